Background: an optimization exercise with open tools, aiming at small area and a short achievable clock period. Do not read the settings as production practice.
In this exercise RTL edits were held to simulation tests only and were not proved equivalent to the original.
Order is by start time. A run may have started before the one above it ended, and the first run may already hold edits.
Not every run is shown, and edits may drop behaviour that the tests do not exercise.
Power and IR drop assume default switching activity.

==> design.v <==
`default_nettype none
package ndscore_pkg;
   typedef enum logic [5:0] {
      OPC_ALU1 = 6'b100000,
      OPC_ADDI = 6'b101000,
      OPC_ORI  = 6'b101100,
      OPC_XORI = 6'b101011,
      OPC_MOVI = 6'b100010
   } nds_opcode_e;
   typedef enum logic [4:0] {
      SUB_ADD   = 5'b00000,
      SUB_SUB   = 5'b00001,
      SUB_AND   = 5'b00010,
      SUB_XOR   = 5'b00011,
      SUB_OR    = 5'b00100,
      SUB_SLLI  = 5'b01000,
      SUB_SRLI  = 5'b01001,
      SUB_ROTRI = 5'b01011
   } nds_sub_e;
   typedef enum logic [3:0] {
      ALU_PASS,    
      ALU_ADD,
      ALU_SUB,
      ALU_AND,
      ALU_OR,
      ALU_XOR,
      ALU_SLL,
      ALU_SRL,
      ALU_ROTR
   } nds_alu_op_e;
   typedef struct packed {
      logic                    valid;
      nds_alu_op_e             alu_op;
      logic [32-1:0]  op_a;
      logic [32-1:0]  op_b;
      logic [5-1:0]  dest;
      logic                    wr_en;
   } nds_dec_t;
   typedef struct packed {
      logic                    wr_en;
      logic [5-1:0]  dest;
      logic [32-1:0]  data;
   } nds_wb_t;
endpackage
`default_nettype wire
`timescale 1ns/1ps
`default_nettype none
module ndscore_decoder (
   input  wire                        clk,
   input  wire                        rst_n_i,
   input  wire                        inst_valid_i,
   input  wire  [32-1:0]     inst_i,
   output logic [5-1:0]     rs1_addr_o,
   output logic [5-1:0]     rs2_addr_o,
   input  wire  [32-1:0]     rs1_data_i,
   input  wire  [32-1:0]     rs2_data_i,
   input  ndscore_pkg::nds_wb_t       bypass_i,
   output ndscore_pkg::nds_dec_t      dec_o
);
   ndscore_pkg::nds_opcode_e  opcode;
   ndscore_pkg::nds_sub_e     sub_op;
   ndscore_pkg::nds_alu_op_e  alu_op;
   logic                      writes;
   logic                      use_imm;
   logic [5-1:0]   shamt;
   logic [32-1:0]    imm;
   logic [32-1:0]    imm_se15;
   logic [32-1:0]    imm_ze15;
   logic [32-1:0]    imm_se20;
   logic [32-1:0]    imm_shamt;
   logic [32-1:0]    rs1_val;
   logic [32-1:0]    rs2_val;
   logic                      valid_q;
   logic                      wr_en_q;
   ndscore_pkg::nds_alu_op_e  alu_op_q;
   logic [32-1:0]    op_a_q;
   logic [32-1:0]    op_b_q;
   logic [5-1:0]    dest_q;
   assign opcode = ndscore_pkg::nds_opcode_e'(inst_i[30:25]);
   assign sub_op = ndscore_pkg::nds_sub_e'(inst_i[4:0]);
   assign shamt  = inst_i[14:10];
   assign rs1_addr_o = inst_i[19:15];
   assign rs2_addr_o = inst_i[14:10];
   assign imm_se15  = {{(32-14-1){inst_i[14]}},
                       inst_i[14:0]};
   assign imm_ze15  = {{(32-14-1){1'b0}}, inst_i[14:0]};
   assign imm_se20  = {{(32-19-1){inst_i[19]}},
                       inst_i[19:0]};
   assign imm_shamt = {{(32-5){1'b0}}, shamt};
   always_comb begin
      alu_op  = ndscore_pkg::ALU_PASS;
      writes  = 1'b0;
      use_imm = 1'b0;
      imm     = '0;
      case (opcode)
         ndscore_pkg::OPC_ALU1: begin
            case (sub_op)
               ndscore_pkg::SUB_ADD: begin
                  alu_op = ndscore_pkg::ALU_ADD;
                  writes = 1'b1;
               end
               ndscore_pkg::SUB_SUB: begin
                  alu_op = ndscore_pkg::ALU_SUB;
                  writes = 1'b1;
               end
               ndscore_pkg::SUB_AND: begin
                  alu_op = ndscore_pkg::ALU_AND;
                  writes = 1'b1;
               end
               ndscore_pkg::SUB_OR: begin
                  alu_op = ndscore_pkg::ALU_OR;
                  writes = 1'b1;
               end
               ndscore_pkg::SUB_XOR: begin
                  alu_op = ndscore_pkg::ALU_XOR;
                  writes = 1'b1;
               end
               ndscore_pkg::SUB_SLLI: begin
                  alu_op  = ndscore_pkg::ALU_SLL;
                  writes  = 1'b1;
                  use_imm = 1'b1;
                  imm     = imm_shamt;
               end
               ndscore_pkg::SUB_SRLI: begin
                  alu_op  = ndscore_pkg::ALU_SRL;
                  writes  = (shamt != '0);    
                  use_imm = 1'b1;
                  imm     = imm_shamt;
               end
               ndscore_pkg::SUB_ROTRI: begin
                  alu_op  = ndscore_pkg::ALU_ROTR;
                  writes  = 1'b1;
                  use_imm = 1'b1;
                  imm     = imm_shamt;
               end
               default: begin
                  writes = 1'b0;
               end
            endcase
         end
         ndscore_pkg::OPC_ADDI: begin
            alu_op  = ndscore_pkg::ALU_ADD;
            writes  = 1'b1;
            use_imm = 1'b1;
            imm     = imm_se15;
         end
         ndscore_pkg::OPC_ORI: begin
            alu_op  = ndscore_pkg::ALU_OR;
            writes  = 1'b1;
            use_imm = 1'b1;
            imm     = imm_ze15;
         end
         ndscore_pkg::OPC_XORI: begin
            alu_op  = ndscore_pkg::ALU_XOR;
            writes  = 1'b1;
            use_imm = 1'b1;
            imm     = imm_ze15;
         end
         ndscore_pkg::OPC_MOVI: begin
            writes  = 1'b1;          
            use_imm = 1'b1;
            imm     = imm_se20;
         end
         default: begin
            writes = 1'b0;
         end
      endcase
   end
   assign rs1_val = (bypass_i.wr_en && bypass_i.dest == rs1_addr_o) ? bypass_i.data
                                                                    : rs1_data_i;
   assign rs2_val = (bypass_i.wr_en && bypass_i.dest == rs2_addr_o) ? bypass_i.data
                                                                    : rs2_data_i;
   always_ff @(posedge clk or negedge rst_n_i) begin
      if (!rst_n_i) begin
         valid_q <= 1'b0;
         wr_en_q <= 1'b0;
      end else begin
         valid_q <= inst_valid_i;
         wr_en_q <= inst_valid_i && writes;
      end
   end
   always_ff @(posedge clk) begin
      if (inst_valid_i) begin
         alu_op_q <= alu_op;
         op_a_q   <= rs1_val;
         op_b_q   <= use_imm ? imm : rs2_val;
         dest_q   <= inst_i[24:20];
      end
   end
   assign dec_o.valid  = valid_q;
   assign dec_o.alu_op = alu_op_q;
   assign dec_o.op_a   = op_a_q;
   assign dec_o.op_b   = op_b_q;
   assign dec_o.dest   = dest_q;
   assign dec_o.wr_en  = wr_en_q;
endmodule
`default_nettype wire
`timescale 1ns/1ps
`default_nettype none
module ndscore_alu (
   input  ndscore_pkg::nds_dec_t  dec_i,
   output ndscore_pkg::nds_wb_t   wb_o
);
   logic [5-1:0]   shamt;
   logic [2*32-1:0]  rot_ext;
   logic [32-1:0]    result;
   assign shamt   = dec_i.op_b[5-1:0];
   assign rot_ext = {dec_i.op_a, dec_i.op_a} >> shamt;    
   always_comb begin
      case (dec_i.alu_op)
         ndscore_pkg::ALU_ADD: begin
            result = dec_i.op_a + dec_i.op_b;
         end
         ndscore_pkg::ALU_SUB: begin
            result = dec_i.op_a - dec_i.op_b;
         end
         ndscore_pkg::ALU_AND: begin
            result = dec_i.op_a & dec_i.op_b;
         end
         ndscore_pkg::ALU_OR: begin
            result = dec_i.op_a | dec_i.op_b;
         end
         ndscore_pkg::ALU_XOR: begin
            result = dec_i.op_a ^ dec_i.op_b;
         end
         ndscore_pkg::ALU_SLL: begin
            result = dec_i.op_a << shamt;
         end
         ndscore_pkg::ALU_SRL: begin
            result = dec_i.op_a >> shamt;
         end
         ndscore_pkg::ALU_ROTR: begin
            result = rot_ext[32-1:0];
         end
         default: begin
            result = dec_i.op_b;    
         end
      endcase
   end
   assign wb_o.wr_en = dec_i.valid & dec_i.wr_en;
   assign wb_o.dest  = dec_i.dest;
   assign wb_o.data  = result;
endmodule
`default_nettype wire
`timescale 1ns/1ps
`default_nettype none
module ndscore_regfile (
   input  wire                        clk,
   input  wire                        rst_n_i,
   input  wire  [5-1:0]     rs1_addr_i,
   input  wire  [5-1:0]     rs2_addr_i,
   output logic [32-1:0]     rs1_data_o,
   output logic [32-1:0]     rs2_data_o,
   input  ndscore_pkg::nds_wb_t       wb_i,
   output logic                       result_valid_o,
   output logic [5-1:0]     result_dest_o,
   output logic [32-1:0]     result_data_o
);
   logic [32-1:0] regs [32];
   assign rs1_data_o = regs[rs1_addr_i];
   assign rs2_data_o = regs[rs2_addr_i];
   always_ff @(posedge clk or negedge rst_n_i) begin
      if (!rst_n_i) begin
         for (int i = 0; i < 32; i++) begin
            regs[i] <= '0;
         end
      end else if (wb_i.wr_en) begin
         regs[wb_i.dest] <= wb_i.data;
      end
   end
   always_ff @(posedge clk or negedge rst_n_i) begin
      if (!rst_n_i) begin
         result_valid_o <= 1'b0;
      end else begin
         result_valid_o <= wb_i.wr_en;    
      end
   end
   always_ff @(posedge clk) begin
      if (wb_i.wr_en) begin
         result_dest_o <= wb_i.dest;
         result_data_o <= wb_i.data;
      end
   end
endmodule
`default_nettype wire
`timescale 1ns/1ps
`default_nettype none
module ndscore_top (
   input  wire                        clk,
   input  wire                        rst_n_i,
   input  wire                        inst_valid_i,
   input  wire  [32-1:0]     inst_i,
   output logic                       result_valid_o,
   output logic [5-1:0]     result_dest_o,
   output logic [32-1:0]     result_data_o
);
   logic [5-1:0]  rs1_addr;
   logic [5-1:0]  rs2_addr;
   logic [32-1:0]  rs1_data;
   logic [32-1:0]  rs2_data;
   ndscore_pkg::nds_dec_t   dec;
   ndscore_pkg::nds_wb_t    wb;    
   ndscore_decoder i_decoder (
      .clk          (clk),
      .rst_n_i      (rst_n_i),
      .inst_valid_i (inst_valid_i),
      .inst_i       (inst_i),
      .rs1_addr_o   (rs1_addr),
      .rs2_addr_o   (rs2_addr),
      .rs1_data_i   (rs1_data),
      .rs2_data_i   (rs2_data),
      .bypass_i     (wb),
      .dec_o        (dec)
   );
   ndscore_alu i_alu (
      .dec_i (dec),
      .wb_o  (wb)
   );
   ndscore_regfile i_regfile (
      .clk            (clk),
      .rst_n_i        (rst_n_i),
      .rs1_addr_i     (rs1_addr),
      .rs2_addr_i     (rs2_addr),
      .rs1_data_o     (rs1_data),
      .rs2_data_o     (rs2_data),
      .wb_i           (wb),
      .result_valid_o (result_valid_o),
      .result_dest_o  (result_dest_o),
      .result_data_o  (result_data_o)
   );
endmodule
`default_nettype wire
==> run.sh <==
#!/bin/bash
# synth_recipe.tcl (not shown) runs the flow's synth.tcl, then flattens the netlist and writes it again
# the make line also repeats each setting of config.mk as NAME=value (left out here)
make -C /OpenROAD-flow-scripts/flow DESIGN_CONFIG=/design/flow/config.mk WORK_HOME=/design/flow/orfs CLKGATE_MAP_FILE= SYNTH_SCRIPT=/design/flow/synth_recipe.tcl finish
==> config.mk <==
export PLATFORM = sky130hd
export DESIGN_NAME = ndscore_top
export DESIGN_NICKNAME = ndscore_top
export VERILOG_FILES = /design/flow/design.v
export SDC_FILE = /design/flow/constraint.sdc
export NUM_CORES = 4
export LEC_CHECK = 0
export CAP_MARGIN = 20
export CORE_MARGIN = 2
export CORE_UTILIZATION = 30
export SLEW_MARGIN = 20
==> constraint.sdc <==
create_clock -name core_clock -period 6.0 [get_ports {clk}]
set_input_delay 1.2000 -clock core_clock [delete_from_list [all_inputs] [get_ports {clk}]]
set_output_delay 1.2000 -clock core_clock [all_outputs]
set_load 0.01 [all_outputs]
==> results.txt, run 1 <==
wire per inst=35.98 µm; Yosys top cell by area=dfrtp_1; Netlist cell types=103; setup violators final=0; row count=168; main flop type after synthesis=dfrtp_1; Mean Syn Cell Area=9.071 µm²; I/O pin total=73; Core Area=209200 µm²; final wirelength=351700 µm; Tightest Pin Transition=1.344 ns; Initial Util=30.14%; NumNets Final=6979; Syn Nets=7081; initial antenna violation count=26; ratio of cells with drive above 1 in the final layout=13.79%; clock sinks=1137; Startpoint Class=register; synth top area cells=dfrtp_1 (41%), a22oi_1 (11%), nand2_1 (8.3%); Slew Limit Fails=0; Max IR drop VDD=0.3467 mV; drt via density=6.622; crit path capture type=register; clock tree from TritonCTS=built; Placed Cells=9516; Worst EP required=6.54 ns; Layout Area Growth over Synthesis=16.04%; Mapped Area=63030 µm²; Final period util=93.92%; DRC=0; grt total ovfl=0; Synth warnings=4; CTS root buffer=clkbuf_16; Post-CTS Setup Inserts=0; Clock Skew=0.03911 ns; drt initial violations=13200; largest net degree at the start of global routing=177; fmax=177.5 MHz; Final min period=5.635 ns; via count=64740; total power=18.31 mW; Placer Congestion=1.015; critical path class=register to register; Die Height=462.4 µm; final hold viol count=0; Die ar.=213800 µm²; first-pass iteration count of the detailed router=10; H-tree levels=4; Global Route Usage Sum=31.72%; Synth async-reset ratio=90.33%; outcome=complete, no violations; post-detailed-placement half-perimeter wirelength=224200 µm; Fin Setup TNS=0 ns; Worst slew margin=9.463%; final std cells w/o fill=9777; RSZ-0062 raised after global routing=no; MaxCap Viol Count=0; clock buffer depth=3; Mapped Cells=6948; sequential area share after synthesis=46.02%; Power Density=250.4 nW/µm²; Final ANT Viol Nets=0; Clock Pin Slew Worst Setup and Hold Paths=0.06 ns; Worst Path Max Fanout=33; Lkg Pwr=30.93 nW; vias in the first global route=60420; Num CTS Buffers=130; Yosys reg bits=1137; worst skew pair latency=0.83 ns; fill count=21290; die width=462.4 µm; first-pass GRT wire length=483600 µm; # port buffers=71; area fraction of the dominant cell type after synthesis=40.78%; Hold WC Path Type=input pin to async pin; number of synthesized flops with an enable pin=110; critical path arrival=6.17 ns
## stage by stage
stage,area [µm²],worst slack (ns),hold WS (ns),util (%)
after floorplan,63030,0.8367,0.4244,-
after global routing,73080,0.02734,0.3816,34.94
final,73140,0.3651,0.3623,34.97
after CTS,72990,0.2605,0.3793,34.90
after detailed placement,68730,0.2811,0.4890,32.86
after global placement,68730,0.3116,0.4801,32.86
## Yosys cell counts (all sizes together), types with 20 or more instances
library cell     n
nand2         1392
o21ai         1059
dfrtp         1027
a22oi          895
clkbuf         563
nor2           208
a21oi          172
mux2           162
edfxtp         110
nand4          108
buf            104
inv            103
ha              97
nor3            92
mux4            77
nand3           73
o211ai          66
nor4            65
mux2i           52
xnor2           44
a221oi          41
o31ai           41
a31oi           27
a222oi          22
nor2b           20
o22ai           20
## critical path: stages (launching register included)
cell and delay, ns:
edfxtp_1 0.44, nor4_2 0.53, and2_1 0.25, nand2_1 0.09, nor2_1 0.37, nand4_1 0.36, nor3_1 0.31, a41oi_1 0.18
xnor2_1 0.19, ha_1 0.42, a21oi_1 0.33, a21boi_0 0.46, nand2_1 0.14, o32ai_1 0.47, xnor2_2 0.14, a2bb2oi_2 0.18
buf_4 0.34, o21ai_0 0.15
## power by group
part	leakage, nW	internal, mW	switching, mW
clock	2.09	4.69	3.50
combinational	13.4	0.568	1.64
sequential	15.4	7.82	0.0979
total	30.9	13.1	5.23
## flip-flops by register name (all words and copies together), names as in the netlist, 4 cells and up
name,count
i_decoder.alu_op_q,4
i_decoder.dest_q,5
i_decoder.op_a_q,32
i_decoder.op_b_q,32
i_regfile.regs,1024
i_regfile.result_data_o,32
i_regfile.result_dest_o,5
## layout make-up
cell class | count | area [µm²] | area share (%)
multi-input cells | 5040 | 31910 | 43.64
flip-flops and latches | 1137 | 29000 | 39.66
repair buffers | 433 | 3989 | 5.454
clock buffers | 188 | 3777 | 5.165
well taps | 2805 | 3510 | 4.799
clock inverters | 43 | 484.2 | 0.6621
inverters | 104 | 390.4 | 0.5338
diodes | 27 | 67.56 | 0.09238
## final timing paths
| kind | from | endpoint | slack [ns] | cells after the start |
|---|---|---|---|---|
| worst min register to register | i_regfile.regs[0][9] | i_regfile.regs[0][9] | 0.50 | 2 |
| min in group core_clock | i_regfile.regs[0][9] | i_regfile.regs[0][9] | 0.50 | 2 |
| worst max register to register | i_decoder.op_b_q[2] | i_decoder.op_a_q[31] | 0.37 | 17 |
| worst min-delay path | rst_n_i | i_regfile.regs[9][6] | 0.36 | 1 |
| max in group asynchronous | rst_n_i | i_regfile.regs[9][26] | 4.15 | 2 |
| worst max-delay path | i_decoder.op_b_q[2] | i_decoder.op_a_q[31] | 0.37 | 17 |
## kinds of logic (layout without fill, tap and decap cells)
kind of cell	Yosys count	in the layout	share of synthesized area, %
adders and majority gates	98	98	1.957
muxes	291	291	6.515
buffers and inverters	771	768	4.909
other	0	27	0
AOI/OAI and AO/OA	2511	2511	25.54
xor gates and xnor gates	62	62	0.8735
DFF	1137	1137	46.02
and+or+nand+nor	2078	2078	14.19
## routing by layer
metal,wire length (µm),vias to the layer above,GRT usage [%]
met5,374,-,0.6684
met4,29290,26,21.07
met3,57210,1763,14.08
met2,136200,6090,42.67
met1,128600,31460,40.50
li1,-,25400,-
## layout by cell type, fill, tap and decap left out, types with 108 or more instances in the layout
cell / synthesis / final
a21oi_1: 170 / 170
a22oi_1: 894 / 894
buf_4: 17 / 319
clkbuf_16: 0 / 135
dfrtp_1: 1027 / 1027
edfxtp_1: 110 / 110
mux2_2: 161 / 161
nand2_1: 1392 / 1367
nand4_1: 108 / 108
nor2_1: 207 / 142
o21ai_0: 1038 / 1038
## timing repair
action,in CTS,in global routing
endpoints found under the setup margin,0,60
gates resized for setup,0,1
hold buffers,0,0
==> inputs of run 2 (changes only) <==
==> design.v (replaced) <==
`default_nettype none
package ndscore_pkg;
   localparam logic [5:0] OPC_ALU1 = 6'b100000;
   localparam logic [5:0] OPC_ADDI = 6'b101000;
   localparam logic [5:0] OPC_ORI  = 6'b101100;
   localparam logic [5:0] OPC_XORI = 6'b101011;
   localparam logic [5:0] OPC_MOVI = 6'b100010;
   localparam logic [4:0] SUB_ADD   = 5'b00000;
   localparam logic [4:0] SUB_SUB   = 5'b00001;
   localparam logic [4:0] SUB_AND   = 5'b00010;
   localparam logic [4:0] SUB_XOR   = 5'b00011;
   localparam logic [4:0] SUB_OR    = 5'b00100;
   localparam logic [4:0] SUB_SLLI  = 5'b01000;
   localparam logic [4:0] SUB_SRLI  = 5'b01001;
   localparam logic [4:0] SUB_ROTRI = 5'b01011;
endpackage
`default_nettype wire
`timescale 1ns/1ps
`default_nettype none
module ndscore_decoder (
   input  wire                        clk,
   input  wire                        rst_n_i,
   input  wire                        inst_valid_i,
   input  wire  [32-1:0]     inst_i,
   output logic [5-1:0]     rs1_addr_o,
   output logic                       rs1_en_o,
   output logic [5-1:0]     rs2_addr_o,
   output logic                       rs2_en_o,
   input  wire  [32-1:0]     rs1_data_i,
   input  wire  [32-1:0]     rs2_data_i,
   output logic                       wr_en_q,
   output logic [5-1:0]     dest_q,
   output logic [32-1:0]     op_a_q,
   output logic [32-1:0]     op_b_q,      
   output logic                       fwd_a_q,
   output logic                       fwd_b_q,
   output logic                       add_q,       
   output logic                       sub_q,
   output logic                       and_q,
   output logic                       or_q,        
   output logic                       xor_q,
   output logic                       shift_q,
   output logic                       srl_q,
   output logic                       sll_q,
   output logic [5-1:0]    shamt_q,
   output logic [5-1:0]    rot_q        
);
   logic [5:0]               opcode;
   logic [4:0]               sub_op;
   logic [5-1:0]  shamt;
   logic                     alu1;
   logic                     is_add, is_sub, is_and, is_or, is_xor;
   logic                     is_sll, is_srl, is_rotr;
   logic                     is_addi, is_ori, is_xori, is_movi;
   logic                     rr;         
   logic                     shift;
   logic                     writes;
   logic                     fwd_a, fwd_b;
   logic [32-1:0]   imm;
   logic [32-1:0]   b_val;
   assign opcode = inst_i[30:25];
   assign sub_op = inst_i[4:0];
   assign shamt  = inst_i[14:10];
   assign alu1    = (opcode == ndscore_pkg::OPC_ALU1);
   assign is_add  = alu1 && (sub_op == ndscore_pkg::SUB_ADD);
   assign is_sub  = alu1 && (sub_op == ndscore_pkg::SUB_SUB);
   assign is_and  = alu1 && (sub_op == ndscore_pkg::SUB_AND);
   assign is_or   = alu1 && (sub_op == ndscore_pkg::SUB_OR);
   assign is_xor  = alu1 && (sub_op == ndscore_pkg::SUB_XOR);
   assign is_sll  = alu1 && (sub_op == ndscore_pkg::SUB_SLLI);
   assign is_srl  = alu1 && (sub_op == ndscore_pkg::SUB_SRLI);
   assign is_rotr = alu1 && (sub_op == ndscore_pkg::SUB_ROTRI);
   assign is_addi = (opcode == ndscore_pkg::OPC_ADDI);
   assign is_ori  = (opcode == ndscore_pkg::OPC_ORI);
   assign is_xori = (opcode == ndscore_pkg::OPC_XORI);
   assign is_movi = (opcode == ndscore_pkg::OPC_MOVI);
   assign rr     = is_add | is_sub | is_and | is_or | is_xor;
   assign shift  = is_sll | is_srl | is_rotr;
   assign writes = rr | is_sll | is_rotr | (is_srl && (shamt != '0)) |
                   is_addi | is_ori | is_xori | is_movi;
   assign rs1_addr_o = inst_i[19:15];
   assign rs2_addr_o = inst_i[14:10];
   assign fwd_a = wr_en_q && (dest_q == rs1_addr_o) && !is_movi;
   assign fwd_b = wr_en_q && (dest_q == rs2_addr_o) && rr;
   assign rs1_en_o = !is_movi && !fwd_a;
   assign rs2_en_o = rr && !fwd_b;
   always_comb begin
      imm = '0;
      if (is_addi) begin
         imm = {{(32-14-1){inst_i[14]}},
                inst_i[14:0]};
      end else if (is_ori || is_xori) begin
         imm = {{(32-14-1){1'b0}}, inst_i[14:0]};
      end else if (is_movi) begin
         imm = {{(32-19-1){inst_i[19]}},
                inst_i[19:0]};
      end
   end
   assign b_val = (rs2_data_i | imm) ^ {32{is_sub}};
   always_ff @(posedge clk or negedge rst_n_i) begin
      if (!rst_n_i) begin
         wr_en_q <= 1'b0;
      end else begin
         wr_en_q <= inst_valid_i && writes;
      end
   end
   always_ff @(posedge clk) begin
      dest_q  <= inst_i[24:20];
      op_a_q  <= rs1_data_i;
      op_b_q  <= b_val;
      fwd_a_q <= fwd_a;
      fwd_b_q <= fwd_b;
      add_q   <= is_add | is_sub | is_addi;
      sub_q   <= is_sub;
      and_q   <= is_and;
      or_q    <= is_or | is_ori | is_movi;
      xor_q   <= is_xor | is_xori;
      shift_q <= shift;
      srl_q   <= is_srl;
      sll_q   <= is_sll;
      shamt_q <= shamt;
      rot_q   <= is_sll ? (~shamt + 1'b1) : shamt;
   end
endmodule
`default_nettype wire
`timescale 1ns/1ps
`default_nettype none
module ndscore_alu (
   input  wire  [32-1:0]     op_a_i,
   input  wire  [32-1:0]     op_b_i,      
   input  wire                        fwd_a_i,
   input  wire                        fwd_b_i,
   input  wire  [32-1:0]     last_i,      
   input  wire                        add_i,
   input  wire                        sub_i,
   input  wire                        and_i,
   input  wire                        or_i,
   input  wire                        xor_i,
   input  wire                        shift_i,
   input  wire                        srl_i,
   input  wire                        sll_i,
   input  wire  [5-1:0]    shamt_i,
   input  wire  [5-1:0]    rot_i,
   output logic [32-1:0]     result_o
);
   logic [32-1:0] a, b;
   logic [32-1:0] sum;
   logic [32-1:0] logic_res;
   logic [32-1:0] rot;
   logic [32-1:0] mask;
   logic [32-1:0] rs [5+1];
   assign a = op_a_i | ({32{fwd_a_i}} & last_i);
   assign b = op_b_i ^ ({32{fwd_b_i}} & last_i);
   assign sum = a + b + {{(32-1){1'b0}}, sub_i};
   always_comb begin
      logic_res = '0;
      if (and_i) logic_res = logic_res | (a & b);
      if (or_i)  logic_res = logic_res | (a | b);
      if (xor_i) logic_res = logic_res | (a ^ b);
   end
   assign rs[0] = a;
   for (genvar k = 0; k < 5; k++) begin : g_rot
      assign rs[k+1] = rot_i[k] ? {rs[k][(1<<k)-1:0], rs[k][32-1:(1<<k)]} : rs[k];
   end
   assign rot = rs[5];
   always_comb begin
      for (int i = 0; i < 32; i++) begin
         mask[i] = shift_i && !(srl_i && (i > 32 - 1 - shamt_i))
                           && !(sll_i && (i < shamt_i));
      end
   end
   assign result_o = ({32{add_i}} & sum) | logic_res | (rot & mask);
endmodule
`default_nettype wire
`timescale 1ns/1ps
`default_nettype none
module ndscore_regfile (
   input  wire                        clk,
   input  wire                        rst_n_i,
   input  wire  [5-1:0]     rs1_addr_i,
   input  wire                        rs1_en_i,
   input  wire  [5-1:0]     rs2_addr_i,
   input  wire                        rs2_en_i,
   output logic [32-1:0]     rs1_data_o,    
   output logic [32-1:0]     rs2_data_o,    
   input  wire                        wr_en_i,
   input  wire  [5-1:0]     wr_dest_i,
   input  wire  [32-1:0]     wr_data_i
);
   logic [32-1:0] valid_q;
   logic [32-1:0] we;
   logic [32-1:0] sel1;
   logic [32-1:0] sel2;
   logic [32-1:0]   regs [32];
   for (genvar r = 0; r < 32; r++) begin : g_reg
      assign we[r]   = wr_en_i && (wr_dest_i == r);
      assign sel1[r] = rs1_en_i && valid_q[r] && (rs1_addr_i == r);
      assign sel2[r] = rs2_en_i && valid_q[r] && (rs2_addr_i == r);
      always_ff @(posedge clk) begin
         if (we[r]) begin
            regs[r] <= wr_data_i;
         end
      end
   end
   always_ff @(posedge clk or negedge rst_n_i) begin
      if (!rst_n_i) begin
         valid_q <= '0;
      end else begin
         valid_q <= valid_q | we;
      end
   end
   always_comb begin
      rs1_data_o = '0;
      rs2_data_o = '0;
      for (int r = 0; r < 32; r++) begin
         rs1_data_o = rs1_data_o | ({32{sel1[r]}} & regs[r]);
         rs2_data_o = rs2_data_o | ({32{sel2[r]}} & regs[r]);
      end
   end
endmodule
`default_nettype wire
`timescale 1ns/1ps
`default_nettype none
module ndscore_top (
   input  wire                        clk,
   input  wire                        rst_n_i,
   input  wire                        inst_valid_i,
   input  wire  [32-1:0]     inst_i,
   output logic                       result_valid_o,
   output logic [5-1:0]     result_dest_o,
   output logic [32-1:0]     result_data_o
);
   logic [5-1:0]  rs1_addr, rs2_addr;
   logic                    rs1_en, rs2_en;
   logic [32-1:0]  rs1_data, rs2_data;
   logic                    wr_en;
   logic [5-1:0]  dest;
   logic [32-1:0]  op_a, op_b;
   logic                    fwd_a, fwd_b;
   logic                    op_add, op_sub, op_and, op_or, op_xor;
   logic                    op_shift, op_srl, op_sll;
   logic [5-1:0] shamt, rot;
   logic [32-1:0]  result;
   ndscore_decoder i_decoder (
      .clk          (clk),
      .rst_n_i      (rst_n_i),
      .inst_valid_i (inst_valid_i),
      .inst_i       (inst_i),
      .rs1_addr_o   (rs1_addr),
      .rs1_en_o     (rs1_en),
      .rs2_addr_o   (rs2_addr),
      .rs2_en_o     (rs2_en),
      .rs1_data_i   (rs1_data),
      .rs2_data_i   (rs2_data),
      .wr_en_q      (wr_en),
      .dest_q       (dest),
      .op_a_q       (op_a),
      .op_b_q       (op_b),
      .fwd_a_q      (fwd_a),
      .fwd_b_q      (fwd_b),
      .add_q        (op_add),
      .sub_q        (op_sub),
      .and_q        (op_and),
      .or_q         (op_or),
      .xor_q        (op_xor),
      .shift_q      (op_shift),
      .srl_q        (op_srl),
      .sll_q        (op_sll),
      .shamt_q      (shamt),
      .rot_q        (rot)
   );
   ndscore_alu i_alu (
      .op_a_i   (op_a),
      .op_b_i   (op_b),
      .fwd_a_i  (fwd_a),
      .fwd_b_i  (fwd_b),
      .last_i   (result_data_o),
      .add_i    (op_add),
      .sub_i    (op_sub),
      .and_i    (op_and),
      .or_i     (op_or),
      .xor_i    (op_xor),
      .shift_i  (op_shift),
      .srl_i    (op_srl),
      .sll_i    (op_sll),
      .shamt_i  (shamt),
      .rot_i    (rot),
      .result_o (result)
   );
   ndscore_regfile i_regfile (
      .clk        (clk),
      .rst_n_i    (rst_n_i),
      .rs1_addr_i (rs1_addr),
      .rs1_en_i   (rs1_en),
      .rs2_addr_i (rs2_addr),
      .rs2_en_i   (rs2_en),
      .rs1_data_o (rs1_data),
      .rs2_data_o (rs2_data),
      .wr_en_i    (wr_en),
      .wr_dest_i  (dest),
      .wr_data_i  (result)
   );
   always_ff @(posedge clk or negedge rst_n_i) begin
      if (!rst_n_i) begin
         result_valid_o <= 1'b0;
      end else begin
         result_valid_o <= wr_en;
      end
   end
   always_ff @(posedge clk) begin
      result_dest_o <= dest;
      result_data_o <= result;
   end
endmodule
`default_nettype wire
==> results.txt, run 2 <==
Worst Path Max Fanout=18 (-45%); Worst EP required=6.71 ns (+0.17 ns); largest net degree at the start of global routing=50 (-72%); first-pass iteration count of the detailed router=14 (+4); sequential area share after synthesis=62.88% (+17 points); Gate power share=3.1% (-8.9 points); Reg with most FFs=i_regfile.regs; Core Area=180200 µm² (-14%); Setup WS pre-CTS=0.4309 ns (+0.1498 ns); ratio of cells with drive above 1 in the final layout=16.30% (+2.5 points); MaxCap Viol Count=0 (unchanged); I/O pin total=73 (unchanged); Mean Syn Cell Area=12.93 µm² (+43%); Die Height=429.2 µm (-7.2%); commonest non-fill, non-tap cell in the layout=edfxtp_1; synth cell count leaders=edfxtp_1 (1024), a22oi_1 (616), clkbuf_1 (262); Worst slew margin=4.251% (-5.2 points); CTS root buffer=clkbuf_16; Syn Nets=4301 (-39%); area fraction of the dominant cell type after synthesis=56.70% (+16 points); Max IR drop VDD=0.2813 mV (-19%); initial antenna violation count=38 (+46%); fmax=194.4 MHz (+9.6%); vias in the first global route=44370 (-27%); outcome=complete, no violations; Slew Limit Fails=0 (unchanged); Layout Area Growth over Synthesis=18.61%; post-detailed-placement half-perimeter wirelength=179200 µm (-20%); Final min period=5.143 ns (-0.4916 ns); critical path class=input pin to register; H-tree levels=3 (-1); most frequent cells in the layout=edfxtp_1 (1024), a22oi_1 (616), buf_4 (257); Hold WC Path Type=register to register; number of synthesized flops with an enable pin=1024 (+830%); cell with the most instances after synthesis=edfxtp_1; Reg power frac=50.8% (+7.6 points); Synth warnings=6 (+2); Mapped Cells=4194 (-40%); Clock Pin Slew Worst Setup and Hold Paths=0.07 ns (about the same); crit path capture type=register; Power Internal=13.73 mW (+4.9%); clock buffer depth=3 (unchanged); Layout Cell Area excl Fill=64330 µm² (-12%); setup violators final=0 (unchanged); first-pass GRT wire length=388000 µm (-20%); # resized after CTS=0 (unchanged); sw power=3.913 mW (-25%); Clock Skew=0.07756 ns (+0.03845 ns); grt total ovfl=0 (unchanged); Synth async-reset ratio=2.874% (-87 points); row count=156 (-7.1%); clock tree from TritonCTS=built; DRC=0 (unchanged); post-cts hold buffer count=0 (unchanged); met3 Use GR=17.57% (+3.5 points); Netlist cell types=73 (-29%); # port buffers=71 (unchanged); Num CTS Buffers=117 (-10%); clock sinks=1183 (+4.0%); Post-CTS Setup Inserts=0 (unchanged); GR Util met1=35.85% (-4.7 points); hold slack=0.4799 ns (+0.1176 ns); Placer Congestion=1.015 (about the same); Startpoint Class=input pin; drt via density=7.196 (+8.7%); instance area after placement=59910 µm² (-13%); Tightest Pin Transition=1.436 ns (+0.09237 ns); final hold viol count=0 (unchanged); RSZ-0062 raised after global routing=no; drt initial violations=12020 (-8.9%); Switching Share=22.18% (-6.4 points); Placed Cells=6588 (-31%); synth top area cells=edfxtp_1 (57%), a22oi_1 (8.5%), dfxtp_1 (4.6%); Die ar.=184200 µm² (-14%); Fin Setup TNS=0 ns (unchanged); Mapped Area=54230 µm² (-14%); NumNets Final=4445 (-36%); via count=49300 (-24%); Global Route Usage Sum=30.76% (-0.96 points); worst skew pair latency=0.81 ns (-0.02 ns); Largest register FFs=1024 (unchanged); Power Density=274.3 nW/µm² (+9.5%); fin worst setup slack=0.8567 ns (+0.4916 ns); Final period util=85.72% (-8.2 points); Yosys reg bits=1183 (+4.0%); final std cells w/o fill=6850 (-30%); die width=429.2 µm (-7.2%); grt peak-use layer=met2; Clock power frac=46.1% (+1.4 points); wire per inst=43.13 µm (+20%); Lkg Pwr=23.54 nW (-24%); Final ANT Viol Nets=0 (unchanged); Yosys top cell by area=edfxtp_1; main flop type after synthesis=edfxtp_1; Initial Util=30.10% (-0.032 points); critical path arrival=5.85 ns (-0.32 ns); M2 GR Usage=42.08% (-0.59 points); final wirelength=295500 µm (-16%)
-- run 2: cell types whose count changed after synthesis, sizes merged, moves of 55 or more --
cell,before,now
a21oi,172,117
a222oi,22,102
a22oi,895,616
and3,14,172
clkbuf,563,263
dfrtp,1027,34
dfxtp,0,125
edfxtp,110,1024
mux2,162,23
nand2,1392,226
nand3,73,168
nor2,208,80
nor3,92,15
o21ai,1059,81
-- run 2: routing by layer --
metal  up-vias  part of all wire [%]  wire [µm]
met2      6197                    39     114400
met3      1967                    20      57770
met4        37                   9.6      28480
li1      17480                     -          -
met1     23620                    32      94440
met5         -                  0.12        369
-- run 2: power groups by stage --
| stage | Combinational (mW) | Sequential [mW] | Clock [mW] |
|---|---|---|---|
| finish | 0.540 | 8.96 | 8.14 |
| global route | 0.553 | 8.96 | 8.41 |
| CTS | 0.511 | 8.96 | 8.09 |
| detailed placement | 0.509 | 9.13 | 0 |
| global placement | 0.505 | 9.13 | 0 |
| floorplan | 0.290 | 9.07 | 0 |
-- run 2: critical path, stage by stage --
cell	delay, ns
clkdlybuf4s50_1	0.53
nor4_1	0.47
nand4b_1	0.27
buf_12	0.24
a2111oi_2	1.05
and2_2	0.83
buf_12	0.34
a22oi_1	0.15
and3_1	0.18
nand4_1	0.35
xnor2_1	0.17
-- run 2: logic make-up (layout without fill, tap and decap cells) --
logic type,Yosys count,in the layout,share of synthesized area [%]
compound gates,1267,1267,17.86
flops,1183,1183,62.88
simple gates,1046,1046,10.36
buf+inv,438,687,3.184
mux,99,99,2.595
xor+xnor,89,89,1.437
fa+ha+maj,72,72,1.689
other cells,0,37,0
-- run 2: final timing paths --
path	to	depth (start not counted)	start	slack, ns
max in group asynchronous	result_valid_o	1	rst_n_i	4.73
worst min register to register	i_regfile.valid_q[5]	1	i_regfile.valid_q[5]	0.48
min in group asynchronous	i_regfile.valid_q[13]	1	rst_n_i	0.61
worst min-delay path	i_regfile.valid_q[5]	1	i_regfile.valid_q[5]	0.48
worst max-delay path	i_decoder.op_b_q[6]	11	inst_i[26]	0.86
worst max register to register	i_regfile.regs[3][24]	14	result_data_o[0]	1.06
-- run 2: final cells by class --
class	count	area, µm²
fill	17210	115800
sequential	1183	34110
multi-input combinational	2573	18980
timing repair buffer	376	3596
clock buffer	152	3328
tap	2370	2965
clock inverter	72	925.9
inverter	87	326.6
antenna	37	92.59
-- run 2: stage by stage --
stage	utilization, %	total power, mW
2_1_floorplan	-	9.357
3_3_place_gp	33.19	9.636
3_5_place_dp	33.25	9.642
4_1_cts	35.62	17.56
5_1_grt	35.66	17.92
6_report	35.71	17.64
==> inputs of run 3 (changes only) <==
--- a/design.v
+++ b/design.v
@@ -23,26 +23,24 @@
    input  wire                        inst_valid_i,
    input  wire  [32-1:0]     inst_i,
    output logic [5-1:0]     rs1_addr_o,
-   output logic                       rs1_en_o,
    output logic [5-1:0]     rs2_addr_o,
-   output logic                       rs2_en_o,
    input  wire  [32-1:0]     rs1_data_i,
    input  wire  [32-1:0]     rs2_data_i,
+   output logic                       id_wr_en_o,    
+   input  wire  [32-1:0]     ex_result_i,   
    output logic                       wr_en_q,
    output logic [5-1:0]     dest_q,
    output logic [32-1:0]     op_a_q,
    output logic [32-1:0]     op_b_q,      
-   output logic                       fwd_a_q,
-   output logic                       fwd_b_q,
    output logic                       add_q,       
    output logic                       sub_q,
    output logic                       and_q,
    output logic                       or_q,        
+   output logic                       pass_q,      
    output logic                       xor_q,
    output logic                       shift_q,
    output logic                       srl_q,
    output logic                       sll_q,
-   output logic [5-1:0]    shamt_q,
    output logic [5-1:0]    rot_q        
 );
    logic [5:0]               opcode;
@@ -57,6 +55,7 @@
    logic                     writes;
    logic                     fwd_a, fwd_b;
    logic [32-1:0]   imm;
+   logic [32-1:0]   a_val;
    logic [32-1:0]   b_val;
    assign opcode = inst_i[30:25];
    assign sub_op = inst_i[4:0];
@@ -80,10 +79,9 @@
                    is_addi | is_ori | is_xori | is_movi;
    assign rs1_addr_o = inst_i[19:15];
    assign rs2_addr_o = inst_i[14:10];
-   assign fwd_a = wr_en_q && (dest_q == rs1_addr_o) && !is_movi;
+   assign id_wr_en_o = inst_valid_i && writes;
+   assign fwd_a = wr_en_q && (dest_q == rs1_addr_o);
    assign fwd_b = wr_en_q && (dest_q == rs2_addr_o) && rr;
-   assign rs1_en_o = !is_movi && !fwd_a;
-   assign rs2_en_o = rr && !fwd_b;
    always_comb begin
       imm = '0;
       if (is_addi) begin
@@ -96,30 +94,30 @@
                 inst_i[19:0]};
       end
    end
-   assign b_val = (rs2_data_i | imm) ^ {32{is_sub}};
+   assign a_val = fwd_a ? ex_result_i : rs1_data_i;
+   assign b_val = (fwd_b ? ex_result_i : ((rs2_data_i & {32{rr}}) | imm))
+                  ^ {32{is_sub}};
    always_ff @(posedge clk or negedge rst_n_i) begin
       if (!rst_n_i) begin
          wr_en_q <= 1'b0;
       end else begin
-         wr_en_q <= inst_valid_i && writes;
+         wr_en_q <= id_wr_en_o;
       end
    end
    always_ff @(posedge clk) begin
       dest_q  <= inst_i[24:20];
-      op_a_q  <= rs1_data_i;
+      op_a_q  <= a_val;
       op_b_q  <= b_val;
-      fwd_a_q <= fwd_a;
-      fwd_b_q <= fwd_b;
       add_q   <= is_add | is_sub | is_addi;
       sub_q   <= is_sub;
       and_q   <= is_and;
-      or_q    <= is_or | is_ori | is_movi;
+      or_q    <= is_or | is_ori;
+      pass_q  <= is_movi;
       xor_q   <= is_xor | is_xori;
       shift_q <= shift;
       srl_q   <= is_srl;
       sll_q   <= is_sll;
-      shamt_q <= shamt;
-      rot_q   <= is_sll ? (~shamt + 1'b1) : shamt;
+      rot_q   <= shamt ^ {5{is_sll}};
    end
 endmodule
 `default_nettype wire
@@ -128,46 +126,67 @@
 module ndscore_alu (
    input  wire  [32-1:0]     op_a_i,
    input  wire  [32-1:0]     op_b_i,      
-   input  wire                        fwd_a_i,
-   input  wire                        fwd_b_i,
-   input  wire  [32-1:0]     last_i,      
    input  wire                        add_i,
    input  wire                        sub_i,
    input  wire                        and_i,
    input  wire                        or_i,
+   input  wire                        pass_i,
    input  wire                        xor_i,
    input  wire                        shift_i,
    input  wire                        srl_i,
    input  wire                        sll_i,
-   input  wire  [5-1:0]    shamt_i,
-   input  wire  [5-1:0]    rot_i,
+   input  wire  [5-1:0]    rot_i,       
    output logic [32-1:0]     result_o
 );
    logic [32-1:0] a, b;
    logic [32-1:0] sum;
    logic [32-1:0] logic_res;
    logic [32-1:0] rot;
+   logic [5-1:0] rot_amt;    
    logic [32-1:0] mask;
    logic [32-1:0] rs [5+1];
-   assign a = op_a_i | ({32{fwd_a_i}} & last_i);
-   assign b = op_b_i ^ ({32{fwd_b_i}} & last_i);
-   assign sum = a + b + {{(32-1){1'b0}}, sub_i};
+   assign a = op_a_i;
+   assign b = op_b_i;
+   localparam int LVL = 5;    
+   logic [32-1:0] g0, t0, p0;
+   logic [32-1:0] hl [LVL+1];
+   logic [32-1:0] tl [LVL+1];
+   logic [32-1:0] carry;    
+   assign g0 = a & b;
+   assign t0 = a | b;
+   assign p0 = a ^ b;
+   assign hl[0] = g0 | {{(32-1){1'b0}}, sub_i};
+   assign tl[0] = {t0[32-2:0], 1'b0};
+   for (genvar l = 0; l < LVL; l++) begin : g_lvl
+      for (genvar i = 0; i < 32; i++) begin : g_bit
+         if (i >= (1 << l)) begin : g_node
+            assign hl[l+1][i] = hl[l][i] | (tl[l][i] & hl[l][i-(1<<l)]);
+            assign tl[l+1][i] = tl[l][i] & tl[l][i-(1<<l)];
+         end else begin : g_pass
+            assign hl[l+1][i] = hl[l][i];
+            assign tl[l+1][i] = tl[l][i];
+         end
+      end
+   end
+   assign carry = t0 & hl[LVL];
+   assign sum   = p0 ^ {carry[32-2:0], sub_i};
    always_comb begin
       logic_res = '0;
       if (and_i) logic_res = logic_res | (a & b);
       if (or_i)  logic_res = logic_res | (a | b);
       if (xor_i) logic_res = logic_res | (a ^ b);
+      if (pass_i) logic_res = logic_res | b;
    end
-   assign rs[0] = a;
+   assign rot_amt = rot_i;
+   assign rs[0] = sll_i ? {a[0], a[32-1:1]} : a;
    for (genvar k = 0; k < 5; k++) begin : g_rot
-      assign rs[k+1] = rot_i[k] ? {rs[k][(1<<k)-1:0], rs[k][32-1:(1<<k)]} : rs[k];
+      assign rs[k+1] = rot_amt[k] ? {rs[k][(1<<k)-1:0], rs[k][32-1:(1<<k)]} : rs[k];
    end
    assign rot = rs[5];
-   always_comb begin
-      for (int i = 0; i < 32; i++) begin
-         mask[i] = shift_i && !(srl_i && (i > 32 - 1 - shamt_i))
-                           && !(sll_i && (i < shamt_i));
-      end
+   for (genvar i = 0; i < 32; i++) begin : g_mask
+      localparam logic [5-1:0] LIM = 32 - 1 - i;
+      assign mask[i] = shift_i && !(srl_i && (rot_amt > LIM))
+                               && !(sll_i && (rot_amt < LIM));
    end
    assign result_o = ({32{add_i}} & sum) | logic_res | (rot & mask);
 endmodule
@@ -178,40 +197,46 @@
    input  wire                        clk,
    input  wire                        rst_n_i,
    input  wire  [5-1:0]     rs1_addr_i,
-   input  wire                        rs1_en_i,
    input  wire  [5-1:0]     rs2_addr_i,
-   input  wire                        rs2_en_i,
-   output logic [32-1:0]     rs1_data_o,    
-   output logic [32-1:0]     rs2_data_o,    
+   output logic [32-1:0]     rs1_data_o,
+   output logic [32-1:0]     rs2_data_o,
+   input  wire                        id_wr_en_i,
+   input  wire  [5-1:0]     id_dest_i,
+   input  wire                        ex_wr_en_i,
+   input  wire  [5-1:0]     ex_dest_i,
    input  wire                        wr_en_i,
    input  wire  [5-1:0]     wr_dest_i,
    input  wire  [32-1:0]     wr_data_i
 );
-   logic [32-1:0] valid_q;
+   logic [32-1:0] rd_ok_q;
    logic [32-1:0] we;
    logic [32-1:0] sel1;
    logic [32-1:0] sel2;
    logic [32-1:0]   regs [32];
+   logic                     byp1, byp2;
+   assign byp1 = wr_en_i && (wr_dest_i == rs1_addr_i);
+   assign byp2 = wr_en_i && (wr_dest_i == rs2_addr_i);
    for (genvar r = 0; r < 32; r++) begin : g_reg
-      assign we[r]   = wr_en_i && (wr_dest_i == r);
-      assign sel1[r] = rs1_en_i && valid_q[r] && (rs1_addr_i == r);
-      assign sel2[r] = rs2_en_i && valid_q[r] && (rs2_addr_i == r);
+      assign we[r]      = wr_en_i && (wr_dest_i == r);
+      assign sel1[r]    = rd_ok_q[r] && (rs1_addr_i == r);
+      assign sel2[r]    = rd_ok_q[r] && (rs2_addr_i == r);
+      always_ff @(posedge clk or negedge rst_n_i) begin
+         if (!rst_n_i) begin
+            rd_ok_q[r] <= 1'b0;
+         end else begin
+            rd_ok_q[r] <= (rd_ok_q[r] || we[r]) && !(ex_wr_en_i && (ex_dest_i == r))
+                                     && !(id_wr_en_i && (id_dest_i == r));
+         end
+      end
       always_ff @(posedge clk) begin
          if (we[r]) begin
             regs[r] <= wr_data_i;
          end
       end
    end
-   always_ff @(posedge clk or negedge rst_n_i) begin
-      if (!rst_n_i) begin
-         valid_q <= '0;
-      end else begin
-         valid_q <= valid_q | we;
-      end
-   end
    always_comb begin
-      rs1_data_o = '0;
-      rs2_data_o = '0;
+      rs1_data_o = {32{byp1}} & wr_data_i;
+      rs2_data_o = {32{byp2}} & wr_data_i;
       for (int r = 0; r < 32; r++) begin
          rs1_data_o = rs1_data_o | ({32{sel1[r]}} & regs[r]);
          rs2_data_o = rs2_data_o | ({32{sel2[r]}} & regs[r]);
@@ -231,15 +256,14 @@
    output logic [32-1:0]     result_data_o
 );
    logic [5-1:0]  rs1_addr, rs2_addr;
-   logic                    rs1_en, rs2_en;
    logic [32-1:0]  rs1_data, rs2_data;
+   logic                    id_wr_en;
    logic                    wr_en;
    logic [5-1:0]  dest;
    logic [32-1:0]  op_a, op_b;
-   logic                    fwd_a, fwd_b;
-   logic                    op_add, op_sub, op_and, op_or, op_xor;
+   logic                    op_add, op_sub, op_and, op_or, op_pass, op_xor;
    logic                    op_shift, op_srl, op_sll;
-   logic [5-1:0] shamt, rot;
+   logic [5-1:0] rot;
    logic [32-1:0]  result;
    ndscore_decoder i_decoder (
       .clk          (clk),
@@ -247,43 +271,38 @@
       .inst_valid_i (inst_valid_i),
       .inst_i       (inst_i),
       .rs1_addr_o   (rs1_addr),
-      .rs1_en_o     (rs1_en),
       .rs2_addr_o   (rs2_addr),
-      .rs2_en_o     (rs2_en),
       .rs1_data_i   (rs1_data),
       .rs2_data_i   (rs2_data),
+      .id_wr_en_o   (id_wr_en),
+      .ex_result_i  (result),
       .wr_en_q      (wr_en),
       .dest_q       (dest),
       .op_a_q       (op_a),
       .op_b_q       (op_b),
-      .fwd_a_q      (fwd_a),
-      .fwd_b_q      (fwd_b),
       .add_q        (op_add),
       .sub_q        (op_sub),
       .and_q        (op_and),
       .or_q         (op_or),
+      .pass_q       (op_pass),
       .xor_q        (op_xor),
       .shift_q      (op_shift),
       .srl_q        (op_srl),
       .sll_q        (op_sll),
-      .shamt_q      (shamt),
       .rot_q        (rot)
    );
    ndscore_alu i_alu (
       .op_a_i   (op_a),
       .op_b_i   (op_b),
-      .fwd_a_i  (fwd_a),
-      .fwd_b_i  (fwd_b),
-      .last_i   (result_data_o),
       .add_i    (op_add),
       .sub_i    (op_sub),
       .and_i    (op_and),
       .or_i     (op_or),
+      .pass_i   (op_pass),
       .xor_i    (op_xor),
       .shift_i  (op_shift),
       .srl_i    (op_srl),
       .sll_i    (op_sll),
-      .shamt_i  (shamt),
       .rot_i    (rot),
       .result_o (result)
    );
@@ -291,15 +310,19 @@
       .clk        (clk),
       .rst_n_i    (rst_n_i),
       .rs1_addr_i (rs1_addr),
-      .rs1_en_i   (rs1_en),
       .rs2_addr_i (rs2_addr),
-      .rs2_en_i   (rs2_en),
       .rs1_data_o (rs1_data),
       .rs2_data_o (rs2_data),
-      .wr_en_i    (wr_en),
-      .wr_dest_i  (dest),
-      .wr_data_i  (result)
+      .id_wr_en_i (id_wr_en),
+      .id_dest_i  (inst_i[24:20]),
+      .ex_wr_en_i (wr_en),
+      .ex_dest_i  (dest),
+      .wr_en_i    (result_valid_o),
+      .wr_dest_i  (wb_dest_q),
+      .wr_data_i  (wb_data_q)
    );
+   logic [5-1:0]  wb_dest_q;
+   logic [32-1:0]  wb_data_q;
    always_ff @(posedge clk or negedge rst_n_i) begin
       if (!rst_n_i) begin
          result_valid_o <= 1'b0;
@@ -311,5 +334,11 @@
       result_dest_o <= dest;
       result_data_o <= result;
    end
+   always_ff @(posedge clk) begin
+      if (wr_en) begin
+         wb_dest_q <= dest;
+         wb_data_q <= result;
+      end
+   end
 endmodule
 `default_nettype wire
--- a/config.mk
+++ b/config.mk
@@ -8,4 +8,6 @@
 export CAP_MARGIN = 20
 export CORE_MARGIN = 2
 export CORE_UTILIZATION = 30
+export PLACE_DENSITY = 0.5
+export SETUP_SLACK_MARGIN = 3.0
 export SLEW_MARGIN = 20
==> results.txt, run 3 <==
final std cells w/o fill=7416 (+8.3%); initial antenna violation count=27 (-29%); Largest register FFs=1024 (unchanged); MaxCap Viol Count=0 (unchanged); Yosys top cell by area=edfxtp_1; mux cell area share after synthesis=2.228% (-0.37 points); drt via density=6.927 (-3.7%); Fin Setup TNS=0 ns (unchanged); Die ar.=192900 µm² (+4.7%); Clock Pin Slew Worst Setup and Hold Paths=0.06 ns (about the same); post-synthesis xor/xnor area fraction=1.204% (-0.23 points); crit path capture type=register; Tightest Pin Transition=1.264 ns (-0.1720 ns); crit path cell chain=buf_12 -> nor3b_4 -> and3_4 -> buf_6 -> a22o_1 -> a221oi_2 -> nand4_1 -> nor3_4 -> buf_4 -> a2bb2oi_1 -> a21oi_1 -> xnor2_1 -> buf_4; Lkg Pwr=24.73 nW (+5.0%); Hold WC Path Type=register to register; wire per inst=43.55 µm (+0.97%); clock sinks=1215 (+2.7%); clock buffer depth=3 (unchanged); commonest non-fill, non-tap cell in the layout=edfxtp_1; Global Route Usage Sum=32.07% (+1.3 points); Mapped Cells=4318 (+3.0%); I/O pin total=73 (unchanged); Final period util=53.92% (-32 points); final wirelength=323000 µm (+9.3%); WP buf/inv=4 (+1); post-cts hold buffer count=0 (unchanged); critical path class=input pin to register; instance area after placement=63630 µm² (+6.2%); Layout Area Growth over Synthesis=30.69%; Worst Path Max Fanout=11 (-7); outcome=complete, no violations; Clock Skew=0.03591 ns (-0.04165 ns); Syn Nets=4477 (+4.1%); worst skew pair latency=0.82 ns (about the same); Compound-Gate Fraction of Synth Area=21.50% (+3.6 points); flop2flop setup slack=2.81 ns (+1.75 ns); Placer Congestion=0.9644 (-5.0%); fmax=309.1 MHz (+59%); hold endpoint=result_dest_o[2]; synth top area cells=edfxtp_1 (56%), a221oi_1 (5.7%), a22o_1 (5.3%); number of synthesized flops with an enable pin=1061 (+3.6%); Initial Util=30.23% (+0.12 points); Mean Syn Cell Area=13.16 µm² (+1.8%); Synth warnings=8 (+2); NumNets Final=4947 (+11%); drt initial violations=10230 (-15%); Crit-path slowest cell=nor3_4; largest net degree at the start of global routing=42 (-16%); simple-gate share of the synthesized area=7.306% (-3.1 points); Die Height=439.2 µm (+2.3%); cell with the most instances after synthesis=edfxtp_1; CTS root buffer=clkbuf_16; Netlist cell types=87 (+19%); FF-to-FF End=i_decoder.op_b_q[28]; worst hold start=i_decoder.dest_q[2]; Startpoint Class=input pin; row count=159 (+1.9%); Max IR drop VDD=0.3218 mV (+14%); Mapped Area=56820 µm² (+4.8%); Reg with most FFs=i_regfile.regs; most frequent CP cell=buf_4; post-detailed-placement half-perimeter wirelength=193700 µm (+8.1%); most frequent cells in the layout=edfxtp_1 (1061), buf_4 (483), a22oi_1 (350); DRC=0 (unchanged); Adder-Cell Fraction of Synth Area=2.757% (+1.1 points); Finished Core Util=39.50% (+3.8 points); main flop type after synthesis=edfxtp_1; vias in the first global route=47580 (+7.2%); via count=51370 (+4.2%); largest family of logic cells by synthesized area=compound AO/OA/AOI/OAI gates; CP top delay family=simple AND/OR/NAND/NOR gates; first-pass GRT wire length=422000 µm (+8.7%); Placed Cells=6819 (+3.5%); RSZ-0062 raised after global routing=yes; Final min period=3.235 ns (-1.908 ns); setup violators final=0 (unchanged); CP peak stage delay=0.44 ns (-0.61 ns); Layout Cell Area excl Fill=74260 µm² (+15%); H-tree levels=4 (+1); Hold Path Depth=0 (-1); total power=20.00 mW (+13%); Power Density=269.3 nW/µm² (-1.8%); Final ANT Viol Nets=0 (unchanged); sequential area share after synthesis=61.79% (-1.1 points); clock tree from TritonCTS=built; Core Area=188000 µm² (+4.4%); Worst slew margin=15.72% (+11 points); die width=439.2 µm (+2.3%); critical path arrival=3.93 ns (-1.92 ns); Slew Limit Fails=0 (unchanged); Yosys reg bits=1215 (+2.7%); Synth async-reset ratio=2.798% (-0.076 points); final hold viol count=0 (unchanged); first-pass iteration count of the detailed router=10 (-4); FF-to-FF Start=i_decoder.sll_q; grt total ovfl=0 (unchanged); # port buffers=71 (unchanged); synth cell count leaders=edfxtp_1 (1061), a221oi_1 (368), a22oi_1 (362); area fraction of the dominant cell type after synthesis=56.07% (-0.63 points); Worst EP required=6.70 ns (about the same); R2R depth=10 (-4); ratio of cells with drive above 1 in the final layout=31.99% (+16 points); Num CTS Buffers=136 (+16%)
==> run 3: cell count changes after synthesis, sizes merged, moves of 42 or more <==
cell	change
a22oi	-254
and2	-44
nand2	-92
ha	+52
clkbuf	+66
nor3	+42
nor2	+82
a221oi	+294
buf	-43
a22o	+309
and3	-92
a222oi	-91
nand3	-103
==> run 3: kinds of logic (layout without fill, tap and decap cells) <==
family	after synthesis	after routing
compound gates	1539	1539
other cells	0	22
buf+inv	475	1051
mux	92	92
flops	1215	1215
fa+ha+maj	124	124
simple gates	797	799
xor+xnor	76	79
==> run 3: final cells by class <==
| cell class | count | area, µm² |
|---|---|---|
| clock inverters | 76 | 813.3 |
| clock buffers | 173 | 3635 |
| flip-flops and latches | 1215 | 35240 |
| repair buffers | 701 | 6874 |
| well taps | 2495 | 3122 |
| inverters | 101 | 424.2 |
| diodes | 22 | 55.05 |
| fillers | 17480 | 113700 |
| multi-input cells | 2633 | 24110 |
==> run 3: through the flow <==
step           setup WS, ns  hold slack (ns)
6_report              2.765           0.5456
4_1_cts               2.777           0.5402
3_5_place_dp         0.3068           0.5565
2_1_floorplan         2.368           0.3709
3_3_place_gp         0.2873           0.5572
5_1_grt               2.758           0.5529
==> run 3: repair_timing <==
item / in CTS / in global routing
setup buffers: 177 / 131
pin swaps: 90 / 112
cloned: 7 / 6
endpoints found under the setup margin: 356 / 166
resized for setup: 488 / 279
==> run 3: per-layer routing <==
| metal | part of all wire [%] | up-vias | GRT usage, % |
|---|---|---|---|
| met3 | 15 | 1608 | 11.89 |
| met2 | 41 | 5208 | 46.55 |
| met5 | 0.15 | - | 0 |
| li1 | - | 18940 | - |
| met1 | 34 | 25580 | 39.38 |
| met4 | 9.4 | 28 | 22.20 |
==> run 3: worst max path at each step <==
stage,from,end,slack (ns),cells past startpoint
after floorplan,wb_dest_q[4],i_regfile.rd_ok_q[12],2.37,6
after global placement,inst_i[14],i_decoder.op_b_q[1],0.29,13
after detailed placement,inst_i[14],i_decoder.op_b_q[1],0.31,13
after CTS,inst_i[10],i_decoder.op_b_q[1],2.78,13
after global routing,i_decoder.sll_q,i_decoder.op_b_q[0],2.76,12
final,inst_i[10],i_decoder.op_b_q[1],2.77,13
==> run 3: where the power goes <==
group          switching (mW)  total [mW]  internal (mW)
clock network            3.74        8.52           4.78
registers               0.212        9.40           9.18
logic                    1.24        2.09          0.841
==> inputs of run 4 (changes only) <==
--- a/config.mk
+++ b/config.mk
@@ -7,7 +7,6 @@
 export LEC_CHECK = 0
 export CAP_MARGIN = 20
 export CORE_MARGIN = 2
-export CORE_UTILIZATION = 30
-export PLACE_DENSITY = 0.5
+export CORE_UTILIZATION = 40
 export SETUP_SLACK_MARGIN = 3.0
 export SLEW_MARGIN = 20
==> results.txt, run 4 <==
multi-input logic area=24510 µm² (+1.7%); Max IR drop VDD=0.2891 mV (-10%); main flop type after synthesis=edfxtp_1; Power Density=267.2 nW/µm² (-0.78%); largest net degree at the start of global routing=41 (-2.4%); wire per inst=45.63 µm (+4.8%); Worst EP required=6.70 ns (about the same); FF-to-FF End=result_data_o[23]; commonest non-fill, non-tap cell in the layout=edfxtp_1; Placer Congestion=1.029 (+6.7%); crit path capture type=register; Mapped Cells=4318 (unchanged); DR WL met2=121200 µm (-9.0%); Layout Cell Area excl Fill=74280 µm² (about the same); die width=380.9 µm (-13%); fin worst setup slack=2.753 ns (-0.01245 ns); setup violators final=0 (unchanged); DRC=0 (unchanged); Core Area=141200 µm² (-25%); Clock Skew=0.04332 ns (+0.007418 ns); critical path arrival=3.95 ns (+0.02 ns); first-pass iteration count of the detailed router=10 (unchanged); MaxCap Viol Count=0 (unchanged); Num CTS Buffers=134 (-1.5%); Hold Path Depth=0 (unchanged); Synth async-reset ratio=2.798% (unchanged); grt total ovfl=0 (unchanged); Worst Path Max Fanout=3 (-8); clock tree from TritonCTS=built; vias in the first global route=48310 (+1.5%); post-detailed-placement half-perimeter wirelength=185900 µm (-4.0%); WL met1=99180 µm (-10%); outcome=complete, no violations; synth top area cells=edfxtp_1 (56%), a221oi_1 (5.7%), a22o_1 (5.3%); instance area after placement=62760 µm² (-1.4%); Die Height=380.9 µm (-13%); Syn Nets=4477 (unchanged); Yosys top cell by area=edfxtp_1; first-pass GRT wire length=410500 µm (-2.7%); drt via density=7.697 (+11%); worst skew pair latency=0.85 ns (+0.03 ns); final hold viol count=0 (unchanged); Worst slew margin=19.28% (+3.6 points); flop2flop setup slack=2.75 ns (-0.06 ns); final std cells w/o fill=6827 (-7.9%); row count=138 (-13%); Placed Cells=6211 (-8.9%); NumNets Final=4982 (+0.71%); area fraction of the dominant cell type after synthesis=56.07% (unchanged); number of synthesized flops with an enable pin=1061 (unchanged); most frequent cells in the layout=edfxtp_1 (1061), buf_4 (492), a22oi_1 (349); synth cell count leaders=edfxtp_1 (1061), a221oi_1 (368), a22oi_1 (362); fill count=11730 (-33%); Mapped Area=56820 µm² (unchanged); fmax=307.9 MHz (-0.38%); total power=19.85 mW (-0.75%); Final ANT Viol Nets=0 (unchanged); clock buffer depth=3 (unchanged); Setup WS pre-CTS=0.6551 ns (+0.3483 ns); Slew Limit Fails=0 (unchanged); Top Layer Used=met5; Reg area=35250 µm² (about the same); clock sinks=1215 (unchanged); crit path to=result_data_o[23]; Final period util=54.12% (+0.21 points); via count=52550 (+2.3%); R2R depth=12 (+2); sequential area share after synthesis=61.79% (unchanged); Fin Setup TNS=0 ns (unchanged); final wirelength=311500 µm (-3.6%); critical path class=register to register; Mean Syn Cell Area=13.16 µm² (unchanged); Synth warnings=8 (unchanged); met3 WL=54610 µm (+13%); Final min period=3.247 ns (+0.01245 ns); Global Route Usage Sum=41.29% (+9.2 points); Layout Area Growth over Synthesis=30.72% (about the same); drt initial violations=11070 (+8.3%); hold slack=0.5216 ns (-0.02407 ns); I/O pin total=73 (unchanged); Initial Util=40.23% (+10 points); CP startpoint=i_decoder.op_b_q[5]; Hold WC Path Type=register to register; Tightest Pin Transition=1.211 ns (-0.05347 ns); # port buffers=71 (unchanged); Clock Pin Slew Worst Setup and Hold Paths=0.06 ns (about the same); cell with the most instances after synthesis=edfxtp_1; Netlist cell types=87 (unchanged); CTS root buffer=clkbuf_16; post-cts hold buffer count=0 (unchanged); Lkg Pwr=25.06 nW (+1.3%); Largest register FFs=1024 (unchanged); ratio of cells with drive above 1 in the final layout=33.54% (+1.6 points); Yosys reg bits=1215 (unchanged); Startpoint Class=register; Finished Core Util=52.59% (+13 points); H-tree levels=4 (unchanged); Die ar.=145100 µm² (-25%); RSZ-0062 raised after global routing=yes; FF-to-FF Start=i_decoder.op_b_q[5]; Reg with most FFs=i_regfile.regs; initial antenna violation count=29 (+7.4%)
-- run 4: worst max-delay path, stage by stage, from the launching register on --
cell and delay, ns:
dfxtp_2 0.35, inv_2 0.05, ha_4 0.16, or3_4 0.41, nor4_4 0.19, nand3_4 0.19, a31o_4 0.28, o221ai_2 0.12
o211ai_1 0.25, a2111oi_2 0.40, buf_4 0.25, clkinvlp_4 0.25, buf_12 0.21
-- run 4: cell type report --
cell class | instances | share of cell area [%]
antenna | 9 | 0.03032
sequential | 1215 | 47.45
clock buffer | 164 | 4.848
multi-input combinational | 2633 | 32.99
timing repair inverter | 1 | 0.006738
timing repair buffer | 737 | 9.847
inverter | 101 | 0.5660
tap | 1890 | 3.184
clock inverter | 77 | 1.073
-- run 4: report_power, final --
part / total [mW] / internal, mW / switching (mW) / leakage, nW
Combinational: 2.13 / 0.857 / 1.27 / 12.1
Clock: 8.34 / 4.58 / 3.76 / 2.12
Sequential: 9.39 / 9.18 / 0.202 / 10.8
-- run 4: kinds of logic after synthesis --
| logic type | after synthesis | share of synthesized area [%] |
|---|---|---|
| AND/OR/NAND/NOR | 797 | 7.306 |
| buffers and inverters | 475 | 3.208 |
| AO/OA/AOI/OAI | 1539 | 21.50 |
| adder cells (fa/ha/maj) | 124 | 2.757 |
| flip-flops | 1215 | 61.79 |
| XOR/XNOR | 76 | 1.204 |
| multiplexers | 92 | 2.228 |
-- run 4: worst min path at each step --
stage	startpoint	endpoint	slack, ns
finish	i_decoder.dest_q[0]	result_dest_o[0]	0.52
global route	i_decoder.dest_q[0]	result_dest_o[0]	0.53
CTS	i_decoder.dest_q[4]	result_dest_o[4]	0.55
detailed placement	i_decoder.dest_q[4]	result_dest_o[4]	0.54
global placement	i_decoder.dest_q[4]	result_dest_o[4]	0.54
floorplan	i_decoder.dest_q[0]	result_dest_o[0]	0.37
-- run 4: repair_timing --
action,CTS,global route
pin swaps,154,175
cloned,13,1
setup buffers,213,135
gates resized for setup,602,281
endpoints found under the hold margin,0,0
endpoints found under the setup margin,301,241
-- run 4: layer usage --
metal / vias to the layer above / global-route usage, %
met1: 25480 / 47.53
li1: 19010 / -
met4: 36 / 34.52
met3: 2129 / 21.25
met5: - / 0.3638
met2: 5902 / 56.59
==> inputs of run 5 (changes only) <==
--- a/config.mk
+++ b/config.mk
@@ -7,6 +7,8 @@
 export LEC_CHECK = 0
 export CAP_MARGIN = 20
 export CORE_MARGIN = 2
-export CORE_UTILIZATION = 40
-export SETUP_SLACK_MARGIN = 3.0
+export CORE_UTILIZATION = 30
+export PLACE_DENSITY = 0.5
+export SETUP_SLACK_MARGIN = 2.8
 export SLEW_MARGIN = 20
+export TNS_END_PERCENT = 30
==> results.txt, run 5 <==
Max IR drop VDD=0.2255 mV (-22%); mux cell area share after synthesis=2.228% (unchanged); Slew Limit Fails=0 (unchanged); fmax=291.6 MHz (-5.3%); NumNets Final=4858 (-2.5%); clock buffer depth=3 (unchanged); Final period util=57.15% (+3.0 points); Largest register FFs=1024 (unchanged); FF-to-FF Start=i_decoder.sll_q; crit path capture type=register; H-tree levels=4 (unchanged); I/O pin total=73 (unchanged); largest family of logic cells by synthesized area=compound AO/OA/AOI/OAI gates; R2R depth=9 (-3); critical path class=input pin to register; die width=439.2 µm (+15%); row count=159 (+15%); ratio of cells with drive above 1 in the final layout=24.75% (-8.8 points); Fin Setup TNS=0 ns (unchanged); most frequent cells in the layout=edfxtp_1 (1061), buf_4 (434), a22oi_1 (359); RSZ-0062 raised after global routing=yes; Final min period=3.429 ns (+0.1815 ns); FF-to-FF End=wb_data_q[18]; crit path to=i_decoder.op_a_q[10]; Clock Pin Slew Worst Setup and Hold Paths=0.06 ns (about the same); Yosys reg bits=1215 (unchanged); vias in the first global route=47410 (-1.9%); Worst slew margin=18.53% (-0.76 points); clock tree from TritonCTS=built; initial antenna violation count=38 (+31%); final wirelength=322000 µm (+3.4%); total power=20.14 mW (+1.5%); Adder-Cell Fraction of Synth Area=2.757% (unchanged); Reg with most FFs=i_regfile.regs; Synth async-reset ratio=2.798% (unchanged); DRC=0 (unchanged); Num CTS Buffers=136 (+1.5%); sequential area share after synthesis=61.79% (unchanged); first-pass GRT wire length=423400 µm (+3.1%); drt initial violations=10660 (-3.8%); final hold viol count=0 (unchanged); Synth warnings=8 (unchanged); clock sinks=1215 (unchanged); Clock Skew=0.05198 ns (+0.008657 ns); synth cell count leaders=edfxtp_1 (1061), a221oi_1 (368), a22oi_1 (362); worst skew pair latency=0.84 ns (about the same); Die ar.=192900 µm² (+33%); simple-gate share of the synthesized area=7.306% (unchanged); area fraction of the dominant cell type after synthesis=56.07% (unchanged); Power Density=282.1 nW/µm² (+5.6%); Mapped Area=56820 µm² (unchanged); wire per inst=43.93 µm (-3.7%); grt total ovfl=0 (unchanged); Tightest Pin Transition=1.222 ns (+0.01133 ns); main flop type after synthesis=edfxtp_1; cell with the most instances after synthesis=edfxtp_1; hold slack=0.5010 ns (-0.02055 ns); largest net degree at the start of global routing=42 (+2.4%); Worst EP required=6.71 ns (about the same); Yosys top cell by area=edfxtp_1; Die Height=439.2 µm (+15%); Placer Congestion=0.9917 (-3.6%); Startpoint Class=input pin; Compound-Gate Fraction of Synth Area=21.50% (unchanged); number of synthesized flops with an enable pin=1061 (unchanged); Netlist cell types=87 (unchanged); critical path arrival=4.13 ns (+0.18 ns); Core Area=188000 µm² (+33%); CTS root buffer=clkbuf_16; CP startpoint=inst_i[15]; Layout Area Growth over Synthesis=25.67%; via count=51980 (-1.1%); flop2flop setup slack=2.67 ns (-0.08 ns); commonest non-fill, non-tap cell in the layout=edfxtp_1; post-synthesis xor/xnor area fraction=1.204% (unchanged); Mapped Cells=4318 (unchanged); setup violators final=0 (unchanged); post-detailed-placement half-perimeter wirelength=192900 µm (+3.8%); Syn Nets=4477 (unchanged); synth top area cells=edfxtp_1 (56%), a221oi_1 (5.7%), a22o_1 (5.3%); MaxCap Viol Count=0 (unchanged); Final ANT Viol Nets=0 (unchanged); Worst Path Max Fanout=14 (+11); Hold WC Path Type=register to register; Global Route Usage Sum=32.17% (-9.1 points); Mean Syn Cell Area=13.16 µm² (unchanged); first-pass iteration count of the detailed router=9 (-1); Initial Util=30.23% (-10 points); drt via density=7.091 (-7.9%); # port buffers=71 (unchanged); outcome=complete, no violations; Lkg Pwr=23.70 nW (-5.4%)
[run 5: metal layers]
metal / global-route usage, % / part of all wire [%] / up-vias
li1: - / - / 18770
met1: 38.58 / 34 / 25600
met2: 45.13 / 40 / 5740
met3: 15.53 / 17 / 1832
met4: 22.01 / 9.3 / 40
met5: 0.4963 / 0.14 / -
[run 5: logic make-up (layout without fill, tap and decap cells)]
group / Yosys count / count (layout)
and+or+nand+nor: 797 / 802
muxes: 92 / 92
AOI/OAI and AO/OA: 1539 / 1539
buffers and inverters: 475 / 958
DFF: 1215 / 1215
xor gates and xnor gates: 76 / 78
other: 0 / 27
adders and majority gates: 124 / 124
[run 5: worst max-delay path, stage by stage]
cell	delay, ns
buf_2	0.17
nor2_2	0.32
and2_1	0.39
and3_4	0.68
buf_4	0.34
a22oi_1	0.10
nand3_1	0.10
nor2_1	0.04
nand4_1	0.14
a2111oi_2	0.07
buf_4	0.26
a21oi_2	0.29
[run 5: stage by stage]
step	std cells	utilization (%)	area (µm²)	setup WS, ns
2_1_floorplan	4318	-	56830	2.368
3_3_place_gp	6828	33.14	62290	0.6282
3_5_place_dp	6832	33.19	62400	0.5576
4_1_cts	7236	37.27	70060	2.720
5_1_grt	7314	37.96	71370	2.619
6_report	7330	37.98	71410	2.571
[run 5: power by group]
part | switching (mW) | internal [mW] | leakage (nW)
clock | 3.79 | 5.08 | 2.25
combinational | 1.19 | 0.707 | 10.7
sequential | 0.205 | 9.18 | 10.8
[run 5: what timing repair did]
action / 4_1_cts / 5_1_grt
cloned: 7 / 2
resized for setup: 393 / 135
endpoints found under the setup margin: 182 / 174
setup buffers: 150 / 60
pin swaps: 68 / 55
hold buffers: 0 / 0
[run 5: worst min-delay path by stage]
stage,from,to,cells after the start
6_report,i_decoder.dest_q[4],result_dest_o[4],0
5_1_grt,i_decoder.dest_q[4],result_dest_o[4],0
4_1_cts,i_decoder.dest_q[4],result_dest_o[4],0
3_5_place_dp,i_decoder.dest_q[4],result_dest_o[4],0
3_3_place_gp,i_decoder.dest_q[4],result_dest_o[4],0
2_1_floorplan,i_decoder.dest_q[0],result_dest_o[0],0
[run 5: cell type report]
type | count | area (µm²)
clock buffers | 165 | 3606
repair buffers | 610 | 5812
well taps | 2495 | 3122
clock inverters | 82 | 1065
flip-flops and latches | 1215 | 35190
inverters | 101 | 405.4
multi-input cells | 2635 | 22140
fillers | 17730 | 116600
diodes | 27 | 67.56
==> inputs of run 6 (changes only) <==
--- a/config.mk
+++ b/config.mk
@@ -11,4 +11,3 @@
 export PLACE_DENSITY = 0.5
 export SETUP_SLACK_MARGIN = 2.8
 export SLEW_MARGIN = 20
-export TNS_END_PERCENT = 30
==> results.txt, run 6 <==
Yosys top cell by area=edfxtp_1; Placer Congestion=0.9670 (-2.5%); post-cts hold buffer count=0 (unchanged); Synth warnings=8 (unchanged); crit path cell chain=clkbuf_4 -> nor2b_1 -> nor2b_4 -> and3_4 -> buf_12 -> buf_4 -> a22oi_1 -> nand4_1 -> a2111oi_4 -> buf_4 -> nand2_1 -> o21a_1; clock tree from TritonCTS=built; NumNets Final=4879 (+0.43%); Core Area=188000 µm² (unchanged); DRC=0 (unchanged); synth cell count leaders=edfxtp_1 (1061), a221oi_1 (368), a22oi_1 (362); setup violators final=0 (unchanged); simple-gate share of the synthesized area=7.306% (unchanged); Mapped Cells=4318 (unchanged); Adder-Cell Fraction of Synth Area=2.757% (unchanged); Clock Pin Slew Worst Setup and Hold Paths=0.06 ns (about the same); Lkg Pwr=23.84 nW (+0.60%); most frequent cells in the layout=edfxtp_1 (1061), buf_4 (435), a22oi_1 (360); Slew Limit Fails=0 (unchanged); Syn Nets=4477 (unchanged); CP peak stage delay=0.42 ns (-0.26 ns); Reg with most FFs=i_regfile.regs; Worst EP required=6.77 ns (+0.06 ns); I/O pin total=73 (unchanged); via count=51550 (-0.81%); Die ar.=192900 µm² (unchanged); Initial Util=30.23% (unchanged); MaxCap Viol Count=0 (unchanged); Final period util=55.54% (-1.6 points); Mean Syn Cell Area=13.16 µm² (unchanged); Startpoint Class=input pin; fin worst setup slack=2.668 ns (+0.09669 ns); FF-to-FF Start=wb_dest_q[0]; area fraction of the dominant cell type after synthesis=56.07% (unchanged); Hold WC Path Type=register to register; Clock Skew=0.08790 ns (+0.03592 ns); Worst Path Max Fanout=24 (+10); Yosys reg bits=1215 (unchanged); clock buffer depth=3 (unchanged); CP startpoint=inst_i[17]; Final ANT Viol Nets=0 (unchanged); sequential area share after synthesis=61.79% (unchanged); grt total ovfl=0 (unchanged); Layout Area Growth over Synthesis=26.57%; Setup WS pre-CTS=0.6768 ns (+0.1192 ns); hold slack=0.5071 ns (+0.006095 ns); H-tree levels=4 (unchanged); Power Density=280.4 nW/µm² (-0.62%); worst hold start=i_decoder.dest_q[4]; final wirelength=318600 µm (-1.1%); Tightest Pin Transition=1.211 ns (-0.01123 ns); commonest non-fill, non-tap cell in the layout=edfxtp_1; synth top area cells=edfxtp_1 (56%), a221oi_1 (5.7%), a22o_1 (5.3%); # port buffers=71 (unchanged); drt via density=7.015 (-1.1%); Die Height=439.2 µm (unchanged); row count=159 (unchanged); RSZ-0062 raised after global routing=yes; wire per inst=43.36 µm (-1.3%); Mapped Area=56820 µm² (unchanged); main flop type after synthesis=edfxtp_1; Compound-Gate Fraction of Synth Area=21.50% (unchanged); initial antenna violation count=27 (-29%); Fin Setup TNS=0 ns (unchanged); number of synthesized flops with an enable pin=1061 (unchanged); CTS root buffer=clkbuf_16; die width=439.2 µm (unchanged); drt initial violations=10410 (-2.3%); vias in the first global route=46990 (-0.89%); critical path class=input pin to register; Netlist cell types=87 (unchanged); ratio of cells with drive above 1 in the final layout=25.82% (+1.1 points); fill count=17660 (-0.35%); Num CTS Buffers=136 (unchanged); largest net degree at the start of global routing=42 (unchanged); Synth async-reset ratio=2.798% (unchanged); Final min period=3.332 ns (-0.09669 ns); Worst slew margin=19.28% (+0.75 points); worst skew pair latency=0.87 ns (+0.03 ns); post-detailed-placement half-perimeter wirelength=191000 µm (-0.99%); Largest register FFs=1024 (unchanged); fmax=300.1 MHz (+2.9%); crit path capture type=register; cell with the most instances after synthesis=edfxtp_1; final hold viol count=0 (unchanged); most frequent CP cell=buf_4; Max IR drop VDD=0.3316 mV (+47%); clock sinks=1215 (unchanged); Global Route Usage Sum=31.80% (-0.37 points); first-pass iteration count of the detailed router=10 (+1); first-pass GRT wire length=418700 µm (-1.1%); critical path arrival=4.10 ns (-0.03 ns); largest family of logic cells by synthesized area=compound AO/OA/AOI/OAI gates; outcome=complete, no violations; mux cell area share after synthesis=2.228% (unchanged); post-synthesis xor/xnor area fraction=1.204% (unchanged); Crit-path slowest cell=nor2b_1
-- run 6: changes by cell type in the layout (fill, tap and decap cells not counted), sizes merged --
cell          change
clkinvlp          +7
buf              +17
bufinv            +1
dlygate4sd2       +1
clkinv            +3
dlymetal6s2s      -1
bufbuf            +1
clkbuf            -5
diode             -3
inv               -2
-- run 6: routing by layer --
layer | share of wire (%) | track usage (%) | wire (µm)
met1 | 35 | 39.43 | 110800
met2 | 40 | 44.35 | 127300
met3 | 16 | 13.81 | 51430
met4 | 9.0 | 21.28 | 28750
met5 | 0.13 | 1.588 | 400
-- run 6: kinds of logic after synthesis --
kind of cell             after synthesis
XOR/XNOR                              76
flip-flops                          1215
buffers and inverters                475
AO/OA/AOI/OAI                       1539
AND/OR/NAND/NOR                      797
adder cells (fa/ha/maj)              124
multiplexers                          92
-- run 6: worst max-delay path: cells and delay by family --
kind	cells	cell delay (ns)
AOI/OAI and AO/OA	3	0.27
buffers and inverters	4	1.15
and+or+nand+nor	5	1.44
-- run 6: through the flow --
step | area (µm²) | cells | power, mW | util [%]
2_1_floorplan | 57180 | 4318 | 10.28 | -
3_3_place_gp | 62350 | 6808 | 11.03 | 33.16
3_5_place_dp | 62390 | 6810 | 11.03 | 33.18
4_1_cts | 70070 | 7227 | 19.92 | 37.27
5_1_grt | 71870 | 7328 | 20.55 | 38.23
6_report | 71920 | 7349 | 20.16 | 38.26
-- run 6: path summary, 6_finish.rpt --
path | end | slack, ns | cells past startpoint
worst max-delay path | i_decoder.op_a_q[26] | 2.67 | 12
worst min-delay path | result_dest_o[4] | 0.51 | 0
worst max register to register | i_regfile.regs[15][12] | 2.67 | 3
worst min register to register | result_dest_o[4] | 0.51 | 0
max in group asynchronous | i_decoder.wr_en_q | 4.83 | 2
min in group asynchronous | i_regfile.rd_ok_q[12] | 0.80 | 2
-- run 6: power by group --
group / switching [mW] / internal, mW / total [mW]
clock network: 3.85 / 5.04 / 8.90
logic: 1.17 / 0.723 / 1.89
registers: 0.199 / 9.18 / 9.38
-- run 6: area by class of cell --
class	count	area, µm²	area share (%)
Timing Repair inverter	1	5.005	0.006959
Tap cell	2495	3122	4.340
Sequential cell	1215	35180	48.91
Clock buffer	158	3486	4.847
Multi-Input combinational cell	2635	22340	31.06
Inverter	101	410.4	0.5706
Timing Repair Buffer	630	6095	8.474
Clock inverter	90	1230	1.710
Antenna cell	24	60.06	0.08350
-- run 6: repair_timing --
item / CTS / global route
setup buffers: 161 / 88
gates resized for setup: 361 / 189
cloned: 8 / 3
pin swaps: 83 / 66
setup endpoints to repair: 225 / 149

[separate check: timing with driven ports]
The flow's constraints put no driver on any port. The routed layouts listed below were extracted and timed again, unchanged, in two steps. Step 1 assumes that a clkbuf_16 drives the clock port and a buf_2 every other input. Step 2 adds t to the input delays and takes it off the output delays; t is the mean of the earliest and latest rising clock arrival at the registers after step 1. Input paths then give back, and output paths get back, about the clock's delay inside the block. Three values: no drivers, after step 1, after step 2; two values: the first two.
run | shift t [ns] | setup slack, ns | worst setup path at the end
run 1 | 0.901 | 0.365 / 0.365 / 0.174 | input to register
run 2 | 0.853 | 0.857 / 0.906 / 0.053 | input to register
run 3 | 0.894 | 2.765 / 2.703 / 1.809 | input to register
run 4 | 0.897 | 2.753 / 2.753 / 1.920 | input to register
run 5 | 0.894 | 2.571 / 2.622 / 1.728 | input to register
run 6 | 0.904 | 2.668 / 2.671 / 1.810 | input to register
After both steps every run listed still meets setup and hold. For run 3, which loses most, drivers alone change the setup slack by -0.062 ns; drivers and shift together by -0.956 ns.
